This design comes from an exercise in tuning for small area and few clock cycles per item on the open sky130 flow, not from production work. Function was checked by simulation only, so behaviour that the tests miss may differ from the original. Order is by start time. A run may have started before the one above it ended, and the first run may already hold edits. Some runs may be left out. An edit can pass the tests and still lose a function that they never use.

===== design/flow/design.v =====
package acir_pkg;
  localparam int LW = 16;
  localparam int CW = 48;
  localparam int UW = 17;
  localparam int AW = 28;
  localparam int PW = 46;
  localparam int MW = 45;
  localparam int DW = 26;
  localparam int QW = 17;
  localparam int DIV_LAT = QW + 1;
  localparam int PIPE_LAT = 3 + 1 + DIV_LAT + 1;
  localparam int SW = 2*CW + 9;
  localparam logic [1:0] AXIS_X = 2'd0;
  localparam logic [1:0] AXIS_Y = 2'd1;
  localparam logic [1:0] AXIS_Z = 2'd2;
  typedef struct packed {
    logic            hit;
    logic [2:0][16:0] ov;
    logic [2:0][17:0] cd;
    logic [CW-1:0]   vel1;
    logic [CW-1:0]   vel2;
    logic            st1;
    logic            st2;
    logic            mnz;
    logic signed [AW-1:0] a1;
    logic signed [AW-1:0] b1;
    logic signed [AW-1:0] a2;
    logic signed [AW-1:0] b2;
    logic [DW-1:0]   den;
  } geo_t;
  typedef struct packed {
    logic            hit;
    logic            applied;
    logic [1:0]      ax;
    logic            neg;
    logic            st1;
    logic            st2;
    logic [CW-1:0]   vel1;
    logic [CW-1:0]   vel2;
    logic signed [UW-1:0] u1;
    logic signed [UW-1:0] u2;
    logic signed [AW-1:0] a1;
    logic signed [AW-1:0] b1;
    logic signed [AW-1:0] a2;
    logic signed [AW-1:0] b2;
    logic [DW-1:0]   den;
  } proj_t;
  typedef struct packed {
    logic            hit;
    logic            applied;
    logic [1:0]      ax;
    logic            neg;
    logic            st1;
    logic            st2;
    logic [CW-1:0]   vel1;
    logic [CW-1:0]   vel2;
    logic signed [PW-1:0] pa1;
    logic signed [PW-1:0] pb1;
    logic signed [PW-1:0] pa2;
    logic signed [PW-1:0] pb2;
    logic [DW-1:0]   den;
  } front_t;
  typedef struct packed {
    logic          hit;
    logic          applied;
    logic [1:0]    ax;
    logic          neg;
    logic          st1;
    logic          st2;
    logic [CW-1:0] vel1;
    logic [CW-1:0] vel2;
    logic          nneg1;
    logic          nneg2;
  } side_t;
  function automatic logic signed [LW-1:0] lane16(input logic [CW-1:0] w, input int k);
    lane16 = $signed(w[LW*k +: LW]);
  endfunction
endpackage
module acir_div (
  input  logic          clk,
  input  logic [acir_pkg::MW-1:0] num,
  input  logic [acir_pkg::DW-1:0] den,
  output logic [acir_pkg::QW-1:0] quo
);
  logic [acir_pkg::MW-1:0] r_r [0:acir_pkg::QW-1];
  logic [acir_pkg::DW-1:0] d_r [0:acir_pkg::QW-1];
  logic [acir_pkg::QW-1:0] q_r [0:acir_pkg::QW];
  logic          o_r [0:acir_pkg::QW];
  always_ff @(posedge clk) begin
    r_r[0] <= num;
    d_r[0] <= den;
    q_r[0] <= '0;
    o_r[0] <= (num >= acir_pkg::MW'({den, {acir_pkg::QW{1'b0}}}));
  end
  for (genvar i = 1; i <= acir_pkg::QW; i++) begin : g_stage
    localparam int B = acir_pkg::QW - i;
    logic [acir_pkg::MW-1:0] sh;
    logic          take;
    assign sh   = acir_pkg::MW'(d_r[i-1]) << B;
    assign take = !o_r[i-1] && (r_r[i-1] >= sh);
    always_ff @(posedge clk) begin
      q_r[i] <= q_r[i-1] | (take ? (acir_pkg::QW'(1) << B) : acir_pkg::QW'(0));
      o_r[i] <= o_r[i-1];
    end
    if (i < acir_pkg::QW) begin : g_carry
      always_ff @(posedge clk) begin
        r_r[i] <= take ? (r_r[i-1] - sh) : r_r[i-1];
        d_r[i] <= d_r[i-1];
      end
    end
  end
  assign quo = o_r[acir_pkg::QW] ? {acir_pkg::QW{1'b1}} : q_r[acir_pkg::QW];
endmodule
module acir_front (
  input  logic          clk,
  input  logic          rst_n,
  input  logic          in_valid,
  input  logic [acir_pkg::CW-1:0] box_one_min,
  input  logic [acir_pkg::CW-1:0] box_one_max,
  input  logic [acir_pkg::CW-1:0] box_two_min,
  input  logic [acir_pkg::CW-1:0] box_two_max,
  input  logic [acir_pkg::CW-1:0] vel_one,
  input  logic [acir_pkg::CW-1:0] vel_two,
  input  logic [15:0]   mass_one,
  input  logic [15:0]   mass_two,
  input  logic [8:0]    bounce_one,
  input  logic [8:0]    bounce_two,
  input  logic          fixed_one,
  input  logic          fixed_two,
  output logic          out_valid,
  output acir_pkg::front_t        out_data
);
  acir_pkg::geo_t   s1_nxt, s1_r;
  acir_pkg::proj_t  s2_nxt, s2_r;
  acir_pkg::front_t s3_nxt, s3_r;
  logic   v1_r, v2_r, v3_r;
  always_comb begin
    logic signed [acir_pkg::LW-1:0] lo1, hi1, lo2, hi2, top, bot;
    logic [9:0]  e2;
    logic [10:0] e2p;
    logic [25:0] e2m1, e2m2;
    logic [26:0] b1u, b2u;
    logic [16:0] msum;
    s1_nxt.hit = 1'b1;
    for (int k = 0; k < 3; k++) begin
      lo1 = acir_pkg::lane16(box_one_min, k);
      hi1 = acir_pkg::lane16(box_one_max, k);
      lo2 = acir_pkg::lane16(box_two_min, k);
      hi2 = acir_pkg::lane16(box_two_max, k);
      if (!((lo1 <= hi2) && (hi1 >= lo2))) begin
        s1_nxt.hit = 1'b0;
      end
      top = (hi1 < hi2) ? hi1 : hi2;
      bot = (lo1 > lo2) ? lo1 : lo2;
      s1_nxt.ov[k] = 17'(top) - 17'(bot);
      s1_nxt.cd[k] = (18'(lo2) + 18'(hi2)) - (18'(lo1) + 18'(hi1));
    end
    e2   = {1'b0, bounce_one} + {1'b0, bounce_two};
    e2p  = {1'b0, e2} + 11'd512;
    e2m1 = e2 * mass_one;
    e2m2 = e2 * mass_two;
    b1u  = e2p * mass_two;
    b2u  = e2p * mass_one;
    msum = {1'b0, mass_one} + {1'b0, mass_two};
    s1_nxt.a1   = $signed({3'b0, mass_one, 9'b0}) - $signed({2'b0, e2m2});
    s1_nxt.a2   = $signed({3'b0, mass_two, 9'b0}) - $signed({2'b0, e2m1});
    s1_nxt.b1   = $signed({1'b0, b1u});
    s1_nxt.b2   = $signed({1'b0, b2u});
    s1_nxt.den  = {msum, 9'b0};
    s1_nxt.mnz  = (msum != 17'd0);
    s1_nxt.vel1 = vel_one;
    s1_nxt.vel2 = vel_two;
    s1_nxt.st1  = fixed_one;
    s1_nxt.st2  = fixed_two;
  end
  always_comb begin
    logic signed [16:0] ov0, ov1, ov2;
    logic signed [17:0] cds, rel;
    logic signed [acir_pkg::LW-1:0] va, vb;
    ov0 = $signed(s1_r.ov[0]);
    ov1 = $signed(s1_r.ov[1]);
    ov2 = $signed(s1_r.ov[2]);
    priority if ((ov0 < ov1) && (ov0 < ov2)) begin
      s2_nxt.ax = acir_pkg::AXIS_X;
    end else if ((ov1 < ov0) && (ov1 < ov2)) begin
      s2_nxt.ax = acir_pkg::AXIS_Y;
    end else begin
      s2_nxt.ax = acir_pkg::AXIS_Z;
    end
    cds = $signed(s1_r.cd[s2_nxt.ax]);
    va  = acir_pkg::lane16(s1_r.vel1, int'(s2_nxt.ax));
    vb  = acir_pkg::lane16(s1_r.vel2, int'(s2_nxt.ax));
    s2_nxt.neg = (cds < 0);
    s2_nxt.u1  = s2_nxt.neg ? -(17'(va)) : 17'(va);
    s2_nxt.u2  = s2_nxt.neg ? -(17'(vb)) : 17'(vb);
    rel = 18'(s2_nxt.u2) - 18'(s2_nxt.u1);
    s2_nxt.applied = s1_r.hit && !(s1_r.st1 && s1_r.st2) && (rel <= 0) && s1_r.mnz;
    s2_nxt.hit  = s1_r.hit;
    s2_nxt.st1  = s1_r.st1;
    s2_nxt.st2  = s1_r.st2;
    s2_nxt.vel1 = s1_r.vel1;
    s2_nxt.vel2 = s1_r.vel2;
    s2_nxt.a1   = s1_r.a1;
    s2_nxt.b1   = s1_r.b1;
    s2_nxt.a2   = s1_r.a2;
    s2_nxt.b2   = s1_r.b2;
    s2_nxt.den  = s1_r.den;
  end
  always_comb begin
    s3_nxt.hit     = s2_r.hit;
    s3_nxt.applied = s2_r.applied;
    s3_nxt.ax      = s2_r.ax;
    s3_nxt.neg     = s2_r.neg;
    s3_nxt.st1     = s2_r.st1;
    s3_nxt.st2     = s2_r.st2;
    s3_nxt.vel1    = s2_r.vel1;
    s3_nxt.vel2    = s2_r.vel2;
    s3_nxt.pa1     = s2_r.a1 * s2_r.u1;
    s3_nxt.pb1     = s2_r.b1 * s2_r.u2;
    s3_nxt.pa2     = s2_r.a2 * s2_r.u2;
    s3_nxt.pb2     = s2_r.b2 * s2_r.u1;
    s3_nxt.den     = s2_r.den;
  end
  always_ff @(posedge clk) begin
    if (!rst_n) begin
      v1_r <= 1'b0;
      v2_r <= 1'b0;
      v3_r <= 1'b0;
    end else begin
      v1_r <= in_valid;
      v2_r <= v1_r;
      v3_r <= v2_r;
    end
  end
  always_ff @(posedge clk) begin
    s1_r <= s1_nxt;
    s2_r <= s2_nxt;
    s3_r <= s3_nxt;
  end
  assign out_valid = v3_r;
  assign out_data  = s3_r;
endmodule
module aabb_contact_impulse_resolver (
  input  logic          clk,
  input  logic          rst_n,
  input  logic          start,
  output logic          busy,
  input  logic [acir_pkg::CW-1:0] in_box_one_min,
  input  logic [acir_pkg::CW-1:0] in_box_one_max,
  input  logic [acir_pkg::CW-1:0] in_box_two_min,
  input  logic [acir_pkg::CW-1:0] in_box_two_max,
  input  logic [acir_pkg::CW-1:0] in_vel_one,
  input  logic [acir_pkg::CW-1:0] in_vel_two,
  input  logic [15:0]   in_mass_one,
  input  logic [15:0]   in_mass_two,
  input  logic [8:0]    in_bounce_one,
  input  logic [8:0]    in_bounce_two,
  input  logic          in_fixed_one,
  input  logic          in_fixed_two,
  output logic          out_valid,
  output logic          out_overlap,
  output logic          out_applied,
  output logic [1:0]    out_contact_axis,
  output logic          out_normal_negative,
  output logic [acir_pkg::CW-1:0] out_new_vel_one,
  output logic [acir_pkg::CW-1:0] out_new_vel_two
);
  logic          fr_valid;
  acir_pkg::front_t        fr_data;
  acir_pkg::side_t         side_nxt;
  logic [acir_pkg::SW-1:0] side_r [0:acir_pkg::DIV_LAT];
  acir_pkg::side_t         s;
  logic          sv_r   [0:acir_pkg::DIV_LAT];
  logic [acir_pkg::MW-1:0] mag1_r, mag2_r, mag1_nxt, mag2_nxt;
  logic [acir_pkg::DW-1:0] den_r;
  logic [acir_pkg::QW-1:0] q1, q2;
  logic [acir_pkg::CW-1:0] v1_nxt, v2_nxt, v1_r, v2_r;
  logic          ov_r, ap_r, ng_r, val_r;
  logic [1:0]    ax_r;
  assign busy = 1'b0;
  acir_front u_front (
    .clk        (clk),
    .rst_n      (rst_n),
    .in_valid   (start),
    .box_one_min(in_box_one_min),
    .box_one_max(in_box_one_max),
    .box_two_min(in_box_two_min),
    .box_two_max(in_box_two_max),
    .vel_one    (in_vel_one),
    .vel_two    (in_vel_two),
    .mass_one   (in_mass_one),
    .mass_two   (in_mass_two),
    .bounce_one (in_bounce_one),
    .bounce_two (in_bounce_two),
    .fixed_one  (in_fixed_one),
    .fixed_two  (in_fixed_two),
    .out_valid  (fr_valid),
    .out_data   (fr_data)
  );
  always_comb begin
    logic signed [acir_pkg::PW-1:0] n1, n2;
    n1 = fr_data.pa1 + fr_data.pb1;
    n2 = fr_data.pa2 + fr_data.pb2;
    mag1_nxt = acir_pkg::MW'(n1[acir_pkg::PW-1] ? -n1 : n1);
    mag2_nxt = acir_pkg::MW'(n2[acir_pkg::PW-1] ? -n2 : n2);
    side_nxt.hit     = fr_data.hit;
    side_nxt.applied = fr_data.applied;
    side_nxt.ax      = fr_data.ax;
    side_nxt.neg     = fr_data.neg;
    side_nxt.st1     = fr_data.st1;
    side_nxt.st2     = fr_data.st2;
    side_nxt.vel1    = fr_data.vel1;
    side_nxt.vel2    = fr_data.vel2;
    side_nxt.nneg1   = n1[acir_pkg::PW-1];
    side_nxt.nneg2   = n2[acir_pkg::PW-1];
  end
  always_ff @(posedge clk) begin
    mag1_r    <= mag1_nxt;
    mag2_r    <= mag2_nxt;
    den_r     <= fr_data.den;
    side_r[0] <= side_nxt;
    for (int k = 1; k <= acir_pkg::DIV_LAT; k++) begin
      side_r[k] <= side_r[k-1];
    end
  end
  always_ff @(posedge clk) begin
    if (!rst_n) begin
      for (int k = 0; k <= acir_pkg::DIV_LAT; k++) begin
        sv_r[k] <= 1'b0;
      end
      val_r <= 1'b0;
    end else begin
      sv_r[0] <= fr_valid;
      for (int k = 1; k <= acir_pkg::DIV_LAT; k++) begin
        sv_r[k] <= sv_r[k-1];
      end
      val_r <= sv_r[acir_pkg::DIV_LAT];
    end
  end
  acir_div u_div_one (
    .clk(clk),
    .num(mag1_r),
    .den(den_r),
    .quo(q1)
  );
  acir_div u_div_two (
    .clk(clk),
    .num(mag2_r),
    .den(den_r),
    .quo(q2)
  );
  function automatic logic [acir_pkg::LW-1:0] fin(input logic [acir_pkg::QW-1:0] q, input logic negr);
    logic [acir_pkg::QW-1:0] m;
    m = -q;
    if (!negr) begin
      fin = (q > acir_pkg::QW'(32767)) ? 16'h7fff : q[acir_pkg::LW-1:0];
    end else begin
      fin = (q > acir_pkg::QW'(32768)) ? 16'h8000 : m[acir_pkg::LW-1:0];
    end
  endfunction
  assign s = side_r[acir_pkg::DIV_LAT];
  always_comb begin
    v1_nxt = s.vel1;
    v2_nxt = s.vel2;
    if (s.applied && !s.st1) begin
      v1_nxt[acir_pkg::LW*int'(s.ax) +: acir_pkg::LW] = fin(q1, s.nneg1 ^ s.neg);
    end
    if (s.applied && !s.st2) begin
      v2_nxt[acir_pkg::LW*int'(s.ax) +: acir_pkg::LW] = fin(q2, s.nneg2 ^ s.neg);
    end
  end
  always_ff @(posedge clk) begin
    v1_r <= v1_nxt;
    v2_r <= v2_nxt;
    ov_r <= s.hit;
    ap_r <= s.applied;
    ax_r <= s.ax;
    ng_r <= s.neg;
  end
  assign out_valid           = val_r;
  assign out_overlap         = ov_r;
  assign out_applied         = ap_r;
  assign out_contact_axis    = ax_r;
  assign out_normal_negative = ng_r;
  assign out_new_vel_one     = v1_r;
  assign out_new_vel_two     = v2_r;
endmodule

===== design/flow/run.sh =====
#!/bin/bash
# synth_recipe.tcl (not shown) runs the flow's synth.tcl, then flattens the netlist and writes it again
# the make line also repeats each setting of config.mk as NAME=value (left out here)
make -C /OpenROAD-flow-scripts/flow DESIGN_CONFIG=/design/flow/config.mk WORK_HOME=/design/flow/orfs CLKGATE_MAP_FILE= SYNTH_SCRIPT=/design/flow/synth_recipe.tcl finish

===== design/flow/config.mk =====
export PLATFORM = sky130hd
export DESIGN_NAME = aabb_contact_impulse_resolver
export DESIGN_NICKNAME = aabb_contact_impulse_resolver
export VERILOG_FILES = /design/flow/design.v
export SDC_FILE = /design/flow/constraint.sdc
export NUM_CORES = 4
export LEC_CHECK = 0
export CAP_MARGIN = 20
export CORE_MARGIN = 2
export CORE_UTILIZATION = 40
export SLEW_MARGIN = 20

===== design/flow/constraint.sdc =====
create_clock -name core_clock -period 10.0 [get_ports {clk}]
set_input_delay 2.0000 -clock core_clock [delete_from_list [all_inputs] [get_ports {clk}]]
set_output_delay 2.0000 -clock core_clock [all_outputs]
set_load 0.01 [all_outputs]

==> results of run 1 <==
[final cells by class]
class | count | area, um2 | area share, %
antenna | 149 | 373 | 0.130
clock buffer | 702 | 14800 | 5.17
inverter | 3282 | 12300 | 4.29
sequential | 5224 | 105000 | 36.4
timing repair buffer | 800 | 7190 | 2.50
clock inverter | 221 | 3140 | 1.09
tap | 8379 | 10500 | 3.65
multi-input combinational | 15021 | 134000 | 46.7
[kinds of logic after synthesis]
group | count (synthesis)
other cells | 1
buf+inv | 3891
mux | 335
xor+xnor | 1203
flops | 5224
fa+ha+maj | 4156
simple gates | 5958
compound gates | 3366
[sequential cells by signal (all words and copies together), names as in the netlist, 18 cells and up]
signal	count
side_r	1995
u_div_one.r_r	765
u_div_two.r_r	765
u_front.s3_r	300
u_front.s1_r	277
u_front.s2_r	260
u_div_two.d_r	255
u_div_one.q_r	153
u_div_two.q_r	153
v1_r	48
v2_r	48
mag1_r	45
mag2_r	45
u_div_one.d_r	34
sv_r	19
u_div_one.o_r	18
u_div_two.o_r	18
[routing by layer]
| metal | share of wire [%] | track usage (%) |
|---|---|---|
| met5 | 0.020 | 0 |
| met4 | 6.8 | 12.4 |
| met3 | 4.3 | 2.75 |
| met2 | 48 | 35.9 |
| met1 | 41 | 24.8 |
[final timing paths]
| kind | from | endpoint | slack (ns) |
|---|---|---|---|
| setup / recovery | in_bounce_two[0] | u_front.s1_r[135]$_DFF_P_ | 0.79 |
| hold / removal | u_front.s3_r[287]$_DFF_P_ | side_r[0][79]$_DFF_P_ | 0.22 |
| setup reg to reg | u_front.s2_r[141]$_DFF_P_ | u_front.s3_r[113]$_DFF_P_ | 1.34 |
| hold reg to reg | u_front.s3_r[287]$_DFF_P_ | side_r[0][79]$_DFF_P_ | 0.22 |
[worst register-to-register path, delay by kind of cell, from the launching register on]
kind / cells / cell delay [ns]
AOI/OAI and AO/OA: 6 / 2.40
DFF: 1 / 0.87
adders and majority gates: 7 / 3.40
xor gates and xnor gates: 1 / 0.46
buffers and inverters: 4 / 0.62
and+or+nand+nor: 5 / 0.67
[synthesized netlist by cell type, types with 38 or more instances]
cell type  instances  area [um2]
and3_1            73         457
o21a_1            96         721
nand3_1          181         906
nand4b_1          50         438
xor2_1           447        3920
a221o_1           55         551
xnor2_1          754        6600
mux2_2           218        2450
dfxtp_1         5224      105000
nor4_1           228        1430
inv_1           3280       12300
nand2b_1         303        1900
or3_1            112         701
nor3_1           282        1410
a221oi_1          60         526
fa_1            2176       43600
o21ai_0          877        4390
or4_1             74         556
nand3b_1          38         285
clkbuf_1         569        2140
a22o_1           100         876
o31ai_1          115         863
nor2b_1          226        1410
a21boi_0         177        1330
a21oi_1          804        4020
nand2_1         2113        7930
ha_1            1980       24800
or2_2             53         332
a211oi_1          75         563
mux2i_1          102        1020
nor2_1           983        3690
o21bai_1         111         833
and2_1           911        5700
a31oi_1          107         669
nor4b_1           46         403
a21o_1           443        3330
nand4_1          198        1240
[stage by stage]
stage / util (%) / cells / hold slack, ns / setup TNS, ns
finish: 45.5 / 33778 / 0.217 / 0
global route: 45.5 / 33749 / 0.213 / 0
CTS: 45.4 / 33627 / 0.200 / 0
detailed placement: 42.6 / 32704 / 0.312 / -0.417
global placement: 42.6 / 32703 / 0.310 / -0.445
floorplan: - / 24136 / 0.310 / 0
==> results.tsv, run 1 <==
metric	value	unit
clkTransAtPathRegs	0.06	ns
path_depth	34	
layout_common_cells	dfxtp_1 (5,193), inv_1 (3,279), fa_1 (2,176)	
place_ws	-0.221	ns
initial_core_util	40.1	%
ys_seq_area_share	41.3	%
cp_max_fo	6	
die-width	800	um
drc	0	
skew	0.127	ns
period_share	92.1	%
synth-xor-area-share	4.17	%
gp_congestion	0.944	
dp_hpwl	545	mm
cts_resized	0	
netlist_instances	24134	
cpMostUsedCell	fa_1	
cts_setup_buffers	0	
synth-seq-cells	5224	
viasPerCell	4.89	
synth_edf_count	0	
slowest_delay	0.57	ns
layout_commonest_cell	dfxtp_1	
synth_comb_area_leader	adder cells	
n_fill_cell	58763	
synth_compound_area_share	8.56	%
fin_crit	9.21	ns
cap_violations	0	
die_area	639000	um2
clock_sinks	5224	
wl_per_cell	19.9	um
synth_mux_area_share	1.46	%
synth_fa_ha_area_share	27.0	%
vias	165048	
fin_ws	0.791	ns
outcome	finished clean	
placed_cell_area	269000	um2
layout-drive-gt1-share	6.46	%
grt_max_degree	55	
cpMaxStageDelayCell	fa_1	
drt_iter0_drc	9305	
grt_overflow	0	
worst_pin_slew	1.43	ns
clkLatencyLatePin	1.08	ns
ctsHoldBuffers	0	
fp.dieH	800	um
critPathRequiredTime	10.93	ns
synth_cell_type_count	120	
path_class	in2reg	
ant_nets	0	
syn_area	253000	um2
hold_class	reg2reg	
r2r_cells	23	
grt_antenna_before_repair	127	
grtUsageTotal	20.8	%
io_pins	446	
yosysWarnings	9	
cts_buffers	521	
nets	29349	
cts_buffer_depth	4	
cp_num_buf_inv	7	
maxSlewHeadroom	4.08	%
drt_pass1_iterations	7	
cp-start-kind	primary input	
htree_levels	6	
wirelength	672	mm
worst_path_dominant_cell_family	adder cells	
final-setup-viol-count	0	
cp.arrival	10.14	ns
max_freq	109	MHz
synth-simple-area-share	11.7	%
slew_violations	0	
worstHoldPathCells	0	
portBuffers	444	
core	631000	um2
synth_ff_type	dfxtp_1	
final_area	287000	um2
grt_pass1_vias	171794	
async_flop_share	0	%
fp-row-count	292	
cp-end-kind	register	
rsz0062_at_grt	false	
synth.avg_cell_area	10.5	um2
cts_tree	done	
final_hold_viol_count	0	
cts_root_buf	clkbuf_16	
grt_pass1_wl	1030	mm
area.growth.synth_to_final	13.4	%
Testbench counts, summed over its fixed seeds: cycles 24,184, items 24,000.
Power of run 1 is left out: the tool's default activity adds up to more than one toggle a clock period on the data nets, which glitch-free logic cannot reach.
==> run 2: changes to the inputs <==
==> design/flow/design.v (replaced) <==
package acir_pkg;
  localparam int LW = 16;
  localparam int CW = 48;
  function automatic logic signed [LW-1:0] lane16(input logic [CW-1:0] w, input int k);
    lane16 = $signed(w[LW*k +: LW]);
  endfunction
endpackage
module acir_div #(
  parameter int STEPS = 1
) (
  input  logic [34:0] s_in,
  input  logic [16:0] m,
  output logic [34:0] s_out
);
  always_comb begin
    logic [34:0] s;
    logic [17:0] t;
    logic [18:0] d;
    s = s_in;
    for (int i = 0; i < STEPS; i++) begin
      t = {s[34:18], s[17]};
      d = {1'b0, t} - {2'b0, m};
      s = {(d[18] ? t[16:0] : d[16:0]), s[16:0], ~d[18]};
    end
    s_out = s;
  end
endmodule
module acir_front (
  input  logic [47:0] box_one_min,
  input  logic [47:0] box_one_max,
  input  logic [47:0] box_two_min,
  input  logic [47:0] box_two_max,
  input  logic [47:0] vel_one,
  input  logic [47:0] vel_two,
  input  logic [15:0] mass_one,
  input  logic [15:0] mass_two,
  input  logic [8:0]  bounce_one,
  input  logic [8:0]  bounce_two,
  input  logic        fixed_one,
  input  logic        fixed_two,
  output logic        hit,
  output logic        applied,
  output logic [1:0]  ax,
  output logic        neg,
  output logic [16:0] msum,
  output logic [10:0] esum,
  output logic [15:0] dabs,
  output logic [26:0] pmul
);
  logic signed [15:0] lo1 [3], hi1 [3], lo2 [3], hi2 [3], va [3], vb [3];
  logic signed [16:0] ov [3];
  logic signed [16:0] dv [3];
  logic        cneg [3];
  always_comb begin
    logic signed [15:0] top, bot;
    logic signed [17:0] cd;
    hit = 1'b1;
    for (int k = 0; k < 3; k++) begin
      lo1[k] = acir_pkg::lane16(box_one_min, k);
      hi1[k] = acir_pkg::lane16(box_one_max, k);
      lo2[k] = acir_pkg::lane16(box_two_min, k);
      hi2[k] = acir_pkg::lane16(box_two_max, k);
      va[k]  = acir_pkg::lane16(vel_one, k);
      vb[k]  = acir_pkg::lane16(vel_two, k);
      if (!((lo1[k] <= hi2[k]) && (hi1[k] >= lo2[k]))) hit = 1'b0;
      top = (hi1[k] < hi2[k]) ? hi1[k] : hi2[k];
      bot = (lo1[k] > lo2[k]) ? lo1[k] : lo2[k];
      ov[k] = 17'(top) - 17'(bot);
      cd = (18'(lo2[k]) + 18'(hi2[k])) - (18'(lo1[k]) + 18'(hi1[k]));
      cneg[k] = cd[17];
      dv[k] = 17'(vb[k]) - 17'(va[k]);
    end
  end
  always_comb begin
    logic signed [16:0] d;
    logic rok;
    if ((ov[0] < ov[1]) && (ov[0] < ov[2]))      ax = 2'd0;
    else if ((ov[1] < ov[0]) && (ov[1] < ov[2])) ax = 2'd1;
    else                                         ax = 2'd2;
    case (ax)
      2'd0:    begin neg = cneg[0]; d = dv[0]; end
      2'd1:    begin neg = cneg[1]; d = dv[1]; end
      default: begin neg = cneg[2]; d = dv[2]; end
    endcase
    rok = neg ? !d[16] : (d[16] || (d == 17'sd0));
    msum = {1'b0, mass_one} + {1'b0, mass_two};
    esum = {2'b0, bounce_one} + {2'b0, bounce_two} + 11'd512;
    dabs = d[16] ? 16'(-d) : d[15:0];
    pmul = 27'(esum) * 27'(mass_one);
    applied = hit && !(fixed_one && fixed_two) && rok && (msum != 17'd0);
  end
endmodule
module aabb_contact_impulse_resolver (
  input  logic          clk,
  input  logic          rst_n,
  input  logic          start,
  output logic          busy,
  input  logic [47:0]   in_box_one_min,
  input  logic [47:0]   in_box_one_max,
  input  logic [47:0]   in_box_two_min,
  input  logic [47:0]   in_box_two_max,
  input  logic [47:0]   in_vel_one,
  input  logic [47:0]   in_vel_two,
  input  logic [15:0]   in_mass_one,
  input  logic [15:0]   in_mass_two,
  input  logic [8:0]    in_bounce_one,
  input  logic [8:0]    in_bounce_two,
  input  logic          in_fixed_one,
  input  logic          in_fixed_two,
  output logic          out_valid,
  output logic          out_overlap,
  output logic          out_applied,
  output logic [1:0]    out_contact_axis,
  output logic          out_normal_negative,
  output logic [47:0]   out_new_vel_one,
  output logic [47:0]   out_new_vel_two
);
  localparam int L = 7;
  function automatic int nsteps(input int g);
    nsteps = (g == 1) ? 0 : 3;
  endfunction
  assign busy = 1'b0;
  logic        f_hit, f_app;
  logic [1:0]  f_ax;
  logic        f_neg;
  logic [16:0] f_msum;
  logic [10:0] f_esum;
  logic [15:0] f_dabs;
  logic [26:0] f_pmul;
  acir_front u_front (
    .box_one_min(in_box_one_min),
    .box_one_max(in_box_one_max),
    .box_two_min(in_box_two_min),
    .box_two_max(in_box_two_max),
    .vel_one    (in_vel_one),
    .vel_two    (in_vel_two),
    .mass_one   (in_mass_one),
    .mass_two   (in_mass_two),
    .bounce_one (in_bounce_one),
    .bounce_two (in_bounce_two),
    .fixed_one  (in_fixed_one),
    .fixed_two  (in_fixed_two),
    .hit        (f_hit),
    .applied    (f_app),
    .ax         (f_ax),
    .neg        (f_neg),
    .msum       (f_msum),
    .esum       (f_esum),
    .dabs       (f_dabs),
    .pmul       (f_pmul)
  );
  logic [47:0] vel1_r [L+1];
  logic [47:0] vel2_r [L+1];
  logic        hit_r  [L+1];
  logic        app_r  [L+1];
  logic        wr1_r  [L+1];
  logic        wr2_r  [L+1];
  logic [1:0]  ax_r   [L+1];
  logic        neg_r  [L+1];
  logic [16:0] msum_r [L+1];
  logic        val_r  [L+1];
  always_ff @(posedge clk) begin
    if (!rst_n) begin
      for (int i = 0; i <= L; i++) val_r[i] <= 1'b0;
    end else begin
      val_r[0] <= start;
      for (int i = 1; i <= L; i++) val_r[i] <= val_r[i-1];
    end
  end
  always_ff @(posedge clk) begin
    vel1_r[0] <= in_vel_one;
    vel2_r[0] <= in_vel_two;
    hit_r[0]  <= f_hit;
    app_r[0]  <= f_app;
    wr1_r[0]  <= f_app && !in_fixed_one;
    wr2_r[0]  <= f_app && !in_fixed_two;
    ax_r[0]   <= f_ax;
    neg_r[0]  <= f_neg;
    msum_r[0] <= f_msum;
    for (int i = 1; i <= L; i++) begin
      vel1_r[i] <= vel1_r[i-1];
      vel2_r[i] <= vel2_r[i-1];
      hit_r[i]  <= hit_r[i-1];
      app_r[i]  <= app_r[i-1];
      wr1_r[i]  <= wr1_r[i-1];
      wr2_r[i]  <= wr2_r[i-1];
      ax_r[i]   <= ax_r[i-1];
      neg_r[i]  <= neg_r[i-1];
      msum_r[i] <= msum_r[i-1];
    end
  end
  logic [10:0] esum_r;
  logic [15:0] dabs_r;
  logic [26:0] pmul_r;
  always_ff @(posedge clk) begin
    esum_r <= f_esum;
    dabs_r <= f_dabs;
    pmul_r <= f_pmul;
  end
  logic [26:0] w_r   [L];
  logic [8:0]  low_r [L];
  logic [34:0] ds_r  [L+1];
  logic [42:0] s1_p;
  assign s1_p = 43'(pmul_r) * 43'(dabs_r);
  always_ff @(posedge clk) begin
    w_r[1]   <= 27'(esum_r) * 27'(dabs_r);
    low_r[1] <= s1_p[8:0];
  end
  for (genvar g = 1; g <= L; g++) begin : g_div
    logic [34:0] ds_n;
    acir_div #(.STEPS(nsteps(g))) u_div (
      .s_in ((g == 1) ? {1'b0, s1_p[42:9]} : ds_r[g-1]),
      .m    (msum_r[g-1]),
      .s_out(ds_n)
    );
    always_ff @(posedge clk) ds_r[g] <= ds_n;
    if (g > 1 && g < L) begin : g_pass
      always_ff @(posedge clk) begin
        w_r[g]   <= w_r[g-1];
        low_r[g] <= low_r[g-1];
      end
    end
  end
  logic [16:0] h_r;
  logic        lgt_r, leq_r, lnz_r;
  logic [19:0] x1_r;
  logic [16:0] u2_r;
  always_ff @(posedge clk) begin
    logic [25:0] mj;
    logic signed [15:0] a1, a2;
    logic signed [16:0] u1, u2;
    mj = 26'(msum_r[L-1]) * 26'(w_r[L-1][8:0]);
    a1 = acir_pkg::lane16(vel1_r[L-1], int'(ax_r[L-1]));
    a2 = acir_pkg::lane16(vel2_r[L-1], int'(ax_r[L-1]));
    u1 = neg_r[L-1] ? -(17'(a1)) : 17'(a1);
    u2 = neg_r[L-1] ? -(17'(a2)) : 17'(a2);
    h_r   <= mj[25:9];
    lgt_r <= mj[8:0] > low_r[L-1];
    leq_r <= mj[8:0] == low_r[L-1];
    lnz_r <= low_r[L-1] != 9'd0;
    x1_r  <= 20'(u1) - 20'(w_r[L-1][26:9]) - 20'd1;
    u2_r  <= u2;
  end
  function automatic logic [15:0] sat16(input logic signed [19:0] x);
    if (x > 20'sd32767)       sat16 = 16'h7fff;
    else if (x < -20'sd32768) sat16 = 16'h8000;
    else                      sat16 = x[15:0];
  endfunction
  always_comb begin
    logic [16:0] rp;
    logic [17:0] gq;
    logic signed [19:0] f1, f2, t1, t2;
    logic gt, eq, nz, adj1, adj2, ng;
    rp = ds_r[L][34:18];
    gq = ds_r[L][17:0];
    ng = neg_r[L];
    gt = (h_r > rp) || ((h_r == rp) && lgt_r);
    eq = (h_r == rp) && leq_r;
    nz = (rp != 17'd0) || lnz_r;
    f1 = $signed(x1_r) + $signed({2'b0, gq}) + $signed({19'b0, !gt});
    f2 = $signed({{3{u2_r[16]}}, u2_r}) + $signed({2'b0, gq});
    adj1 = f1[19] && !eq;
    adj2 = f2[19] && nz;
    t1 = (f1 ^ {20{ng}}) + $signed({19'b0, ng ^ adj1});
    t2 = (f2 ^ {20{ng}}) + $signed({19'b0, ng ^ adj2});
    out_new_vel_one = vel1_r[L];
    out_new_vel_two = vel2_r[L];
    if (wr1_r[L]) out_new_vel_one[16*int'(ax_r[L]) +: 16] = sat16(t1);
    if (wr2_r[L]) out_new_vel_two[16*int'(ax_r[L]) +: 16] = sat16(t2);
  end
  assign out_valid           = val_r[L];
  assign out_overlap         = hit_r[L];
  assign out_applied         = app_r[L];
  assign out_contact_axis    = ax_r[L];
  assign out_normal_negative = neg_r[L];
endmodule
==> results.tsv, run 2 <==
metric	value	unit
gp_congestion	0.957	
grt_pass1_vias	76961	
drt_iter0_drc	3834	
die_area	251000	um2
fin_crit	9.69	ns
synth_cell_type_count	97	
fp.dieH	501	um
final_hold_viol_count	0	
fp-row-count	182	
hold_class	reg2reg	
clock_sinks	1522	
cp_max_fo	5	
drt_pass1_iterations	6	
cap_violations	0	
die-width	501	um
yosys.area.top_type	dfxtp_1	
syn_area	99000	um2
cp-end-kind	output port	
synth_most_common_cell	dfxtp_1	
wl_per_cell	19.2	um
cpMostUsedCell	buf_6	
area.growth.synth_to_final	19.1	%
worst_pin_slew	1.13	ns
dpl.cell_count	14312	
layout-drive-gt1-share	12.2	%
synth-xor-area-share	5.21	%
fin_cells	14652	
slowest_delay	0.34	ns
critPathRequiredTime	8.00	ns
layout_commonest_cell	dfxtp_1	
synth_comb_area_leader	adder cells	
viasPerCell	5.10	
wirelength	281	mm
cts_buffer_depth	3	
drc	0	
ant_nets	0	
synth_mux_area_share	3.92	%
synth_fa_ha_area_share	29.9	%
yosysWarnings	39	
worstHoldPathCells	0	
netlist_instances	10305	
synth-seq-cells	1522	
async_flop_share	0	%
initial_core_util	40.3	%
vias	74671	
grt_max_degree	39	
core	246000	um2
ys_top_cells_by_area	dfxtp_1 (31%), ha_1 (15%), fa_1 (15%)	
final-setup-viol-count	0	
grt_antenna_before_repair	18	
slew_violations	0	
portBuffers	444	
max_freq	103	MHz
rsz0062_at_grt	true	
cts_tree	done	
layout_common_cells	dfxtp_1 (1,516), inv_1 (1,320), ha_1 (1,196)	
synth_edf_count	0	
clkTransAtPathRegs	0.06	ns
reg.largest.list	vel1_r (384), vel2_r (384), ds_r (244)	
ctsHoldBuffers	0	
synth_ff_type	dfxtp_1	
synth_compound_area_share	12.3	%
htree_levels	4	
maxSlewHeadroom	24.2	%
n_fill_cell	22786	
grtUsageTotal	22.1	%
ys_seq_area_share	30.8	%
synth_commonest_cells	dfxtp_1 (1,522), inv_1 (1,323), ha_1 (1,202), nand2_1 (973), fa_1 (727)	
synth_top_area_share	30.8	%
cts_root_buf	clkbuf_16	
clkLatencyLatePin	0.82	ns
period_share	96.9	%
cpMaxStageDelayCell	dfxtp_2	
path_class	reg2out	
synth.avg_cell_area	9.61	um2
grt_pass1_wl	437	mm
cts_buffers	154	
synth-simple-area-share	11.8	%
r2r_cells	45	
nets	13583	
dp_hpwl	233	mm
cp.arrival	7.69	ns
cp-start-kind	register	
grt_overflow	0	
outcome	finished clean	
io_pins	446	
skew	0.0656	ns
run 2: worst max-delay path, delay by kind of cell (launching register included):
kind                     cells  cell delay [ns]
AO/OA/AOI/OAI               20             3.24
AND/OR/NAND/NOR              9             1.03
XOR/XNOR                     3             0.56
flip-flops                   1             0.34
buffers and inverters        8             0.87
adder cells (fa/ha/maj)      3             0.67
multiplexers                 1             0.19
run 2: cell type report:
| type | count | area (um2) | area share [%] |
|---|---|---|---|
| Timing Repair Buffer | 1119 | 9510 | 8.06 |
| Sequential cell | 1522 | 30500 | 25.9 |
| Multi-Input combinational cell | 7188 | 63300 | 53.7 |
| Inverter | 1326 | 4980 | 4.23 |
| Tap cell | 3220 | 4030 | 3.42 |
| Clock inverter | 57 | 1090 | 0.928 |
| Clock buffer | 216 | 4480 | 3.80 |
| Antenna cell | 4 | 10.0 | 0.00849 |
run 2: repair_timing:
| item | in CTS | in global routing |
|---|---|---|
| pin swaps | 28 | 55 |
| endpoints found under the setup margin | 126 | 219 |
| gates cloned | 4 | 4 |
| setup buffers | 47 | 20 |
| resized for setup | 194 | 254 |
run 2: cells by family (layout without fill, tap and decap cells):
logic type | count (synthesis) | in the layout
AOI/OAI and AO/OA | 1865 | 1868
xor gates and xnor gates | 587 | 587
adders and majority gates | 1929 | 1929
buffers and inverters | 1599 | 2718
DFF | 1522 | 1522
muxes | 358 | 358
other | 1 | 5
and+or+nand+nor | 2444 | 2445
run 2: per-stage QoR:
step	area (um2)	setup TNS (ns)	hold slack [ns]	setup WS, ns	utilization, %
finish	118000	0	0.263	0.306	47.9
global route	118000	-5.33	0.279	-0.235	47.9
CTS	117000	0	0.262	0.00228	47.7
detailed placement	111000	-25.02	0.312	-1.14	45.2
global placement	111000	-15.06	0.310	-0.938	45.2
floorplan	99000	0	0.310	0.114	-
run 2: layer usage:
metal,vias to the layer above,GRT usage (%),share of wire [%]
met4,16,6.32,2.8
met5,-,0,0.038
met1,35982,30.1,47
met2,1861,36.4,45
li1,36369,-,-
met3,443,3.06,4.9
run 2: worst paths after layout:
check / slack [ns] / startpoint / end
max: 0.31 / ds_r[7][19]$_DFF_P_ / out_new_vel_one[26]
min: 0.26 / w_r[5][19]$_DFF_P_ / w_r[6][19]$_DFF_P_
max reg2reg: 0.59 / ds_r[2][17]$_DFF_P_ / ds_r[3][26]$_DFF_P_
min reg2reg: 0.26 / w_r[5][19]$_DFF_P_ / w_r[6][19]$_DFF_P_
Testbench counts for the RTL of run 2, summed over its fixed seeds: cycles 24,064, items 24,000.
Power of run 2 is left out for the same reason.
==> run 3: changes to the inputs <==
--- a/design/flow/design.v
+++ b/design/flow/design.v
@@ -117,5 +117,6 @@
 );
-  localparam int L = 7;
+  localparam int L = 5;
+  localparam int NF = 1;    
   function automatic int nsteps(input int g);
-    nsteps = (g == 1) ? 0 : 3;
+    nsteps = (g == 1) ? 1 : 4;
   endfunction
@@ -248,2 +249,8 @@
   endfunction
+  logic [34:0] fin_ds;
+  acir_div #(.STEPS(NF)) u_divf (
+    .s_in (ds_r[L]),
+    .m    (msum_r[L]),
+    .s_out(fin_ds)
+  );
   always_comb begin
@@ -253,4 +260,4 @@
     logic gt, eq, nz, adj1, adj2, ng;
-    rp = ds_r[L][34:18];
-    gq = ds_r[L][17:0];
+    rp = fin_ds[34:18];
+    gq = fin_ds[17:0];
     ng = neg_r[L];
--- a/design/flow/config.mk
+++ b/design/flow/config.mk
@@ -7,2 +7,3 @@
 export LEC_CHECK = 0
+export ABC_AREA = 1
 export CAP_MARGIN = 20
==> results.tsv, run 3 <==
metric	value	unit
drt_iter0_drc	4680	
hold_class	reg2reg	
synth_top_area_share	23.8	%
ys_seq_area_share	23.8	%
multi_input_area	64700	um2
ys_top_cells_by_area	dfxtp_1 (24%), ha_1 (15%), fa_1 (15%)	
async_flop_share	0	%
netlist_instances	12662	
nets	15360	
regArea	23100	um2
yosys.area.top_type	dfxtp_1	
cp-start-kind	register	
skew	0.0790	ns
grt_antenna_before_repair	22	
yosysWarnings	39	
worst_pin_slew	1.13	ns
cp.arrival	7.61	ns
ant_nets	0	
grt_max_degree	63	
cts_buffer_depth	3	
clkLatencyLatePin	0.78	ns
r2r_setup_slack	0.97	ns
layout_common_cells	nand2_1 (3,019), inv_1 (2,246), ha_1 (1,195)	
grt_overflow	0	
portBuffers	444	
die-width	497	um
grt_pass1_vias	79426	
drc	0	
outcome	finished clean	
htree_levels	3	
layout-drive-gt1-share	4.98	%
synth.avg_cell_area	7.69	um2
n_fill_cell	24517	
grtUsageTotal	22.5	%
syn_area	97300	um2
gp_congestion	0.954	
drt_pass1_iterations	6	
reg.largest.list	vel1_r (288), vel2_r (288), ds_r (175)	
cp_max_fo	10	
initial_core_util	40.1	%
cts_root_buf	clkbuf_16	
final_hold_viol_count	0	
core	243000	um2
cap_violations	0	
fp.dieH	497	um
wirelength	283	mm
path_class	reg2out	
io_pins	446	
synth_ff_type	dfxtp_1	
fin_util	45.5	%
clock_sinks	1156	
final-setup-viol-count	0	
maxSlewHeadroom	24.3	%
layout_commonest_cell	nand2_1	
cts_buffers	114	
critPathRequiredTime	8.00	ns
synth_cell_type_count	77	
wl_per_cell	17.3	um
vias	80315	
grt_pass1_wl	443	mm
slowest_delay	0.41	ns
area.growth.synth_to_final	13.4	%
synth_edf_count	0	
cp-end-kind	output port	
clkTransAtPathRegs	0.07	ns
cpMostUsedCell	nand2_1	
ctsHoldBuffers	0	
synth_most_common_cell	nand2_1	
dp_hpwl	239	mm
fin_crit	9.61	ns
period_share	96.1	%
slew_violations	0	
viasPerCell	4.90	
max_freq	104	MHz
cts_tree	done	
synth-seq-cells	1156	
synth_commonest_cells	nand2_1 (3,031), inv_1 (2,247), ha_1 (1,204), dfxtp_1 (1,156), a21oi_1 (854)	
die_area	247000	um2
fp-row-count	181	
cpMaxStageDelayCell	or3_4	
## run 3: cell types whose count changed after synthesis, moves of 233 or more
cell	before	now
inv_1	1323	2247
a21oi_1	484	854
dfxtp_1	1522	1156
nor2_1	410	643
nand2_1	973	3031
xor2_1	164	435
and2_1	364	10
nand3_1	99	443
## run 3: worst max-delay path, delay by kind of cell, from the launching register on
| family | cells | cell delay, ns |
|---|---|---|
| AO/OA/AOI/OAI | 3 | 0.56 |
| XOR/XNOR | 1 | 0.38 |
| flip-flops | 1 | 0.31 |
| adder cells (fa/ha/maj) | 4 | 1.39 |
| AND/OR/NAND/NOR | 21 | 2.95 |
| buffers and inverters | 10 | 1.21 |
## run 3: kinds of logic (layout without fill, tap and decap cells)
| logic type | after synthesis | after routing | synth area share [%] |
|---|---|---|---|
| AOI/OAI and AO/OA | 1769 | 1771 | 10.3 |
| xor gates and xnor gates | 648 | 648 | 5.87 |
| adders and majority gates | 1931 | 1931 | 30.4 |
| buffers and inverters | 2584 | 3102 | 10.2 |
| DFF | 1156 | 1156 | 23.8 |
| muxes | 3 | 3 | 0.0309 |
| other | 1 | 13 | 0.00385 |
| and+or+nand+nor | 4570 | 4571 | 19.4 |
## run 3: repair_timing
action                                  4_1_cts  5_1_grt
gates resized for setup                      43       98
setup buffers                                 8       11
pin swaps                                     8       19
gates cloned                                  1        2
endpoints found under the setup margin       48       89
## run 3: final timing paths
check / endpoint / cells past startpoint / startpoint
max: out_new_vel_one[22] / 39 / msum_r[5][16]$_DFF_P_
max reg2reg: ds_r[1][26]$_DFF_P_ / 31 / dabs_r[2]$_DFF_P_
min: vel1_r[2][33]$_DFF_P_ / 0 / vel1_r[1][33]$_DFF_P_
min reg2reg: vel1_r[2][33]$_DFF_P_ / 0 / vel1_r[1][33]$_DFF_P_
## run 3: through the flow
stage	TNS [ns]	cells	cell area, um2	setup slack, ns	hold WS [ns]
6_report	0	16397	110000	0.393	0.281
5_1_grt	-1.50	16389	110000	-0.103	0.286
4_1_cts	0	16372	110000	0.000518	0.284
3_5_place_dp	-0.442	16150	106000	-0.0447	0.312
3_3_place_gp	0	16150	106000	0.0913	0.310
2_1_floorplan	0	12662	97300	1.48	0.310
## run 3: per-layer routing
metal	routed length [um]	track usage, %
met2	133000	38.4
met1	128000	29.9
met4	9940	7.38
met3	12100	2.24
met5	13	0
## run 3: layout make-up
cell class                      count  area share, %
Sequential cell                  1156           21.0
Antenna cell                       12         0.0272
Clock buffer                      144           2.83
Timing Repair Buffer              619           5.33
Tap cell                         3202           3.63
Clock inverter                     69          0.819
Multi-Input combinational cell   8925           58.7
Inverter                         2270           7.73
Testbench counts for the RTL of run 3, summed over its fixed seeds: cycles 24,048, items 24,000.
Power of run 3 is left out for the same reason.
==> run 4: changes to the inputs <==
--- a/design/flow/design.v
+++ b/design/flow/design.v
@@ -117,6 +117,6 @@
 );
-  localparam int L = 5;
+  localparam int L = 4;
   localparam int NF = 1;    
   function automatic int nsteps(input int g);
-    nsteps = (g == 1) ? 1 : 4;
+    nsteps = (g == 1) ? 2 : 5;
   endfunction
==> results.tsv, run 4 <==
metric	value	unit
outcome	finished clean	
netlist_instances	12538	
hold_class	reg2reg	
worstHoldPathCells	0	
rr_startpoint	dabs_r[11]$_DFF_P_	
grt_pass1_wl	445	mm
htree_levels	3	
fp-row-count	177	
gp_congestion	0.945	
fin_crit	9.64	ns
layout_common_cells	nand2_1 (3,085), inv_1 (2,181), ha_1 (1,171)	
clock_sinks	964	
die_area	238000	um2
ys_top_cells_by_area	dfxtp_1 (21%), ha_1 (16%), fa_1 (16%)	
path_depth	48	
wl_per_cell	16.8	um
path_class	reg2out	
synth_commonest_cells	nand2_1 (3,108), inv_1 (2,191), ha_1 (1,204), dfxtp_1 (964), a21oi_1 (868)	
synth_most_common_cell	nand2_1	
io_pins	446	
skew	0.0749	ns
reg.largest.list	vel1_r (240), vel2_r (240), ds_r (140)	
cap_violations	0	
n_fill_cell	23237	
portBuffers	444	
drt_iter0_drc	5597	
cpMaxStageDelayCell	fa_2	
initial_core_util	40.2	%
rsz0062_at_grt	true	
area.growth.synth_to_final	20.6	%
critPathRequiredTime	8.00	ns
min_to	ds_r[4][13]$_DFF_P_	
fp.dieH	488	um
ys_seq_area_share	20.6	%
fin_hold_ws	0.276	ns
use_met3	2.82	%
vias	83318	
dp_hpwl	242	mm
cts_root_buf	clkbuf_16	
use_met2	39.3	%
cp_num_buf_inv	10	
cp-end-kind	output port	
viasPerCell	4.91	
maxSlewHeadroom	29.5	%
ctsHoldBuffers	0	
drc	0	
drt_pass1_iterations	6	
period_share	96.4	%
hold_path.startpoint	ds_r[3][8]$_DFF_P_	
fin_ws	0.365	ns
multi_input_area	65800	um2
grt_pass1_vias	81060	
cp_max_fo	16	
async_flop_share	0	%
cts_buffers	105	
syn_area	93700	um2
grt_max_degree	45	
cpMostUsedCell	nand2_1	
r2r_cells	41	
final-setup-viol-count	0	
synth_edf_count	0	
cp.arrival	7.64	ns
clkTransAtPathRegs	0.06	ns
slew_violations	0	
nets	16003	
clkLatencyLatePin	0.80	ns
regArea	19400	um2
timing.rr.end	ds_r[1][25]$_DFF_P_	
final_hold_viol_count	0	
worst_pin_slew	1.05	ns
layout-drive-gt1-share	11.6	%
ant_nets	0	
grtUsageTotal	23.6	%
layout_commonest_cell	nand2_1	
max_freq	104	MHz
place_ws	-0.351	ns
grt-busiest-layer	met2	
synth_ff_type	dfxtp_1	
wirelength	284	mm
yosysWarnings	40	
slowest_delay	0.39	ns
yosys.area.top_type	dfxtp_1	
synth_top_area_share	20.6	%
core	233000	um2
use_met1	32.3	%
grt_overflow	0	
synth_cell_type_count	71	
r2r_setup_slack	0.44	ns
worst_path_dominant_cell_family	simple AND/OR/NAND/NOR gates	
cts_tree	done	
finalSetupTns	0	ns
cts_buffer_depth	3	
synth-seq-cells	964	
synth.avg_cell_area	7.47	um2
cp-start-kind	register	
grt_antenna_before_repair	21	
die-width	488	um
==> run 4: worst max path at each step <==
stage / startpoint / to / slack (ns)
3_5_place_dp: msum_r[1][11]$_DFF_P_ / ds_r[2][29]$_DFF_P_ / -0.35
5_1_grt: ds_r[4][17]$_DFF_P_ / out_new_vel_one[34] / -0.13
6_report: ds_r[4][17]$_DFF_P_ / out_new_vel_one[34] / 0.36
4_1_cts: ds_r[4][17]$_DFF_P_ / out_new_vel_one[11] / 0.004
3_3_place_gp: msum_r[1][13]$_DFF_P_ / ds_r[2][29]$_DFF_P_ / -0.36
2_1_floorplan: dabs_r[1]$_DFF_P_ / ds_r[1][22]$_DFF_P_ / 0.18
==> run 4: area by class of cell <==
type / instances / area share, %
inverter: 2208 / 7.35
clock buffer: 124 / 2.49
tap: 3132 / 3.47
timing repair inverter: 2 / 0.0133
sequential: 964 / 17.1
clock inverter: 69 / 0.721
timing repair buffer: 1395 / 10.5
multi-input combinational: 9053 / 58.2
antenna: 14 / 0.0310
==> run 4: cells by family after synthesis <==
group           after synthesis  synth area share (%)
other cells                   1               0.00400
compound gates             1803                  10.9
flops                       964                  20.6
fa+ha+maj                  1931                  31.6
xor+xnor                    618                  5.80
mux                           1                0.0107
simple gates               4699                  20.7
buf+inv                    2521                  10.3
==> run 4: metrics by stage <==
| step | area (um2) | cells | utilization, % |
|---|---|---|---|
| detailed placement | 108000 | 16684 | 46.2 |
| global route | 113000 | 16951 | 48.5 |
| floorplan | 93700 | 12538 | - |
| finish | 113000 | 16961 | 48.5 |
| global placement | 107000 | 16683 | 46.2 |
| CTS | 111000 | 16893 | 47.9 |
==> run 4: metal layers <==
layer,share of wire (%),vias up,wire [um]
met3,5.9,346,16900
li1,-,42146,-
met5,0.021,-,59
met4,2.4,8,6930
met2,46,2140,130000
met1,46,38678,130000
==> run 4: repair_timing <==
item                       in CTS  in global routing
setup endpoints to repair      83                123
gates cloned                    0                  6
resized for setup              93                344
setup buffers                  16                 48
pin swaps                      14                 63
Testbench counts for the RTL of run 4, summed over its fixed seeds: cycles 24,040, items 24,000.
Power of run 4 is left out for the same reason.
==> run 5: changes to the inputs <==
--- a/design/flow/design.v
+++ b/design/flow/design.v
@@ -117,6 +117,6 @@
 );
-  localparam int L = 4;
+  localparam int L = 5;
   localparam int NF = 1;    
   function automatic int nsteps(input int g);
-    nsteps = (g == 1) ? 2 : 5;
+    nsteps = (g == 1) ? 1 : 4;
   endfunction
--- a/design/flow/config.mk
+++ b/design/flow/config.mk
@@ -10,3 +10,4 @@
 export CORE_MARGIN = 2
-export CORE_UTILIZATION = 40
+export CORE_UTILIZATION = 60
+export PLACE_DENSITY = 0.7
 export SLEW_MARGIN = 20
==> results.tsv, run 5 <==
metric	value	unit
outcome	finished clean	
die_area	165000	um2
synth_top_area_share	23.8	%
cp-start-kind	register	
maxSlewHeadroom	19.0	%
cpMostUsedCell	nand2_1	
final-setup-viol-count	0	
cpMaxStageDelayCell	fa_2	
layout-drive-gt1-share	5.45	%
syn_area	97300	um2
grt_pass1_vias	85836	
hold_class	reg2reg	
yosysWarnings	39	
synth_most_common_cell	nand2_1	
cp.arrival	7.76	ns
async_flop_share	0	%
slowest_delay	0.41	ns
cts_root_buf	clkbuf_16	
dp_hpwl	253	mm
clkTransAtPathRegs	0.06	ns
fp.dieH	407	um
die-width	407	um
synth.avg_cell_area	7.69	um2
ant_nets	0	
gp_congestion	1.01	
r2r_setup_slack	0.66	ns
cts_tree	done	
synth_cell_type_count	77	
viasPerCell	5.59	
fin_hold_ws	0.283	ns
io_pins	446	
initial_core_util	60.5	%
rsz0062_at_grt	true	
nets	15365	
drc	0	
layout_commonest_cell	nand2_1	
portBuffers	444	
synth_commonest_cells	nand2_1 (3,031), inv_1 (2,247), ha_1 (1,204), dfxtp_1 (1,156), a21oi_1 (854)	
fin_crit	9.76	ns
synth_edf_count	0	
vias	85820	
grt_overflow	0	
place_ws	0.0988	ns
cts_buffer_depth	3	
clkLatencyLatePin	0.77	ns
worst_pin_slew	1.22	ns
fp-row-count	147	
core	161000	um2
ys_top_cells_by_area	dfxtp_1 (24%), ha_1 (15%), fa_1 (15%)	
slew_violations	0	
yosys.area.top_type	dfxtp_1	
grt_pass1_wl	471	mm
skew	0.0798	ns
htree_levels	3	
cap_violations	0	
wl_per_cell	20.0	um
netlist_instances	12662	
area.growth.synth_to_final	12.0	%
cp_max_fo	6	
placed_cell_area	104000	um2
path_class	reg2out	
cts_buffers	112	
fin_ws	0.240	ns
max_freq	102	MHz
drt_iter0_drc	7407	
ys_seq_area_share	23.8	%
period_share	97.6	%
synth_ff_type	dfxtp_1	
final_hold_viol_count	0	
ctsHoldBuffers	0	
final_area	109000	um2
reg.largest.list	vel1_r (288), vel2_r (288), ds_r (175)	
layout_common_cells	nand2_1 (3,012), inv_1 (2,243), ha_1 (1,189)	
drt_pass1_iterations	9	
clock_sinks	1156	
grt_antenna_before_repair	32	
synth-seq-cells	1156	
wirelength	307	mm
cp-end-kind	output port	
critPathRequiredTime	8.00	ns
grt_max_degree	63	
grtUsageTotal	36.6	%
## run 5: cell families after synthesis
kind of cell | synth area share [%]
buf+inv | 10.2
other cells | 0.00385
mux | 0.0309
fa+ha+maj | 30.4
xor+xnor | 5.87
flops | 23.8
simple gates | 19.4
compound gates | 10.3
## run 5: timing repair
action,4_1_cts,5_1_grt
gates cloned,1,2
pin swaps,13,30
endpoints found under the setup margin,48,118
gates resized for setup,73,170
setup buffers,7,24
## run 5: final timing paths
kind	start	to	depth (start not counted)
worst max-delay path	msum_r[5][16]$_DFF_P_	out_new_vel_one[17]	46
worst min-delay path	vel2_r[0][45]$_DFF_P_	vel2_r[1][45]$_DFF_P_	0
worst max register to register	dabs_r[7]$_DFF_P_	ds_r[1][25]$_DFF_P_	36
worst min register to register	vel2_r[0][45]$_DFF_P_	vel2_r[1][45]$_DFF_P_	0
## run 5: metal layers
metal	track usage [%]	up-vias	share of wire, %
met3	6.09	860	8.1
met2	60.8	3635	46
met5	0	-	0.033
li1	-	40763	-
met1	46.4	40548	40
met4	17.1	14	5.2
## run 5: area by class of cell
cell class,instances,area (um2)
fillers,13374,51800
multi-input cells,8925,64800
well taps,2160,2700
diodes,9,22.5
repair buffers,626,5710
flip-flops and latches,1156,23100
clock inverters,64,935
inverters,2270,8520
clock buffers,145,3150
## run 5: through the flow
stage / setup TNS [ns] / instances / utilization [%]
after CTS: 0 / 15320 / 67.5
final: 0 / 15355 / 67.8
after detailed placement: 0 / 15103 / 64.9
after floorplan: 0 / 12662 / -
after global placement: 0 / 15103 / 64.9
after global routing: -2.60 / 15352 / 67.8
## run 5: critical path: cells and delay by family (launching register included)
| family | cells | cell delay [ns] |
|---|---|---|
| AOI/OAI and AO/OA | 3 | 0.36 |
| and+or+nand+nor | 26 | 3.22 |
| muxes | 1 | 0.21 |
| buffers and inverters | 9 | 1.13 |
| DFF | 1 | 0.31 |
| xor gates and xnor gates | 2 | 0.37 |
| adders and majority gates | 5 | 1.37 |
Testbench counts for the RTL of run 5, summed over its fixed seeds: cycles 24,048, items 24,000.
Power of run 5 is left out for the same reason.
==> run 6: changes to the inputs <==
--- a/design/flow/design.v
+++ b/design/flow/design.v
@@ -27,2 +27,109 @@
 endmodule
+module acir_mul_27x16 (
+  input  logic [26:0] a,
+  input  logic [15:0] b,
+  output logic [42:0] p
+);
+  logic [18:0] bx;
+  logic [28:0] r [9];
+  logic [44:0] nb;
+  logic [44:0] sum;
+  assign bx = {2'b0, b, 1'b0};
+  always_comb begin
+    logic [2:0] t;
+    logic       one, two, neg;
+    logic [27:0] mag;
+    nb = '0;
+    for (int i = 0; i < 9; i++) begin
+      t    = bx[2*i +: 3];
+      one  = t[0] ^ t[1];
+      two  = (t == 3'b011) || (t == 3'b100);
+      neg  = t[2] && !(t[1] && t[0]);
+      mag  = ({28{one}} & {1'b0, a}) | ({28{two}} & {a, 1'b0});
+      r[i] = {!neg, mag ^ {28{neg}}};
+      nb[2*i] = neg;
+    end
+  end
+  assign sum = {16'd0, r[0]}
+             + {14'd0, r[1], 2'd0}
+             + {12'd0, r[2], 4'd0}
+             + {10'd0, r[3], 6'd0}
+             + {8'd0, r[4], 8'd0}
+             + {6'd0, r[5], 10'd0}
+             + {4'd0, r[6], 12'd0}
+             + {2'd0, r[7], 14'd0}
+             + {r[8], 16'd0}
+             + nb
+             + 45'haaab0000000;
+  assign p = sum[42:0];
+endmodule
+module acir_mul_16x11 (
+  input  logic [15:0] a,
+  input  logic [10:0] b,
+  output logic [26:0] p
+);
+  logic [12:0] bx;
+  logic [17:0] r [6];
+  logic [27:0] nb;
+  logic [27:0] sum;
+  assign bx = {1'b0, b, 1'b0};
+  always_comb begin
+    logic [2:0] t;
+    logic       one, two, neg;
+    logic [16:0] mag;
+    nb = '0;
+    for (int i = 0; i < 6; i++) begin
+      t    = bx[2*i +: 3];
+      one  = t[0] ^ t[1];
+      two  = (t == 3'b011) || (t == 3'b100);
+      neg  = t[2] && !(t[1] && t[0]);
+      mag  = ({17{one}} & {1'b0, a}) | ({17{two}} & {a, 1'b0});
+      r[i] = {!neg, mag ^ {17{neg}}};
+      nb[2*i] = neg;
+    end
+  end
+  assign sum = {10'd0, r[0]}
+             + {8'd0, r[1], 2'd0}
+             + {6'd0, r[2], 4'd0}
+             + {4'd0, r[3], 6'd0}
+             + {2'd0, r[4], 8'd0}
+             + {r[5], 10'd0}
+             + nb
+             + 28'h5560000;
+  assign p = sum[26:0];
+endmodule
+module acir_mul_17x9 (
+  input  logic [16:0] a,
+  input  logic [8:0] b,
+  output logic [25:0] p
+);
+  logic [10:0] bx;
+  logic [18:0] r [5];
+  logic [26:0] nb;
+  logic [26:0] sum;
+  assign bx = {1'b0, b, 1'b0};
+  always_comb begin
+    logic [2:0] t;
+    logic       one, two, neg;
+    logic [17:0] mag;
+    nb = '0;
+    for (int i = 0; i < 5; i++) begin
+      t    = bx[2*i +: 3];
+      one  = t[0] ^ t[1];
+      two  = (t == 3'b011) || (t == 3'b100);
+      neg  = t[2] && !(t[1] && t[0]);
+      mag  = ({18{one}} & {1'b0, a}) | ({18{two}} & {a, 1'b0});
+      r[i] = {!neg, mag ^ {18{neg}}};
+      nb[2*i] = neg;
+    end
+  end
+  assign sum = {8'd0, r[0]}
+             + {6'd0, r[1], 2'd0}
+             + {4'd0, r[2], 4'd0}
+             + {2'd0, r[3], 6'd0}
+             + {r[4], 8'd0}
+             + nb
+             + 27'h2ac0000;
+  assign p = sum[25:0];
+endmodule
 module acir_front (
@@ -88,5 +195,5 @@
     dabs = d[16] ? 16'(-d) : d[15:0];
-    pmul = 27'(esum) * 27'(mass_one);
     applied = hit && !(fixed_one && fixed_two) && rok && (msum != 17'd0);
   end
+  assign pmul = 27'(esum) * 27'(mass_one);
 endmodule
@@ -204,5 +311,7 @@
   logic [42:0] s1_p;
-  assign s1_p = 43'(pmul_r) * 43'(dabs_r);
+  logic [26:0] s1_w;
+  acir_mul_27x16 u_mul_p (.a(pmul_r), .b(dabs_r), .p(s1_p));
+  acir_mul_16x11 u_mul_w (.a(dabs_r), .b(esum_r), .p(s1_w));
   always_ff @(posedge clk) begin
-    w_r[1]   <= 27'(esum_r) * 27'(dabs_r);
+    w_r[1]   <= s1_w;
     low_r[1] <= s1_p[8:0];
@@ -228,2 +337,4 @@
   logic [16:0] u2_r;
+  logic [25:0] l_mj;
+  acir_mul_17x9 u_mul_mj (.a(msum_r[L-1]), .b(w_r[L-1][8:0]), .p(l_mj));
   always_ff @(posedge clk) begin
@@ -232,3 +343,3 @@
     logic signed [16:0] u1, u2;
-    mj = 26'(msum_r[L-1]) * 26'(w_r[L-1][8:0]);
+    mj = l_mj;
     a1 = acir_pkg::lane16(vel1_r[L-1], int'(ax_r[L-1]));
--- a/design/flow/config.mk
+++ b/design/flow/config.mk
@@ -10,4 +10,3 @@
 export CORE_MARGIN = 2
-export CORE_UTILIZATION = 60
-export PLACE_DENSITY = 0.7
+export CORE_UTILIZATION = 40
 export SLEW_MARGIN = 20
==> results.tsv, run 6 <==
metric	value	unit
htree_levels	3	
layout-drive-gt1-share	6.56	%
grt_pass1_wl	459	mm
use_met3	2.96	%
cp_max_fo	8	
slew_violations	0	
critPathRequiredTime	8.00	ns
ys_top_cells_by_area	dfxtp_1 (25%), ha_1 (17%), fa_1 (9.3%)	
drc	0	
cpMostUsedCell	nand2_2	
use_met1	32.2	%
path_class	reg2out	
cts_buffer_depth	3	
synth-simple-area-share	17.6	%
fin_crit	9.57	ns
use_met2	41.4	%
max_freq	104	MHz
fp.dieH	487	um
synth_ff_type	dfxtp_1	
hold_class	reg2reg	
grt_max_degree	58	
synth-seq-cells	1156	
cp-end-kind	output port	
core	232000	um2
ant_nets	0	
ys_seq_area_share	24.8	%
reg.largest.list	vel1_r (288), vel2_r (288), ds_r (175)	
cap_violations	0	
cpMaxStageDelayCell	fa_2	
layout_common_cells	nand2_1 (2,292), inv_1 (1,652), ha_1 (1,236)	
period_share	95.7	%
maxSlewHeadroom	21.5	%
synth.avg_cell_area	7.82	um2
nets	14440	
die_area	237000	um2
slowest_delay	0.39	ns
async_flop_share	0	%
layout_commonest_cell	nand2_1	
yosysWarnings	45	
cts_root_buf	clkbuf_16	
syn_area	93200	um2
cts_tree	done	
worst_pin_slew	1.15	ns
portBuffers	444	
fin_cells	15564	
skew	0.0687	ns
synth_top_area_share	24.8	%
grt_pass1_vias	81704	
vias	81469	
initial_core_util	40.2	%
synth_fa_ha_area_share	26.2	%
grt_overflow	0	
clkTransAtPathRegs	0.06	ns
cts_buffers	114	
drt_pass1_iterations	6	
synth-xor-area-share	9.59	%
yosys.area.top_type	dfxtp_1	
dpl.cell_count	15293	
area.growth.synth_to_final	14.3	%
grt_antenna_before_repair	40	
viasPerCell	5.23	
die-width	487	um
clkLatencyLatePin	0.82	ns
dp_hpwl	245	mm
wl_per_cell	19.0	um
netlist_instances	11924	
synth_commonest_cells	nand2_1 (2,316), inv_1 (1,664), ha_1 (1,257), dfxtp_1 (1,156), a21oi_1 (825)	
cp-start-kind	register	
fp-row-count	177	
final-setup-viol-count	0	
gp_congestion	0.960	
io_pins	446	
synth_compound_area_share	13.4	%
synth_cell_type_count	82	
grt-busiest-layer	met2	
synth_edf_count	0	
drt_iter0_drc	5443	
outcome	finished clean	
final_hold_viol_count	0	
n_fill_cell	22756	
synth_comb_area_leader	adder cells	
cp.arrival	7.57	ns
wirelength	296	mm
clock_sinks	1156	
synth_most_common_cell	nand2_1	
grtUsageTotal	24.5	%
synth_mux_area_share	0.162	%
[run 6: worst paths after layout]
kind,startpoint,to,slack (ns),cells after the start
max,msum_r[5][0]$_DFF_P_,out_new_vel_one[38],0.43,49
min,vel1_r[2][22]$_DFF_P_,vel1_r[3][22]$_DFF_P_,0.27,0
max reg2reg,dabs_r[5]$_DFF_P_,ds_r[1][29]$_DFF_P_,0.64,38
min reg2reg,vel1_r[2][22]$_DFF_P_,vel1_r[3][22]$_DFF_P_,0.27,0
[run 6: worst max-delay path: cells and delay by family, from the launching register on]
kind	cells	cell delay, ns
XOR/XNOR	2	0.44
adder cells (fa/ha/maj)	5	1.37
buffers and inverters	9	1.05
AO/OA/AOI/OAI	8	1.13
flip-flops	1	0.36
AND/OR/NAND/NOR	25	2.45
[run 6: repair_timing]
action | 4_1_cts | 5_1_grt
gates cloned | 0 | 4
setup buffers | 8 | 28
gates resized for setup | 111 | 216
setup endpoints to repair | 45 | 118
pin swaps | 14 | 59
hold buffers | 0 | 0
[run 6: layout make-up]
type / instances / area (um2) / share of cell area (%)
multi-input cells: 8765 / 63100 / 59.3
flip-flops and latches: 1156 / 23100 / 21.7
inverters: 1709 / 6450 / 6.06
repair buffers: 658 / 5960 / 5.60
well taps: 3043 / 3810 / 3.57
clock buffers: 147 / 3150 / 2.95
clock inverters: 65 / 840 / 0.788
diodes: 20 / 50.0 / 0.0470
repair inverters: 1 / 5.00 / 0.00470
[run 6: metrics by stage]
step	cell area, um2	util [%]	worst slack, ns	setup TNS [ns]	hold slack [ns]
floorplan	93200	-	1.69	0	0.310
CTS	106000	45.6	-0.0279	-0.0777	0.248
detailed placement	102000	43.8	0.152	0	0.312
global placement	102000	43.8	0.231	0	0.310
global route	107000	45.9	-0.114	-2.88	0.255
finish	107000	45.9	0.430	0	0.269
[run 6: layer usage]
| metal | vias to the layer above | share of wire (%) |
|---|---|---|
| met4 | 22 | 3.3 |
| li1 | 40155 | - |
| met1 | 38435 | 45 |
| met3 | 473 | 5.5 |
| met2 | 2384 | 47 |
| met5 | - | 0.045 |
[run 6: cell families (layout without fill, tap and decap cells)]
kind of cell / after synthesis / after routing
and+or+nand+nor: 3878 / 3880
AOI/OAI and AO/OA: 2161 / 2161
buffers and inverters: 2005 / 2580
adders and majority gates: 1692 / 1692
DFF: 1156 / 1156
xor gates and xnor gates: 1016 / 1016
muxes: 15 / 15
other: 1 / 21
Testbench counts for the RTL of run 6, summed over its fixed seeds: cycles 24,048, items 24,000.
Power of run 6 is left out for the same reason.
==> run 7: changes to the inputs <==
==> design/flow/flow/run.sh (new file) <==
#!/bin/bash
# The standard layout (standard.sh: ORFS with the standard flow's settings), except that
# the port buffers are made from the smallest buffer cell, buf_1, instead of
# the cell buffer_ports picks on its own. Every port still gets its buffer.
# The full output of the layout goes to layout.log in this folder; each ORFS
# step also keeps its own log under orfs/logs.
set -euo pipefail
bash standard.sh \
  "BUFFER_PORTS_ARGS=-buffer_cell sky130_fd_sc_hd__buf_1" \
  finish > layout.log 2>&1
==> design/flow/standard.sh (new file) <==
#!/bin/bash
# synth_recipe.tcl (not shown) runs the flow's synth.tcl, then flattens the netlist and writes it again
# the make line also repeats each setting of config.mk as NAME=value (left out here)
make -C /OpenROAD-flow-scripts/flow DESIGN_CONFIG=/design/flow/config.mk WORK_HOME=/design/flow/orfs CLKGATE_MAP_FILE= SYNTH_SCRIPT=/design/flow/synth_recipe.tcl "${@:-finish}"
removed: design/flow/run.sh
==> results.tsv, run 7 <==
metric	value	unit
outcome	finished clean	
drt_pass1_iterations	10	
cp.arrival	7.56	ns
placed_cell_area	98900	um2
die_area	237000	um2
period_share	95.6	%
cp-end-kind	output port	
maxSlewHeadroom	23.1	%
viasPerCell	5.12	
path_class	reg2out	
layout_commonest_cell	nand2_1	
crit_path_start	msum_r[5][3]$_DFF_P_	
fin_crit	9.56	ns
fp.dieH	487	um
fin_hold_ws	0.248	ns
cpMaxStageDelayCell	fa_2	
cts_buffer_depth	3	
synth-seq-cells	1156	
portBuffers	444	
gp_congestion	0.979	
netlist_instances	11924	
hold_path.startpoint	vel1_r[3][4]$_DFF_P_	
cts_root_buf	clkbuf_16	
final-setup-viol-count	0	
hold_class	reg2reg	
yosysWarnings	45	
die-width	487	um
rr_startpoint	dabs_r[2]$_DFF_P_	
fin_cells	15554	
wl_per_cell	17.8	um
cp_max_fo	6	
fin_util	44.8	%
ys_top_cells_by_area	dfxtp_1 (25%), ha_1 (17%), fa_1 (9.3%)	
grt_overflow	0	
wirelength	277	mm
yosys.area.top_type	dfxtp_1	
htree_levels	3	
ctsHoldBuffers	0	
vias	79707	
io_pins	446	
n_fill_cell	23510	
final_area	104000	um2
clock_sinks	1156	
grt_max_degree	43	
cap_violations	0	
area.growth.synth_to_final	11.5	%
layout-drive-gt1-share	5.87	%
synth_most_common_cell	nand2_1	
ant_nets	0	
reg.largest.list	vel1_r (288), vel2_r (288), ds_r (175)	
grt_pass1_vias	76938	
worst_path_dominant_cell_family	simple AND/OR/NAND/NOR gates	
critPathRequiredTime	8.00	ns
drt_iter0_drc	5574	
synth_edf_count	0	
max_freq	105	MHz
slew_violations	0	
initial_core_util	40.2	%
drc	0	
grtUsageTotal	22.9	%
fp-row-count	177	
synth.avg_cell_area	7.82	um2
synth_commonest_cells	nand2_1 (2,316), inv_1 (1,664), ha_1 (1,257), dfxtp_1 (1,156), a21oi_1 (825)	
synth_cell_type_count	82	
worst_pin_slew	1.15	ns
cpMostUsedCell	nand2_2	
clkLatencyLatePin	0.82	ns
syn_area	93200	um2
layout_common_cells	nand2_1 (2,303), inv_1 (1,659), ha_1 (1,247)	
clkTransAtPathRegs	0.07	ns
final_hold_viol_count	0	
skew	0.0909	ns
cts_tree	done	
dpl.cell_count	15303	
cts_buffers	113	
synth_top_area_share	24.8	%
ys_seq_area_share	24.8	%
slowest_delay	0.39	ns
cp-start-kind	register	
async_flop_share	0	%
synth_ff_type	dfxtp_1	
rsz0062_at_grt	true	
grt_pass1_wl	431	mm
cp_num_buf_inv	6	
grt_antenna_before_repair	26	
core	232000	um2
dp_hpwl	230	mm
nets	14435	
[run 7: cell counts after synthesis]
No cell type changed its count.
[run 7: logic make-up after synthesis]
group	synth area share [%]
AO/OA/AOI/OAI	13.4
adder cells (fa/ha/maj)	26.2
flip-flops	24.8
XOR/XNOR	9.59
AND/OR/NAND/NOR	17.6
other	0.00402
buffers and inverters	8.31
multiplexers	0.162
[run 7: layer usage]
metal	track usage, %	up-vias	wire (um)
li1	-	40179	-
met1	31.5	36805	128000
met2	37.0	2330	123000
met3	3.04	383	17400
met4	7.15	10	8520
met5	0	-	56
[run 7: path summary, 6_finish.rpt]
kind,end,slack (ns),cells after the start
setup / recovery,out_new_vel_one[42],0.44,51
hold / removal,vel1_r[4][4]$_DFF_P_,0.25,0
setup reg to reg,ds_r[1][23]$_DFF_P_,0.70,38
hold reg to reg,vel1_r[4][4]$_DFF_P_,0.25,0
[run 7: cell type report]
type	count	area, um2	area share, %
Clock buffer	139	3070	2.95
Antenna cell	13	32.5	0.0313
Clock inverter	74	1310	1.26
Tap cell	3043	3810	3.66
Timing Repair inverter	2	12.5	0.0120
Multi-Input combinational cell	8764	62800	60.4
Timing Repair Buffer	654	3360	3.23
Sequential cell	1156	23100	22.3
Inverter	1709	6420	6.18
[run 7: through the flow]
| stage | setup slack (ns) | TNS, ns |
|---|---|---|
| after floorplan | 1.69 | 0 |
| after global placement | 0.495 | 0 |
| after detailed placement | 0.358 | 0 |
| after CTS | 0.00827 | 0 |
| after global routing | -0.0446 | -0.798 |
| final | 0.442 | 0 |
[run 7: worst reg2reg max path: cells and delay by family (launching register included)]
family	cells	cell delay [ns]
AND/OR/NAND/NOR	13	1.62
XOR/XNOR	1	0.23
flip-flops	1	0.40
AO/OA/AOI/OAI	11	2.35
buffers and inverters	5	1.25
adder cells (fa/ha/maj)	8	3.33
[run 7: repair_timing]
item	CTS	global route
endpoints found under the setup margin	45	80
pin swaps	2	34
resized for setup	20	84
gates cloned	0	3
setup buffers	2	19
Power of run 7 is left out for the same reason.
==> run 8: changes to the inputs <==
==> design/flow/run.sh (new file) <==
#!/bin/bash
# synth_recipe.tcl (not shown) runs the flow's synth.tcl, then flattens the netlist and writes it again
# the make line also repeats each setting of config.mk as NAME=value (left out here)
make -C /OpenROAD-flow-scripts/flow DESIGN_CONFIG=/design/flow/config.mk WORK_HOME=/design/flow/orfs CLKGATE_MAP_FILE= SYNTH_SCRIPT=/design/flow/synth_recipe.tcl finish
--- a/design/flow/config.mk
+++ b/design/flow/config.mk
@@ -11,2 +11,4 @@
 export CORE_UTILIZATION = 40
+export CTS_CLUSTER_DIAMETER = 200
+export CTS_CLUSTER_SIZE = 24
 export SLEW_MARGIN = 20
removed: design/flow/flow/run.sh
removed: design/flow/standard.sh
==> results.tsv, run 8 <==
metric	value	unit
synth_commonest_cells	nand2_1 (2,316), inv_1 (1,664), ha_1 (1,257), dfxtp_1 (1,156), a21oi_1 (825)	
syn_area	93200	um2
cp-end-kind	output port	
core	232000	um2
skew	0.0694	ns
min_to	ds_r[5][8]$_DFF_P_	
clock_sinks	1156	
regArea	23100	um2
final_hold_viol_count	0	
cap_violations	0	
cpMostUsedCell	nand2_2	
n_fill_cell	23014	
clkLatencyLatePin	0.75	ns
reg.largest.list	vel1_r (288), vel2_r (288), ds_r (175)	
grt_overflow	0	
drc	0	
fp.dieH	487	um
cts_buffers	54	
fp-row-count	177	
portBuffers	444	
layout-drive-gt1-share	5.11	%
cts_buffer_depth	3	
synth.avg_cell_area	7.82	um2
synth_ff_type	dfxtp_1	
multi_input_area	62900	um2
wirelength	295	mm
fin_crit	9.54	ns
max_freq	105	MHz
final-setup-viol-count	0	
die-width	487	um
rr_startpoint	dabs_r[5]$_DFF_P_	
hold_class	reg2reg	
timing.rr.end	ds_r[1][29]$_DFF_P_	
ys_top_cells_by_area	dfxtp_1 (25%), ha_1 (17%), fa_1 (9.3%)	
worst_pin_slew	1.14	ns
period_share	95.4	%
r2r_setup_slack	0.57	ns
ant_nets	0	
placed_cell_area	102000	um2
grt_antenna_before_repair	39	
netlist_instances	11924	
initial_core_util	40.2	%
dp_hpwl	245	mm
async_flop_share	0	%
drt_iter0_drc	5792	
drt_pass1_iterations	8	
outcome	finished clean	
clkTransAtPathRegs	0.10	ns
synth_edf_count	0	
dpl.cell_count	15293	
hold_path.startpoint	ds_r[4][4]$_DFF_P_	
grt_max_degree	58	
ys_seq_area_share	24.8	%
synth_cell_type_count	82	
r2r_cells	38	
layout_common_cells	nand2_1 (2,302), inv_1 (1,657), ha_1 (1,241)	
gp_congestion	0.960	
htree_levels	2	
slew_violations	0	
path_class	reg2out	
nets	14372	
yosys.area.top_type	dfxtp_1	
grt_pass1_vias	80955	
cpMaxStageDelayCell	fa_2	
slowest_delay	0.40	ns
cp.arrival	7.54	ns
synth_top_area_share	24.8	%
ctsHoldBuffers	0	
viasPerCell	5.25	
cts_root_buf	clkbuf_16	
io_pins	446	
synth-seq-cells	1156	
final_area	104000	um2
fin_cells	15400	
wl_per_cell	19.1	um
grt_pass1_wl	456	mm
die_area	237000	um2
synth_most_common_cell	nand2_1	
layout_commonest_cell	nand2_1	
yosysWarnings	45	
area.growth.synth_to_final	11.2	%
cp_max_fo	5	
vias	80893	
cp-start-kind	register	
worstHoldPathCells	0	
cts_tree	done	
grtUsageTotal	24.3	%
maxSlewHeadroom	22.6	%
critPathRequiredTime	8.00	ns
## run 8: changes by cell type in the layout (fill, tap and decap cells not counted), moves of 19 or more
| cell | change |
|---|---|
| clkdlybuf4s50_1 | +399 |
| clkinv_2 | -19 |
| buf_1 | -427 |
| clkbuf_16 | -58 |
| bufinv_16 | -27 |
| clkbuf_2 | +28 |
## run 8: per-layer routing
metal / vias up / share of wire, % / GRT usage, %
met5: - / 0.038 / 0
met4: 18 / 3.2 / 7.14
met3: 445 / 5.5 / 2.46
met2: 2358 / 47 / 41.4
met1: 38160 / 45 / 32.3
li1: 39912 / - / -
## run 8: critical path, delay by kind of cell, from the launching register on
family / cells / cell delay [ns]
compound gates: 10 / 1.46
xor+xnor: 2 / 0.42
fa+ha+maj: 5 / 1.43
buf+inv: 7 / 0.83
flops: 1 / 0.33
simple gates: 25 / 2.32
## run 8: final cells by class
class | count | area share, %
clock buffers | 54 | 1.30
flip-flops and latches | 1156 | 22.3
repair buffers | 649 | 5.66
clock inverters | 5 | 0.113
inverters | 1709 | 6.22
diodes | 17 | 0.0410
well taps | 3043 | 3.67
repair inverters | 1 | 0.00483
multi-input cells | 8766 | 60.7
## run 8: what timing repair did
action / CTS / global route
setup buffers: 7 / 19
cloned: 0 / 5
setup endpoints to repair: 45 / 121
resized for setup: 90 / 163
pin swaps: 13 / 23
## run 8: through the flow
stage | worst slack [ns] | setup TNS (ns) | hold WS, ns | util (%)
3_3_place_gp | 0.231 | 0 | 0.310 | 43.8
5_1_grt | -0.107 | -2.70 | 0.325 | 44.7
2_1_floorplan | 1.69 | 0 | 0.310 | -
3_5_place_dp | 0.152 | 0 | 0.312 | 43.8
4_1_cts | 0.00852 | 0 | 0.285 | 44.5
6_report | 0.458 | 0 | 0.303 | 44.7
## run 8: worst max path at each step
stage / end / slack [ns] / start
6_report: out_new_vel_one[21] / 0.46 / ds_r[5][17]$_DFF_P_
5_1_grt: out_new_vel_one[21] / -0.11 / ds_r[5][17]$_DFF_P_
4_1_cts: out_new_vel_one[18] / 0.009 / msum_r[5][14]$_DFF_P_
3_5_place_dp: out_new_vel_one[35] / 0.15 / msum_r[5][14]$_DFF_P_
3_3_place_gp: out_new_vel_one[35] / 0.23 / msum_r[5][15]$_DFF_P_
2_1_floorplan: pmul_r[25]$_DFF_P_ / 1.69 / in_bounce_one[0]
## run 8: kinds of logic (layout without fill, tap and decap cells)
logic type                 after synthesis  after routing  synth area share (%)
muxes                                   15             15                 0.162
and+or+nand+nor                       3878           3880                  17.6
AOI/OAI and AO/OA                     2161           2162                  13.4
xor gates and xnor gates              1016           1016                  9.59
adders and majority gates             1692           1692                  26.2
other                                    1             18               0.00402
buffers and inverters                 2005           2418                  8.31
DFF                                   1156           1156                  24.8
Power of run 8 is left out for the same reason.
==> run 9: changes to the inputs <==
--- a/design/flow/design.v
+++ b/design/flow/design.v
@@ -163,2 +163,3 @@
     logic signed [17:0] cd;
+    logic signed [16:0] dh, dl;
     hit = 1'b1;
@@ -172,6 +173,8 @@
       if (!((lo1[k] <= hi2[k]) && (hi1[k] >= lo2[k]))) hit = 1'b0;
-      top = (hi1[k] < hi2[k]) ? hi1[k] : hi2[k];
-      bot = (lo1[k] > lo2[k]) ? lo1[k] : lo2[k];
+      dh = 17'(hi2[k]) - 17'(hi1[k]);
+      dl = 17'(lo2[k]) - 17'(lo1[k]);
+      top = (dh > 17'sd0) ? hi1[k] : hi2[k];
+      bot = dl[16] ? lo1[k] : lo2[k];
       ov[k] = 17'(top) - 17'(bot);
-      cd = (18'(lo2[k]) + 18'(hi2[k])) - (18'(lo1[k]) + 18'(hi1[k]));
+      cd = 18'(dl) + 18'(dh);
       cneg[k] = cd[17];
@@ -336,3 +339,2 @@
   logic [19:0] x1_r;
-  logic [16:0] u2_r;
   logic [25:0] l_mj;
@@ -341,9 +343,7 @@
     logic [25:0] mj;
-    logic signed [15:0] a1, a2;
-    logic signed [16:0] u1, u2;
-    mj = l_mj;
-    a1 = acir_pkg::lane16(vel1_r[L-1], int'(ax_r[L-1]));
-    a2 = acir_pkg::lane16(vel2_r[L-1], int'(ax_r[L-1]));
-    u1 = neg_r[L-1] ? -(17'(a1)) : 17'(a1);
-    u2 = neg_r[L-1] ? -(17'(a2)) : 17'(a2);
+    logic signed [15:0] a1;
+    logic ng;
+    mj    = l_mj;
+    ng    = neg_r[L-1];
+    a1    = acir_pkg::lane16(vel1_r[L-1], int'(ax_r[L-1]));
     h_r   <= mj[25:9];
@@ -352,4 +352,3 @@
     lnz_r <= low_r[L-1] != 9'd0;
-    x1_r  <= 20'(u1) - 20'(w_r[L-1][26:9]) - 20'd1;
-    u2_r  <= u2;
+    x1_r  <= (20'(a1) ^ {20{ng}}) + ~{2'b0, w_r[L-1][26:9]} + {19'd0, ng};
   end
@@ -370,2 +369,3 @@
     logic signed [19:0] f1, f2, t1, t2;
+    logic signed [15:0] a2;
     logic gt, eq, nz, adj1, adj2, ng;
@@ -378,3 +378,4 @@
     f1 = $signed(x1_r) + $signed({2'b0, gq}) + $signed({19'b0, !gt});
-    f2 = $signed({{3{u2_r[16]}}, u2_r}) + $signed({2'b0, gq});
+    a2 = acir_pkg::lane16(vel2_r[L], int'(ax_r[L]));
+    f2 = (20'(a2) ^ {20{ng}}) + $signed({2'b0, gq}) + $signed({19'b0, ng});
     adj1 = f1[19] && !eq;
==> design/flow/flow/run.sh (new file) <==
#!/bin/bash
# The standard layout (standard.sh: ORFS with the standard flow's settings), except that
# the port buffers are made from the smallest buffer cell, buf_1, instead of
# the cell buffer_ports picks on its own. Every port still gets its buffer.
# The full output of the layout goes to layout.log in this folder; each ORFS
# step also keeps its own log under orfs/logs.
set -euo pipefail
bash standard.sh \
  "BUFFER_PORTS_ARGS=-buffer_cell sky130_fd_sc_hd__buf_1" \
  finish > layout.log 2>&1
==> design/flow/standard.sh (new file) <==
#!/bin/bash
# synth_recipe.tcl (not shown) runs the flow's synth.tcl, then flattens the netlist and writes it again
# the make line also repeats each setting of config.mk as NAME=value (left out here)
make -C /OpenROAD-flow-scripts/flow DESIGN_CONFIG=/design/flow/config.mk WORK_HOME=/design/flow/orfs CLKGATE_MAP_FILE= SYNTH_SCRIPT=/design/flow/synth_recipe.tcl "${@:-finish}"
--- a/design/flow/config.mk
+++ b/design/flow/config.mk
@@ -12,3 +12,3 @@
 export CTS_CLUSTER_DIAMETER = 200
-export CTS_CLUSTER_SIZE = 24
+export CTS_CLUSTER_SIZE = 20
 export SLEW_MARGIN = 20
removed: design/flow/run.sh
==> results.tsv, run 9 <==
metric	value	unit
max_freq	104	MHz
layout_commonest_cell	nand2_1	
synth_cell_type_count	91	
wirelength	276	mm
dr_wl_met2	126	mm
layout-drive-gt1-share	8.64	%
grt_pass1_vias	73072	
htree_levels	3	
period_share	96.1	%
slowest_delay	0.43	ns
portBuffers	444	
grt_pass1_wl	419	mm
clkTransAtPathRegs	0.11	ns
cpMaxStageDelayCell	fa_2	
drt_iter0_drc	4970	
fp-row-count	172	
ctsHoldBuffers	0	
top_layer_used	met4	
synth_comb_area_leader	adder cells	
synth-seq-cells	1139	
cp_max_fo	10	
drt_pass1_iterations	6	
grt_overflow	0	
path_depth	38	
synth-xor-area-share	10.5	%
netlist_instances	10951	
critPathRequiredTime	8.00	ns
io_pins	446	
n_fill_cell	21754	
grtUsageTotal	23.7	%
die-width	474	um
synth_mux_area_share	0.171	%
grt_max_degree	65	
grt_antenna_before_repair	30	
cp-start-kind	register	
async_flop_share	0	%
ys_seq_area_share	25.8	%
initial_core_util	40.3	%
final_hold_viol_count	0	
cpMostUsedCell	nand2_1	
cap_violations	0	
fin_crit	9.61	ns
fin_util	45.1	%
r2r_cells	67	
synth_edf_count	0	
hold_class	reg2reg	
worst_path_dominant_cell_family	simple AND/OR/NAND/NOR gates	
synth_most_common_cell	nand2_1	
clkLatencyLatePin	0.73	ns
reg.largest.list	vel1_r (288), vel2_r (288), ds_r (175)	
final-setup-viol-count	0	
gp_congestion	0.985	
synth.avg_cell_area	8.08	um2
path_class	reg2out	
worst_pin_slew	1.05	ns
cts_buffer_depth	3	
nets	13613	
maxSlewHeadroom	28.4	%
synth_compound_area_share	13.2	%
worstHoldPathCells	0	
viasPerCell	5.12	
outcome	finished clean	
cp.arrival	7.61	ns
vias	75015	
syn_area	88500	um2
synth_fa_ha_area_share	26.2	%
clock_sinks	1139	
cts_root_buf	clkbuf_16	
fin_hold_ws	0.298	ns
synth_top_area_share	25.8	%
synth-simple-area-share	15.2	%
layout_common_cells	nand2_1 (1,837), inv_1 (1,685), ha_1 (1,138)	
ys_top_cells_by_area	dfxtp_1 (26%), ha_1 (16%), fa_1 (9.8%)	
slew_violations	0	
met3RoutedLength	14.4	mm
cp-end-kind	output port	
cts_tree	done	
area.growth.synth_to_final	12.1	%
dp_hpwl	230	mm
cp_num_buf_inv	7	
die_area	225000	um2
yosysWarnings	45	
fp.dieH	474	um
synth_commonest_cells	nand2_1 (1,853), inv_1 (1,689), ha_1 (1,161), dfxtp_1 (1,139), xor2_1 (872)	
skew	0.0613	ns
drc	0	
yosys.area.top_type	dfxtp_1	
wl_met1	126	mm
cts_buffers	66	
synth_ff_type	dfxtp_1	
ant_nets	0	
wl_per_cell	18.8	um
core	220000	um2
run 9: cell types whose count changed in the layout (fill, tap and decap cells not counted), moves of 91 or more:
| cell | previous run | this run |
|---|---|---|
| nand3_1 | 475 | 384 |
| nand2_1 | 2302 | 1837 |
| a21oi_1 | 816 | 712 |
| clkdlybuf4s50_1 | 399 | 0 |
| nor2_1 | 627 | 455 |
| buf_4 | 194 | 470 |
| buf_1 | 0 | 443 |
| ha_1 | 1241 | 1138 |
run 9: area by class of cell:
| class | count | area [um2] | area share (%) |
|---|---|---|---|
| Antenna cell | 18 | 45.0 | 0.0454 |
| Clock buffer | 67 | 1660 | 1.67 |
| Clock inverter | 6 | 115 | 0.116 |
| Inverter | 1739 | 6570 | 6.63 |
| Multi-Input combinational cell | 7797 | 58800 | 59.3 |
| Sequential cell | 1139 | 22800 | 23.0 |
| Tap cell | 2958 | 3700 | 3.73 |
| Timing Repair Buffer | 931 | 5450 | 5.50 |
| Timing Repair inverter | 1 | 7.51 | 0.00757 |
run 9: layer usage:
metal	GRT usage (%)	vias up
li1	-	37158
met1	32.5	35365
met2	38.7	2082
met3	2.78	410
met4	7.51	0
met5	0	-
run 9: worst paths after layout:
| kind | start | endpoint | slack (ns) |
|---|---|---|---|
| setup reg to reg | msum_r[2][0]$_DFF_P_ | ds_r[3][22]$_DFF_P_ | 0.68 |
| hold reg to reg | vel2_r[2][31]$_DFF_P_ | vel2_r[3][31]$_DFF_P_ | 0.30 |
| setup / recovery | ds_r[5][32]$_DFF_P_ | out_new_vel_one[44] | 0.39 |
| hold / removal | vel2_r[2][31]$_DFF_P_ | vel2_r[3][31]$_DFF_P_ | 0.30 |
run 9: kinds of logic after synthesis:
group / after synthesis
AOI/OAI and AO/OA: 2026
xor gates and xnor gates: 1057
adders and majority gates: 1595
buffers and inverters: 2018
DFF: 1139
muxes: 15
other: 1
and+or+nand+nor: 3100
run 9: what timing repair did:
item / 4_1_cts / 5_1_grt
gates resized for setup: 14 / 241
setup endpoints to repair: 62 / 147
setup buffers: 5 / 36
gates cloned: 1 / 3
pin swaps: 5 / 84
run 9: metrics by stage:
stage | cells | TNS (ns) | worst slack [ns] | instance area [um2]
floorplan | 10951 | 0 | 0.419 | 88500
global placement | 14519 | -5.01 | -0.442 | 96000
detailed placement | 14519 | -7.83 | -0.483 | 96000
CTS | 14598 | 0 | 0.0178 | 97900
global route | 14650 | -2.35 | -0.100 | 99200
finish | 14656 | 0 | 0.390 | 99200
Testbench counts for the RTL of run 9, summed over its fixed seeds: cycles 24,048, items 24,000.
Power of run 9 is left out for the same reason.
==> run 10: changes to the inputs <==
--- a/design/flow/design.v
+++ b/design/flow/design.v
@@ -14,2 +14,24 @@
 );
+  function automatic logic [18:0] sub_bk(input logic [17:0] t, input logic [16:0] mm);
+    logic [17:0] b, g, p, gg, pp;
+    b  = ~{1'b0, mm};
+    g  = t & b;
+    p  = t ^ b;
+    gg = g;
+    pp = p;
+    gg[0] = g[0] | p[0];               
+    for (int d = 1; d < 18; d = d * 2) begin
+      for (int i = 2*d - 1; i < 18; i += 2*d) begin
+        gg[i] = gg[i] | (pp[i] & gg[i-d]);
+        pp[i] = pp[i] & pp[i-d];
+      end
+    end
+    for (int d = 8; d >= 1; d = d / 2) begin
+      for (int i = 3*d - 1; i < 18; i += 2*d) begin
+        gg[i] = gg[i] | (pp[i] & gg[i-d]);
+        pp[i] = pp[i] & pp[i-d];
+      end
+    end
+    sub_bk = {gg[17], p ^ {gg[16:0], 1'b1}};
+  endfunction
   always_comb begin
@@ -21,4 +43,4 @@
       t = {s[34:18], s[17]};
-      d = {1'b0, t} - {2'b0, m};
-      s = {(d[18] ? t[16:0] : d[16:0]), s[16:0], ~d[18]};
+      d = sub_bk(t, m);
+      s = {(d[18] ? d[16:0] : t[16:0]), s[16:0], d[18]};
     end
==> results.tsv, run 10 <==
metric	value	unit
fin_crit	10.40	ns
synth.avg_cell_area	8.30	um2
cts_buffers	66	
max_freq	96.1	MHz
initial_core_util	40.2	%
placed_cell_area	97800	um2
area.growth.synth_to_final	18.7	%
slew_violations	0	
finalSetupTns	-15.10	ns
synth_edf_count	0	
drc	0	
hold_path.startpoint	w_r[2][7]$_DFF_P_	
fp-row-count	171	
rr_startpoint	msum_r[1][3]$_DFF_P_	
syn_area	87100	um2
io_pins	446	
n_fill_cell	21075	
ys_top_cells_by_area	dfxtp_1 (26%), ha_1 (16%), fa_1 (13%)	
dp_hpwl	234	mm
cp.arrival	8.40	ns
core	217000	um2
viasPerCell	5.07	
grtUsageTotal	24.5	%
layout_common_cells	inv_1 (1,742), nand2_1 (1,667), dfxtp_1 (1,116)	
grt_pass1_vias	73107	
outcome	finished with violations	
die-width	471	um
ant_nets	0	
maxSlewHeadroom	3.84	%
period_share	104	%
final_area	103000	um2
drt_iter0_drc	5509	
nets	13761	
grt_overflow	0	
gp_congestion	0.999	
hold_class	reg2reg	
async_flop_share	0	%
reg.largest.list	vel1_r (288), vel2_r (288), ds_r (175)	
worstHoldPathCells	0	
fp.dieH	471	um
grt_max_degree	65	
clock_sinks	1139	
cp-end-kind	output port	
cp-start-kind	register	
yosysWarnings	45	
worst_pin_slew	1.44	ns
cp_num_buf_inv	22	
rsz0062_at_grt	true	
critPathRequiredTime	8.00	ns
cpMaxStageDelayCell	fa_2	
check-failures	setup timing	
synth-seq-cells	1139	
portBuffers	444	
cts_root_buf	clkbuf_16	
grt_pass1_wl	426	mm
min_to	w_r[3][7]$_DFF_P_	
wl_per_cell	19.2	um
layout-drive-gt1-share	14.7	%
place_ws	-1.07	ns
cts_buffer_depth	3	
synth_cell_type_count	84	
timing.rr.end	ds_r[2][30]$_DFF_P_	
slowest_delay	0.56	ns
final-setup-viol-count	45	
fin_ws	-0.403	ns
wirelength	280	mm
fin_util	47.7	%
cp_max_fo	7	
worst_path_dominant_cell_family	buffers and inverters	
yosys.area.top_type	dfxtp_1	
layout_commonest_cell	inv_1	
r2r_setup_slack	0.56	ns
die_area	222000	um2
htree_levels	3	
skew	0.0527	ns
synth_most_common_cell	inv_1	
synth_commonest_cells	inv_1 (1,776), nand2_1 (1,771), ha_1 (1,140), dfxtp_1 (1,139), xor2_1 (760)	
r2r_cells	68	
path_class	reg2out	
clkLatencyLatePin	0.72	ns
synth_top_area_share	26.2	%
ys_seq_area_share	26.2	%
netlist_instances	10502	
drt_pass1_iterations	6	
cap_violations	0	
cpMostUsedCell	buf_4	
cts_tree	done	
synth_ff_type	dfxtp_1	
final_hold_viol_count	0	
vias	74028	
grt_antenna_before_repair	41	
clkTransAtPathRegs	0.11	ns
## run 10: cell types whose count changed after synthesis, moves of 50 or more
cell | before | now
nor2_1 | 477 | 427
a21oi_1 | 741 | 549
fa_1 | 434 | 562
nand2_1 | 1853 | 1771
o21ai_0 | 466 | 398
inv_1 | 1689 | 1776
xor2_1 | 872 | 760
## run 10: how the worst max path moves through the flow
stage                                   start                  end  slack (ns)  depth (start not counted)
after detailed placement   in_box_two_max[32]     wr2_r[0]$_DFF_P_       -1.07                         67
after CTS                 ds_r[5][17]$_DFF_P_  out_new_vel_one[40]       -0.42                         54
final                     ds_r[5][17]$_DFF_P_  out_new_vel_one[46]       -0.40                         54
after global routing      ds_r[5][17]$_DFF_P_  out_new_vel_one[46]       -0.79                         56
after floorplan            in_box_two_max[32]   dabs_r[10]$_DFF_P_        0.11                         67
after global placement     in_box_two_max[32]     wr2_r[0]$_DFF_P_       -0.96                         67
## run 10: logic make-up (layout without fill, tap and decap cells)
family	after synthesis	in the layout	synth area share [%]
AOI/OAI and AO/OA	1712	1714	11.6
adders and majority gates	1702	1702	29.3
DFF	1139	1139	26.2
muxes	33	33	0.398
other	1	15	0.00430
buffers and inverters	2096	3311	9.18
xor gates and xnor gates	933	933	9.41
and+or+nand+nor	2886	2887	14.0
## run 10: what timing repair did
| action | in CTS | in global routing |
|---|---|---|
| resized for setup | 219 | 499 |
| hold endpoints to repair | 0 | 0 |
| gates cloned | 2 | 5 |
| hold buffers | 0 | 0 |
| endpoints found under the setup margin | 114 | 174 |
| pin swaps | 65 | 243 |
| setup buffers | 36 | 86 |
## run 10: routing by layer
metal	GRT usage, %	vias to the layer above	share of wire, %
met3	3.37	378	5.9
met4	6.74	22	3.1
li1	-	36271	-
met1	34.5	35271	46
met5	0	-	0.053
met2	39.1	2086	45
## run 10: area by class of cell
| cell class | count | area [um2] | share of cell area (%) |
|---|---|---|---|
| multi-input combinational | 7271 | 58700 | 56.8 |
| sequential | 1139 | 22800 | 22.1 |
| timing repair buffer | 1424 | 9640 | 9.32 |
| inverter | 1814 | 6840 | 6.62 |
| tap | 2854 | 3570 | 3.45 |
| clock buffer | 67 | 1660 | 1.60 |
| clock inverter | 6 | 115 | 0.111 |
| antenna | 13 | 32.5 | 0.0315 |
## run 10: through the flow
stage	std cells	hold WS, ns
4_1_cts	14487	0.280
2_1_floorplan	10503	0.310
5_1_grt	14582	0.286
6_report	14588	0.287
3_3_place_gp	14376	0.310
3_5_place_dp	14377	0.312
Testbench counts for the RTL of run 10, summed over its fixed seeds: cycles 24,048, items 24,000.
Power of run 10 is left out for the same reason.
==> run 11: changes to the inputs <==
--- a/design/flow/design.v
+++ b/design/flow/design.v
@@ -14,24 +14,2 @@
 );
-  function automatic logic [18:0] sub_bk(input logic [17:0] t, input logic [16:0] mm);
-    logic [17:0] b, g, p, gg, pp;
-    b  = ~{1'b0, mm};
-    g  = t & b;
-    p  = t ^ b;
-    gg = g;
-    pp = p;
-    gg[0] = g[0] | p[0];               
-    for (int d = 1; d < 18; d = d * 2) begin
-      for (int i = 2*d - 1; i < 18; i += 2*d) begin
-        gg[i] = gg[i] | (pp[i] & gg[i-d]);
-        pp[i] = pp[i] & pp[i-d];
-      end
-    end
-    for (int d = 8; d >= 1; d = d / 2) begin
-      for (int i = 3*d - 1; i < 18; i += 2*d) begin
-        gg[i] = gg[i] | (pp[i] & gg[i-d]);
-        pp[i] = pp[i] & pp[i-d];
-      end
-    end
-    sub_bk = {gg[17], p ^ {gg[16:0], 1'b1}};
-  endfunction
   always_comb begin
@@ -43,4 +21,4 @@
       t = {s[34:18], s[17]};
-      d = sub_bk(t, m);
-      s = {(d[18] ? d[16:0] : t[16:0]), s[16:0], d[18]};
+      d = {1'b0, t} - {2'b0, m};
+      s = {(d[18] ? t[16:0] : d[16:0]), s[16:0], ~d[18]};
     end
@@ -156,2 +134,37 @@
 endmodule
+module acir_add #(
+  parameter int W = 8
+) (
+  input  logic [W-1:0] a,
+  input  logic [W-1:0] b,
+  input  logic         cin,
+  output logic [W-1:0] s
+);
+  function automatic int top_pow(input int w);
+    top_pow = 1;
+    for (int i = 1; i < 31; i++) if ((1 << i) < w) top_pow = 1 << i;
+  endfunction
+  localparam int TOP = top_pow(W);    
+  always_comb begin
+    logic [W-1:0] g, p, gg, pp;
+    g  = a & b;
+    p  = a ^ b;
+    gg = g;
+    pp = p;
+    gg[0] = g[0] | (p[0] & cin);
+    for (int d = 1; d < W; d = d * 2) begin
+      for (int i = 2*d - 1; i < W; i += 2*d) begin
+        gg[i] = gg[i] | (pp[i] & gg[i-d]);
+        pp[i] = pp[i] & pp[i-d];
+      end
+    end
+    for (int d = TOP / 2; d >= 1; d = d / 2) begin
+      for (int i = 3*d - 1; i < W; i += 2*d) begin
+        gg[i] = gg[i] | (pp[i] & gg[i-d]);
+        pp[i] = pp[i] & pp[i-d];
+      end
+    end
+    s = p ^ {gg[W-2:0], cin};
+  end
+endmodule
 module acir_front (
@@ -202,5 +215,17 @@
       cneg[k] = cd[17];
-      dv[k] = 17'(vb[k]) - 17'(va[k]);
     end
   end
+  for (genvar k = 0; k < 3; k++) begin : g_dv
+    logic [16:0] v1x, v2x;
+    assign v1x = {vel_one[16*k+15], vel_one[16*k +: 16]};
+    assign v2x = {vel_two[16*k+15], vel_two[16*k +: 16]};
+    acir_add #(.W(17)) u_dv (
+      .a  (v2x),
+      .b  (~v1x),
+      .cin(1'b1),
+      .s  (dv[k])
+    );
+  end
+  logic [16:0] msum_s;
+  acir_add #(.W(17)) u_msum (.a({1'b0, mass_one}), .b({1'b0, mass_two}), .cin(1'b0), .s(msum_s));
   always_comb begin
@@ -217,3 +242,3 @@
     rok = neg ? !d[16] : (d[16] || (d == 17'sd0));
-    msum = {1'b0, mass_one} + {1'b0, mass_two};
+    msum = msum_s;
     esum = {2'b0, bounce_one} + {2'b0, bounce_two} + 11'd512;
@@ -363,9 +388,17 @@
   acir_mul_17x9 u_mul_mj (.a(msum_r[L-1]), .b(w_r[L-1][8:0]), .p(l_mj));
+  logic [19:0] l_x1, l_a1x;
+  always_comb begin
+    logic signed [15:0] a1;
+    a1    = acir_pkg::lane16(vel1_r[L-1], int'(ax_r[L-1]));
+    l_a1x = 20'(a1) ^ {20{neg_r[L-1]}};
+  end
+  acir_add #(.W(20)) u_add_x1 (
+    .a  (l_a1x),
+    .b  (~{2'b0, w_r[L-1][26:9]}),
+    .cin(neg_r[L-1]),
+    .s  (l_x1)
+  );
   always_ff @(posedge clk) begin
     logic [25:0] mj;
-    logic signed [15:0] a1;
-    logic ng;
     mj    = l_mj;
-    ng    = neg_r[L-1];
-    a1    = acir_pkg::lane16(vel1_r[L-1], int'(ax_r[L-1]));
     h_r   <= mj[25:9];
@@ -374,3 +407,3 @@
     lnz_r <= low_r[L-1] != 9'd0;
-    x1_r  <= (20'(a1) ^ {20{ng}}) + ~{2'b0, w_r[L-1][26:9]} + {19'd0, ng};
+    x1_r  <= l_x1;
   end
==> results.tsv, run 11 <==
metric	value	unit
cts_buffer_depth	3	
cts_buffers	66	
fp.dieH	472	um
clock_sinks	1139	
synth.avg_cell_area	8.18	um2
reg.largest.list	vel1_r (288), vel2_r (288), ds_r (175)	
drc	0	
cap_violations	0	
cp-start-kind	register	
fin_util	45.9	%
clkLatencyLatePin	0.72	ns
fin_ws	0.357	ns
synth_commonest_cells	inv_1 (1,720), nand2_1 (1,682), ha_1 (1,156), dfxtp_1 (1,139), xor2_1 (849)	
ys_seq_area_share	26.0	%
worst_path_dominant_cell_family	simple AND/OR/NAND/NOR gates	
synth-seq-cells	1139	
gp_congestion	0.952	
maxSlewHeadroom	24.0	%
layout-drive-gt1-share	10.4	%
cp.arrival	7.64	ns
period_share	96.4	%
die-width	472	um
cts_root_buf	clkbuf_16	
vias	73732	
initial_core_util	40.3	%
path_class	reg2out	
io_pins	446	
finalSetupTns	0	ns
hold_class	reg2reg	
worstHoldPathCells	0	
synth_ff_type	dfxtp_1	
ys_top_cells_by_area	dfxtp_1 (26%), ha_1 (16%), fa_1 (11%)	
synth_most_common_cell	inv_1	
clkTransAtPathRegs	0.09	ns
place_ws	-0.585	ns
fin_hold_ws	0.282	ns
cp_max_fo	6	
grt_overflow	0	
cpMaxStageDelayCell	or3b_4	
area.growth.synth_to_final	13.7	%
nets	13497	
grt_pass1_vias	72102	
grt_antenna_before_repair	25	
grtUsageTotal	23.4	%
cts_tree	done	
viasPerCell	5.12	
yosysWarnings	55	
critPathRequiredTime	8.00	ns
yosys.area.top_type	dfxtp_1	
cpMostUsedCell	nand2_2	
path_depth	48	
synth_top_area_share	26.0	%
dp_hpwl	227	mm
skew	0.0517	ns
cp_num_buf_inv	8	
layout_common_cells	inv_1 (1,701), nand2_1 (1,620), ha_1 (1,116)	
r2r_setup_slack	0.60	ns
slew_violations	0	
final-setup-viol-count	0	
fp-row-count	171	
die_area	223000	um2
ctsHoldBuffers	0	
htree_levels	3	
wl_per_cell	18.8	um
wirelength	271	mm
async_flop_share	0	%
drt_pass1_iterations	6	
outcome	finished clean	
drt_iter0_drc	5219	
layout_commonest_cell	inv_1	
r2r_cells	46	
core	218000	um2
netlist_instances	10731	
ant_nets	0	
portBuffers	444	
slowest_delay	0.44	ns
max_freq	104	MHz
cp-end-kind	output port	
grt_pass1_wl	412	mm
final_hold_viol_count	0	
synth_edf_count	0	
syn_area	87800	um2
fin_crit	9.64	ns
worst_pin_slew	1.14	ns
rsz0062_at_grt	true	
grt_max_degree	65	
synth_cell_type_count	89	
==> run 11: changes by cell type after synthesis, sizes merged, moves of 46 or more <==
cell,previous run,this run
fa,562,470
a21oi,551,711
inv,1799,1753
o21ai,433,572
nand2,1829,1751
xor2,762,854
nand3,396,329
nor2,441,491
==> run 11: cell type report <==
class	instances	area, um2
Antenna cell	26	65.1
Clock buffer	67	1660
Clock inverter	7	190
Fill cell	21303	118000
Inverter	1771	6710
Multi-Input combinational cell	7541	58500
Sequential cell	1139	22800
Tap cell	2854	3570
Timing Repair Buffer	1008	6260
Timing Repair inverter	1	5.00
==> run 11: worst paths after layout <==
kind	start	to
max	ds_r[5][17]$_DFF_P_	out_new_vel_one[45]
min reg2reg	ds_r[4][13]$_DFF_P_	ds_r[5][17]$_DFF_P_
min	ds_r[4][13]$_DFF_P_	ds_r[5][17]$_DFF_P_
max reg2reg	dabs_r[12]$_DFF_P_	ds_r[1][34]$_DFF_P_
==> run 11: cells by family after synthesis <==
family | share of synthesized area [%]
simple gates | 14.0
flops | 26.0
fa+ha+maj | 27.2
xor+xnor | 10.4
mux | 0.198
buf+inv | 9.04
compound gates | 13.3
other cells | 0.00427
==> run 11: timing repair <==
item,CTS,global route
gates cloned,1,2
gates resized for setup,54,427
hold endpoints to repair,0,0
endpoints found under the setup margin,45,154
pin swaps,15,158
setup buffers,12,69
==> run 11: layer usage <==
metal | routed length, um | share of wire (%) | track usage [%]
met1 | 123000 | 45 | 31.7
met2 | 125000 | 46 | 38.7
met4 | 10200 | 3.8 | 8.32
met5 | 14 | 0.0052 | 0
met3 | 13600 | 5.0 | 2.47
==> run 11: stage by stage <==
stage / instance area [um2] / cells
final: 99800 / 14414
after global routing: 99800 / 14402
after CTS: 97700 / 14319
after detailed placement: 95500 / 14232
after global placement: 95500 / 14232
after floorplan: 87800 / 10731
Testbench counts for the RTL of run 11, summed over its fixed seeds: cycles 24,048, items 24,000.
Power of run 11 is left out for the same reason.
==> run 12: changes to the inputs <==
==> design/flow/design.v: back to that of run 9 <==
--- a/design/flow/config.mk
+++ b/design/flow/config.mk
@@ -13,2 +13,3 @@
 export CTS_CLUSTER_SIZE = 20
+export GPL_TIMING_DRIVEN = 0
 export SLEW_MARGIN = 20
==> results.tsv, run 12 <==
metric	value	unit
clkTransAtPathRegs	0.12	ns
core	220000	um2
ys_top_cells_by_area	dfxtp_1 (26%), ha_1 (16%), fa_1 (9.8%)	
layout-drive-gt1-share	8.85	%
grt_pass1_wl	427	mm
synth_top_area_share	25.8	%
slew_violations	0	
path_class	in2reg	
worst_pin_slew	1.14	ns
reg.largest.list	vel1_r (288), vel2_r (288), ds_r (175)	
multi_input_area	59600	um2
io_pins	446	
drt_pass1_iterations	5	
n_fill_cell	21715	
synth_most_common_cell	nand2_1	
hold_class	reg2reg	
grt_antenna_before_repair	21	
grt_pass1_vias	72857	
maxSlewHeadroom	23.7	%
cts_root_buf	clkbuf_16	
ys_seq_area_share	25.8	%
clkLatencyLatePin	0.73	ns
synth_ff_type	dfxtp_1	
layout_commonest_cell	nand2_1	
slowest_delay	0.39	ns
period_share	97.0	%
final_hold_viol_count	0	
syn_area	88500	um2
portBuffers	444	
cp-start-kind	primary input	
die_area	225000	um2
synth-seq-cells	1139	
drt_iter0_drc	5291	
viasPerCell	5.16	
gp_congestion	0.997	
area.growth.synth_to_final	12.6	%
rsz0062_at_grt	true	
nets	13588	
skew	0.0656	ns
async_flop_share	0	%
critPathRequiredTime	10.58	ns
r2r_cells	68	
yosysWarnings	45	
clock_sinks	1139	
fp-row-count	172	
cp.arrival	10.28	ns
regArea	22800	um2
wl_per_cell	19.5	um
dp_hpwl	239	mm
synth_cell_type_count	91	
fp.dieH	474	um
fin_hold_ws	0.289	ns
max_freq	103	MHz
cap_violations	0	
cts_buffer_depth	3	
synth_commonest_cells	nand2_1 (1,853), inv_1 (1,689), ha_1 (1,161), dfxtp_1 (1,139), xor2_1 (872)	
ant_nets	0	
cp_max_fo	7	
synth.avg_cell_area	8.08	um2
grt_max_degree	21	
vias	75415	
ctsHoldBuffers	0	
cts_buffers	66	
final-setup-viol-count	0	
worstHoldPathCells	0	
cp-end-kind	register	
htree_levels	3	
synth_edf_count	0	
initial_core_util	40.3	%
layout_common_cells	nand2_1 (1,817), inv_1 (1,662), dfxtp_1 (1,114)	
finalSetupTns	0	ns
cpMostUsedCell	nand2_1	
netlist_instances	10951	
drc	0	
cpMaxStageDelayCell	fa_2	
yosys.area.top_type	dfxtp_1	
wirelength	286	mm
outcome	finished clean	
grt_overflow	0	
fin_crit	9.70	ns
cts_tree	done	
die-width	474	um
grtUsageTotal	24.5	%
-- run 12: cell count changes after synthesis, sizes merged, moves of 16 or more --
| cell | delta |
|---|---|
| o31ai | -23 |
| inv | -28 |
| o21bai | +16 |
| nand3 | +82 |
| a21oi | +41 |
| nand2 | +190 |
| xor2 | +23 |
| fa | -36 |
-- run 12: what timing repair did --
action | 4_1_cts | 5_1_grt
pin swaps | 38 | 196
setup endpoints to repair | 160 | 154
gates resized for setup | 177 | 544
setup buffers | 53 | 155
gates cloned | 1 | 0
-- run 12: cells by family after synthesis --
group,after synthesis,synth area share (%)
AOI/OAI and AO/OA,2026,13.2
xor gates and xnor gates,1057,10.5
adders and majority gates,1595,26.2
buffers and inverters,2018,8.87
DFF,1139,25.8
muxes,15,0.171
other,1,0.00424
and+or+nand+nor,3100,15.2
-- run 12: worst paths after layout --
path                   startpoint                   to  slack [ns]
max            in_box_two_max[16]     wr1_r[0]$_DFF_P_        0.30
min           low_r[1][0]$_DFF_P_  low_r[2][0]$_DFF_P_        0.29
max reg2reg  msum_r[2][0]$_DFF_P_  ds_r[3][18]$_DFF_P_        0.59
min reg2reg   low_r[1][0]$_DFF_P_  low_r[2][0]$_DFF_P_        0.29
-- run 12: metrics by stage --
step,cell area (um2),cells,worst slack (ns),utilization [%]
global placement,93800,14353,-3.29,42.7
floorplan,88500,10951,0.419,-
detailed placement,93900,14353,-3.16,42.7
CTS,96700,14471,-0.0460,44.0
global route,99600,14619,-0.254,45.3
finish,99600,14627,0.301,45.3
-- run 12: worst max-delay path: cells and delay by family --
kind	cells	cell delay, ns
AND/OR/NAND/NOR	23	2.17
adder cells (fa/ha/maj)	5	1.29
AO/OA/AOI/OAI	20	3.41
buffers and inverters	8	0.93
XOR/XNOR	2	0.42
-- run 12: metal layers --
layer  GRT usage [%]  wire length (um)  vias up
met5               0                57        -
li1                -                 -    37128
met1            34.0            133000    35779
met3            2.32             13100      467
met2            39.4            129000     2031
met4            8.49             11100       10
-- run 12: cell type report --
cell class / count / share of cell area (%)
Sequential cell: 1139 / 22.9
Tap cell: 2958 / 3.72
Clock buffer: 67 / 1.66
Inverter: 1739 / 6.67
Timing Repair Buffer: 652 / 3.44
Antenna cell: 13 / 0.0327
Buffer: 258 / 1.50
Clock inverter: 7 / 0.166
Multi-Input combinational cell: 7794 / 59.9
Testbench counts for the RTL of run 12, summed over its fixed seeds: cycles 24,048, items 24,000.
Power of run 12 is left out for the same reason.
==> run 13: changes to the inputs <==
--- a/design/flow/config.mk
+++ b/design/flow/config.mk
@@ -8,3 +8,3 @@
 export ABC_AREA = 1
-export CAP_MARGIN = 20
+export CAP_MARGIN = 10
 export CORE_MARGIN = 2
@@ -13,3 +13,2 @@
 export CTS_CLUSTER_SIZE = 20
-export GPL_TIMING_DRIVEN = 0
-export SLEW_MARGIN = 20
+export SLEW_MARGIN = 10
==> results.tsv, run 13 <==
metric	value	unit
htree_levels	3	
timing.rr.end	ds_r[3][18]$_DFF_P_	
regArea	22800	um2
synth-seq-cells	1139	
portBuffers	444	
grt_overflow	0	
crit_path_start	ds_r[5][17]$_DFF_P_	
area.growth.synth_to_final	12.0	%
fp.dieH	474	um
critPathRequiredTime	8.00	ns
synth_top_area_share	25.8	%
cp_num_buf_inv	5	
clkTransAtPathRegs	0.11	ns
worstHoldPathCells	0	
hold_class	reg2reg	
slew_violations	0	
cts_root_buf	clkbuf_16	
cpMostUsedCell	nand2_1	
cp.arrival	7.54	ns
yosys.area.top_type	dfxtp_1	
cp-end-kind	output port	
hold_path.startpoint	low_r[1][6]$_DFF_P_	
grt_pass1_wl	419	mm
gp_congestion	0.985	
io_pins	446	
layout_commonest_cell	nand2_1	
wirelength	275	mm
outcome	finished clean	
die_area	225000	um2
cap_violations	0	
clkLatencyLatePin	0.71	ns
ys_seq_area_share	25.8	%
fin_crit	9.54	ns
clock_sinks	1139	
grt_antenna_before_repair	31	
synth_ff_type	dfxtp_1	
multi_input_area	58700	um2
final-setup-viol-count	0	
cts_buffer_depth	3	
grt_pass1_vias	73163	
synth_most_common_cell	nand2_1	
initial_core_util	40.3	%
ctsHoldBuffers	0	
placed_cell_area	96000	um2
period_share	95.4	%
layout-drive-gt1-share	8.56	%
synth.avg_cell_area	8.08	um2
rsz0062_at_grt	true	
finalSetupTns	0	ns
drt_pass1_iterations	6	
worst_path_dominant_cell_family	simple AND/OR/NAND/NOR gates	
viasPerCell	5.12	
cts_tree	done	
fp-row-count	172	
cpMaxStageDelayCell	or3_1	
yosysWarnings	45	
r2r_setup_slack	0.67	ns
drc	0	
worst_pin_slew	1.30	ns
final_hold_viol_count	0	
die-width	474	um
slowest_delay	0.44	ns
min_to	low_r[2][6]$_DFF_P_	
synth_commonest_cells	nand2_1 (1,853), inv_1 (1,689), ha_1 (1,161), dfxtp_1 (1,139), xor2_1 (872)	
cp_max_fo	10	
synth_cell_type_count	91	
async_flop_share	0	%
drt_iter0_drc	5084	
cp-start-kind	register	
rr_startpoint	ds_r[2][17]$_DFF_P_	
skew	0.0421	ns
nets	13609	
grtUsageTotal	23.7	%
dp_hpwl	230	mm
cts_buffers	66	
maxSlewHeadroom	13.3	%
ant_nets	0	
core	220000	um2
wl_per_cell	18.8	um
final_area	99000	um2
path_class	reg2out	
layout_common_cells	nand2_1 (1,828), inv_1 (1,685), ha_1 (1,142)	
ys_top_cells_by_area	dfxtp_1 (26%), ha_1 (16%), fa_1 (9.8%)	
n_fill_cell	21834	
synth_edf_count	0	
r2r_cells	69	
syn_area	88500	um2
max_freq	105	MHz
netlist_instances	10951	
grt_max_degree	65	
vias	74958	
reg.largest.list	vel1_r (288), vel2_r (288), ds_r (175)	
-- run 13: cell count changes in the layout (fill, tap and decap cells not counted), moves of 19 or more --
cell | before | now
o21ai_0 | 390 | 421
a21oi_1 | 689 | 710
inv_1 | 1662 | 1685
ha_4 | 36 | 8
buf_2 | 29 | 0
clkbuf_1 | 116 | 1
buf_4 | 211 | 469
buf_6 | 35 | 4
ha_1 | 1109 | 1142
o21ai_2 | 64 | 45
clkbuf_2 | 45 | 2
-- run 13: cells by family after synthesis --
| family | count (synthesis) | share of synthesized area (%) |
|---|---|---|
| xor gates and xnor gates | 1057 | 10.5 |
| DFF | 1139 | 25.8 |
| buffers and inverters | 2018 | 8.87 |
| AOI/OAI and AO/OA | 2026 | 13.2 |
| other | 1 | 0.00424 |
| and+or+nand+nor | 3100 | 15.2 |
| muxes | 15 | 0.171 |
| adders and majority gates | 1595 | 26.2 |
-- run 13: worst max-delay path by stage --
stage | end | slack, ns | depth (start not counted)
after floorplan | dabs_r[6]$_DFF_P_ | 0.42 | 53
after global routing | ds_r[5][34]$_DFF_P_ | -0.12 | 70
after global placement | dabs_r[15]$_DFF_P_ | -0.44 | 62
final | out_new_vel_one[17] | 0.46 | 42
after CTS | out_new_vel_one[46] | 0.01 | 46
after detailed placement | wr1_r[0]$_DFF_P_ | -0.46 | 62
-- run 13: metrics by stage --
step / cells / util, % / setup slack, ns / hold slack (ns)
final: 14650 / 45.1 / 0.458 / 0.310
after global routing: 14646 / 45.1 / -0.115 / 0.313
after CTS: 14599 / 44.6 / 0.0120 / 0.312
after detailed placement: 14519 / 43.7 / -0.464 / 0.312
after global placement: 14519 / 43.7 / -0.442 / 0.310
after floorplan: 10951 / - / 0.419 / 0.310
-- run 13: area by class of cell --
class,instances,share of cell area [%]
multi-input combinational,7795,59.2
sequential,1139,23.0
inverter,1739,6.64
timing repair buffer,929,5.51
tap,2958,3.74
clock buffer,67,1.67
clock inverter,6,0.120
antenna,16,0.0404
timing repair inverter,1,0.00758
-- run 13: routing by layer --
layer / GRT usage [%] / up-vias / share of wire (%)
li1: - / 37152 / -
met1: 33.0 / 35246 / 46
met2: 38.6 / 2134 / 45
met3: 2.09 / 426 / 5.0
met4: 7.84 / 0 / 3.5
met5: 0 / - / 0
-- run 13: repair_timing --
item / CTS / global route
gates resized for setup: 18 / 236
setup buffers: 7 / 32
pin swaps: 5 / 75
gates cloned: 0 / 3
setup endpoints to repair: 62 / 151
Power of run 13 is left out for the same reason.
==> run 14: changes to the inputs <==
--- a/design/flow/config.mk
+++ b/design/flow/config.mk
@@ -8,7 +8,8 @@
 export ABC_AREA = 1
-export CAP_MARGIN = 10
+export CAP_MARGIN = 20
 export CORE_MARGIN = 2
-export CORE_UTILIZATION = 40
+export CORE_UTILIZATION = 45
 export CTS_CLUSTER_DIAMETER = 200
 export CTS_CLUSTER_SIZE = 20
-export SLEW_MARGIN = 10
+export PLACE_DENSITY = 0.68
+export SLEW_MARGIN = 20
==> results.tsv, run 14 <==
metric	value	unit
outcome	finished clean	
cts_buffers	66	
cp.arrival	7.53	ns
placed_cell_area	95300	um2
synth_most_common_cell	nand2_1	
die_area	200000	um2
clock_sinks	1139	
rsz0062_at_grt	true	
fp.dieH	447	um
grt_max_degree	65	
synth-seq-cells	1139	
clkTransAtPathRegs	0.11	ns
io_pins	446	
wirelength	265	mm
grt_overflow	0	
yosys.area.top_type	dfxtp_1	
ant_nets	0	
final-setup-viol-count	0	
grt_pass1_vias	73885	
critPathRequiredTime	8.00	ns
cpMaxStageDelayCell	dfxtp_1	
synth_edf_count	0	
skew	0.0457	ns
layout_commonest_cell	nand2_1	
drt_iter0_drc	5472	
cp_num_buf_inv	5	
hold_class	reg2reg	
portBuffers	444	
final_hold_viol_count	0	
maxSlewHeadroom	21.6	%
reg.largest.list	vel1_r (288), vel2_r (288), ds_r (175)	
die-width	447	um
wl_per_cell	18.6	um
layout_common_cells	nand2_1 (1,834), inv_1 (1,684), ha_1 (1,141)	
cp-end-kind	output port	
cpMostUsedCell	nand2_1	
synth.avg_cell_area	8.08	um2
synth_commonest_cells	nand2_1 (1,853), inv_1 (1,689), ha_1 (1,161), dfxtp_1 (1,139), xor2_1 (872)	
wl_met1	116	mm
fp-row-count	162	
netlist_instances	10951	
cap_violations	0	
ys_seq_area_share	25.8	%
core	195000	um2
initial_core_util	45.3	%
met3RoutedLength	16.1	mm
drc	0	
drt_pass1_iterations	8	
worst_pin_slew	1.15	ns
gp_congestion	1.00	
worst_path_dominant_cell_family	simple AND/OR/NAND/NOR gates	
htree_levels	3	
nets	13574	
layout-drive-gt1-share	8.33	%
yosysWarnings	45	
cp_max_fo	10	
grt_antenna_before_repair	29	
grtUsageTotal	25.7	%
grt_pass1_wl	408	mm
n_fill_cell	18403	
dp_hpwl	221	mm
ys_top_cells_by_area	dfxtp_1 (26%), ha_1 (16%), fa_1 (9.8%)	
cp-start-kind	register	
period_share	95.3	%
top_layer_used	met4	
cts_buffer_depth	3	
cts_root_buf	clkbuf_16	
synth_cell_type_count	91	
async_flop_share	0	%
dr_wl_met2	120	mm
vias	75896	
slowest_delay	0.45	ns
viasPerCell	5.31	
slew_violations	0	
clkLatencyLatePin	0.69	ns
synth_top_area_share	25.8	%
synth_ff_type	dfxtp_1	
final_area	98400	um2
fin_crit	9.53	ns
area.growth.synth_to_final	11.3	%
max_freq	105	MHz
syn_area	88500	um2
path_class	reg2out	
cts_tree	done	
[run 14: cell counts after synthesis]
Identical to the previous run, type by type.
[run 14: final cells by class]
cell class              instances  area [um2]  share of cell area [%]
clock inverters                 6         121                   0.123
well taps                    2624        3280                    3.34
multi-input cells            7796       58700                    59.6
inverters                    1739        6590                    6.69
repair buffers                892        5200                    5.29
diodes                         26        65.1                  0.0661
clock buffers                  68        1680                    1.71
repair inverters                2        12.5                  0.0127
flip-flops and latches       1139       22800                    23.2
[run 14: kinds of logic after synthesis]
logic type                 count (synthesis)  synth area share [%]
DFF                                     1139                  25.8
and+or+nand+nor                         3100                  15.2
buffers and inverters                   2018                  8.87
AOI/OAI and AO/OA                       2026                  13.2
muxes                                     15                 0.171
adders and majority gates               1595                  26.2
xor gates and xnor gates                1057                  10.5
other                                      1               0.00424
[run 14: what timing repair did]
item	in CTS	in global routing
hold buffers	0	0
setup endpoints to repair	62	153
gates cloned	1	3
resized for setup	16	241
pin swaps	3	66
setup buffers	5	41
[run 14: metrics by stage]
step                      util, %  hold slack [ns]  std cells  worst slack (ns)  setup TNS, ns
after floorplan                 -            0.310      10951             0.419              0
after global placement       48.8            0.310      14142            -0.421          -4.50
after detailed placement     48.8            0.312      14142            -0.436          -6.25
after CTS                    49.8            0.297      14222            0.0116              0
after global routing         50.4            0.307      14285           -0.0766          -1.84
final                        50.4            0.303      14292             0.473              0
[run 14: final timing paths]
kind	end	slack, ns	from	depth (start not counted)
setup / recovery	out_new_vel_one[28]	0.47	msum_r[5][13]$_DFF_P_	41
hold / removal	low_r[3][3]$_DFF_P_	0.30	low_r[2][3]$_DFF_P_	0
setup reg to reg	ds_r[3][34]$_DFF_P_	0.59	msum_r[2][0]$_DFF_P_	67
hold reg to reg	low_r[3][3]$_DFF_P_	0.30	low_r[2][3]$_DFF_P_	0
[run 14: worst reg2reg max path, delay by kind of cell (launching register included)]
kind	cells	cell delay [ns]
flip-flops	1	0.35
adder cells (fa/ha/maj)	5	1.79
AO/OA/AOI/OAI	27	3.83
buffers and inverters	6	0.59
AND/OR/NAND/NOR	29	2.78
[run 14: per-layer routing]
metal / vias up / global-route usage (%)
met1: 35682 / 34.2
met4: 0 / 11.7
met2: 2552 / 41.5
met5: - / 0
met3: 587 / 3.27
li1: 37075 / -
Power of run 14 is left out for the same reason.
==> run 15: changes to the inputs <==
--- a/design/flow/config.mk
+++ b/design/flow/config.mk
@@ -8,3 +8,3 @@
 export ABC_AREA = 1
-export CAP_MARGIN = 20
+export CAP_MARGIN = 10
 export CORE_MARGIN = 2
@@ -14,2 +14,2 @@
 export PLACE_DENSITY = 0.68
-export SLEW_MARGIN = 20
+export SLEW_MARGIN = 10
==> results.tsv, run 15 <==
metric	value	unit
synth_top_area_share	25.8	%
syn_area	88500	um2
synth_ff_type	dfxtp_1	
nets	13580	
grtUsageTotal	25.7	%
async_flop_share	0	%
cp.arrival	7.63	ns
grt_pass1_wl	407	mm
grt_max_degree	65	
core	195000	um2
fp.dieH	447	um
grt_antenna_before_repair	29	
synth_cell_type_count	91	
cts_root_buf	clkbuf_16	
cts_buffers	66	
synth_commonest_cells	nand2_1 (1,853), inv_1 (1,689), ha_1 (1,161), dfxtp_1 (1,139), xor2_1 (872)	
clock_sinks	1139	
max_freq	104	MHz
final_hold_viol_count	0	
initial_core_util	45.3	%
critPathRequiredTime	8.00	ns
outcome	finished clean	
vias	75649	
cpMostUsedCell	nand2_1	
fin_util	50.5	%
viasPerCell	5.29	
wl_per_cell	18.6	um
grt_pass1_vias	73834	
skew	0.0502	ns
cp-start-kind	register	
synth_most_common_cell	nand2_1	
netlist_instances	10951	
grt_overflow	0	
cap_violations	0	
reg.largest.list	vel1_r (288), vel2_r (288), ds_r (175)	
cp_max_fo	11	
drt_iter0_drc	5402	
gp_congestion	1.00	
layout-drive-gt1-share	8.40	%
clkTransAtPathRegs	0.10	ns
portBuffers	444	
cts_buffer_depth	3	
hold_class	reg2reg	
yosys.area.top_type	dfxtp_1	
cpMaxStageDelayCell	dfxtp_2	
ant_nets	0	
synth.avg_cell_area	8.08	um2
synth_edf_count	0	
cts_tree	done	
fin_crit	9.63	ns
die_area	200000	um2
slowest_delay	0.38	ns
layout_common_cells	nand2_1 (1,832), inv_1 (1,682), ha_1 (1,137)	
fp-row-count	162	
io_pins	446	
dp_hpwl	221	mm
maxSlewHeadroom	23.2	%
drc	0	
htree_levels	3	
slew_violations	0	
ctsHoldBuffers	0	
ys_top_cells_by_area	dfxtp_1 (26%), ha_1 (16%), fa_1 (9.8%)	
cp_num_buf_inv	7	
synth-seq-cells	1139	
worst_pin_slew	1.15	ns
period_share	96.3	%
clkLatencyLatePin	0.70	ns
die-width	447	um
area.growth.synth_to_final	11.4	%
ys_seq_area_share	25.8	%
worst_path_dominant_cell_family	simple AND/OR/NAND/NOR gates	
cp-end-kind	output port	
drt_pass1_iterations	6	
layout_commonest_cell	nand2_1	
yosysWarnings	45	
path_class	reg2out	
wirelength	266	mm
final-setup-viol-count	0	
[run 15: cell counts after synthesis]
Identical to the previous run, type by type.
[run 15: per-layer routing]
layer	part of all wire [%]	vias up	track usage [%]
met1	44	35547	34.2
met4	4.9	0	11.4
li1	-	37119	-
met2	45	2420	41.6
met5	0	-	0
met3	6.0	563	3.38
[run 15: layout make-up]
| cell class | instances | area, um2 |
|---|---|---|
| repair inverters | 2 | 12.5 |
| fillers | 18560 | 96700 |
| inverters | 1739 | 6590 |
| well taps | 2624 | 3280 |
| flip-flops and latches | 1139 | 22800 |
| repair buffers | 896 | 5210 |
| clock inverters | 6 | 121 |
| diodes | 26 | 65.1 |
| multi-input cells | 7798 | 58800 |
| clock buffers | 68 | 1680 |
[run 15: cell families (layout without fill, tap and decap cells)]
logic type,after synthesis,in the layout,synth area share (%)
other cells,1,27,0.00424
mux,15,15,0.171
compound gates,2026,2029,13.2
xor+xnor,1057,1057,10.5
flops,1139,1139,25.8
simple gates,3100,3101,15.2
buf+inv,2018,2711,8.87
fa+ha+maj,1595,1595,26.2
[run 15: metrics by stage]
stage	std cells	area (um2)	hold WS, ns	worst slack [ns]	TNS, ns
finish	14298	98500	0.296	0.372	0
global route	14287	98500	0.302	-0.102	-3.65
CTS	14220	97200	0.295	0.0120	0
detailed placement	14142	95300	0.312	-0.390	-5.92
global placement	14142	95300	0.310	-0.421	-4.50
floorplan	10951	88500	0.310	0.419	0
[run 15: worst register-to-register path: cells and delay by family (launching register included)]
family | cells | cell delay (ns)
adder cells (fa/ha/maj) | 4 | 1.59
AND/OR/NAND/NOR | 29 | 2.83
buffers and inverters | 5 | 0.49
AO/OA/AOI/OAI | 28 | 4.00
flip-flops | 1 | 0.45
[run 15: timing repair]
item / in CTS / in global routing
setup endpoints to repair: 62 / 154
cloned: 1 / 5
pin swaps: 3 / 84
resized for setup: 16 / 251
setup buffers: 3 / 47
[run 15: final timing paths]
kind	from	end	slack, ns	cells past startpoint
setup / recovery	msum_r[5][14]$_DFF_P_	out_new_vel_one[44]	0.37	43
hold / removal	low_r[2][3]$_DFF_P_	low_r[3][3]$_DFF_P_	0.30	0
setup reg to reg	msum_r[2][7]$_DFF_P_	ds_r[3][20]$_DFF_P_	0.54	66
hold reg to reg	low_r[2][3]$_DFF_P_	low_r[3][3]$_DFF_P_	0.30	0
Power of run 15 is left out for the same reason.

## what the ideal ports hide
Ports are ideal in the flow. The routed layouts listed here were re-timed in OpenROAD. Step 1: set_driving_cell puts a clkbuf_16 on clk and a buf_2 on each other input, an assumption about the parent block. Step 2 also shifts input and output timing later by t, the mid clock arrival at the registers, as if the neighbouring blocks saw the same clock. Three values: no drivers, after step 1, after step 2; two values: the first two.
run	t (ns)	slack for setup (ns)	latest minus earliest clock arrival (ns)
run 1	1.145	0.791 / 0.892 / -0.253	0.142 / 0.141
run 2	0.873	0.306 / 0.226 / -0.447	0.074 / 0.075
run 3	0.828	0.393 / 0.305 / 0.058	0.084 / 0.084
run 4	0.855	0.365 / 0.270 / -0.059	0.106 / 0.106
run 5	0.821	0.240 / 0.155 / 0.008	0.092 / 0.092
run 6	0.853	0.430 / 0.344 / 0.153	0.108 / 0.107
run 7	0.854	0.442 / 0.352 / 0.281	0.112 / 0.112
run 8	0.795	0.458 / 0.376 / 0.162	0.069 / 0.069
run 9	0.775	0.390 / 0.311 / -0.139	0.070 / 0.070
run 10	0.771	-0.403 / -0.485 / -0.366	0.054 / 0.054
run 11	0.774	0.357 / 0.271 / -0.182	0.065 / 0.066
run 12	0.778	0.301 / 0.250 / -0.462	0.066 / 0.065
run 13	0.767	0.458 / 0.379 / -0.107	0.046 / 0.046
run 14	0.746	0.473 / 0.396 / -0.064	0.049 / 0.049
run 15	0.756	0.372 / 0.293 / -0.099	0.051 / 0.051
Met with ideal ports but missed after step 2: setup timing in 9 of these runs. The setup slack of run 1, which loses most, moves by +0.101 ns with the drivers and by -1.044 ns with both steps.
